Background: an optimization exercise with open tools, aiming at small area. Do not read the settings as production practice.
At most, simulation tests tie the RTL to the original design; equivalence was not proved.
Runs are listed by start time; runs that overlapped did not see each other's results, and the first one shown may already differ from the original design.
The series may have gaps, and a smaller design here may also do less where the tests do not look.
For runs 1 and 2, only the layout was checked, not whether the RTL still works.
Power figures rest on the tool's default switching activity, not on a simulated workload.

===== flow/run.sh =====
#!/bin/bash
# synth_recipe.tcl (not shown) runs the flow's synth.tcl, then flattens the netlist and writes it again
# the make line also repeats each setting of config.mk as NAME=value (left out here)
make -C /OpenROAD-flow-scripts/flow DESIGN_CONFIG=/design/flow/config.mk WORK_HOME=/design/flow/orfs CLKGATE_MAP_FILE= SYNTH_SCRIPT=/design/flow/synth_recipe.tcl finish

===== flow/config.mk =====
export PLATFORM = sky130hd
export DESIGN_NAME = link_monitor_top
export DESIGN_NICKNAME = link_monitor_top
export VERILOG_FILES = /design/flow/design.v
export SDC_FILE = /design/flow/constraint.sdc
export NUM_CORES = 4
export LEC_CHECK = 0
export CAP_MARGIN = 20
export CORE_MARGIN = 2
export CORE_UTILIZATION = 40
export SLEW_MARGIN = 20

===== flow/constraint.sdc =====
create_clock -name core_clock -period 5.0 [get_ports {iol2clk}]
set_input_delay 1.0000 -clock core_clock [delete_from_list [all_inputs] [get_ports {iol2clk}]]
set_output_delay 1.0000 -clock core_clock [all_outputs]
set_load 0.01 [all_outputs]

===== flow/design.v =====
package link_mon_pkg;
    localparam int NIBBLE_W = 4;
    localparam int PKT_W = 128;
    typedef logic [NIBBLE_W-1:0] nibble_t;
    typedef logic [PKT_W-1:0] packet_t;
    typedef enum logic
    {
        DIR_DOWN = 1'b0,
        DIR_UP   = 1'b1
    } dir_e;
    typedef enum logic [NIBBLE_W-1:0]
    {
        READ_REQ  = 4'b0100,
        WRITE_REQ = 4'b0101,
        IFILL_REQ = 4'b0110
    } dn_cmd_e;
    typedef enum logic [NIBBLE_W-1:0]
    {
        READ_NACK  = 4'b0000,
        READ_ACK   = 4'b0001,
        IFILL_ACK  = 4'b0011,
        IFILL_NACK = 4'b0111,
        INT        = 4'b1000,
        INT_VEC    = 4'b1100
    } up_cmd_e;
    typedef union packed
    {
        dn_cmd_e dn;
        up_cmd_e up;
    } cmd_u;
    typedef struct packed
    {
        logic    vld;
        nibble_t data;
        logic    stall;
    } link_t;
    typedef logic [7:0] stall_cnt_t;
    typedef logic [7:0] abort_cnt_t;
    typedef struct packed
    {
        dir_e       dir;
        cmd_u       cmd;
        logic       cmd_known;
        stall_cnt_t stall_cnt;
        packet_t    packet;
    } report_t;
endpackage
`timescale 1ns/1ns
module nibble_assembler #(
    parameter int NIBBLES = 32
) (
    input  logic                     iol2clk,
    input  logic                     rst_n,
    input  link_mon_pkg::link_t      link,
    output logic                     pkt_done,
    output logic                     pkt_abort,
    output link_mon_pkg::packet_t    pkt,
    output link_mon_pkg::stall_cnt_t stall_cnt
);
    localparam int CNT_W = $clog2(NIBBLES + 1);
    localparam logic [CNT_W-1:0] FULL_CNT = CNT_W'(NIBBLES);
    logic [CNT_W-1:0]         beat_cnt;
    logic                     vld_q;
    logic                     stall_q;
    link_mon_pkg::stall_cnt_t stall_acc;
    logic                     accept;
    logic                     pkt_end;
    logic                     stall_rise;
    assign accept = link.vld && !link.stall && (beat_cnt < FULL_CNT);
    assign pkt_end = vld_q && !link.vld;
    assign stall_rise = link.vld && link.stall && !stall_q;
    always_ff @(posedge iol2clk)
    begin
        if (!rst_n)
        begin
            beat_cnt  <= '0;
            vld_q     <= 1'b0;
            stall_q   <= 1'b0;
            stall_acc <= '0;
            pkt_done  <= 1'b0;
            pkt_abort <= 1'b0;
        end
        else
        begin
            vld_q     <= link.vld;
            stall_q   <= link.stall;
            pkt_done  <= pkt_end && (beat_cnt == FULL_CNT);
            pkt_abort <= pkt_end && (beat_cnt != FULL_CNT);
            if (!link.vld)
            begin
                beat_cnt  <= '0;
                stall_acc <= '0;
            end
            else
            begin
                if (accept)
                    beat_cnt <= beat_cnt + 1'b1;
                if (stall_rise && (stall_acc != '1))
                    stall_acc <= stall_acc + 1'b1;
            end
        end
    end
    always_ff @(posedge iol2clk)
    begin
        if (accept)
        begin
            if (beat_cnt == '0)
                pkt <= link_mon_pkg::packet_t'(link.data);
            else
                pkt[beat_cnt * link_mon_pkg::NIBBLE_W +: link_mon_pkg::NIBBLE_W] <= link.data;
        end
        if (pkt_end)
            stall_cnt <= stall_acc;
    end
endmodule
`timescale 1ns/1ns
module report_builder #(
    parameter logic DIR = 1'b0
) (
    input  logic                     iol2clk,
    input  logic                     rst_n,
    input  logic                     pkt_done,
    input  link_mon_pkg::packet_t    pkt,
    input  link_mon_pkg::stall_cnt_t stall_cnt,
    input  logic                     take,
    output link_mon_pkg::report_t    entry,
    output logic                     full,
    output logic                     overflow_pulse
);
    link_mon_pkg::cmd_u cmd;
    logic               cmd_known;
    logic               load;
    assign cmd = pkt[link_mon_pkg::NIBBLE_W-1:0];
    always_comb
    begin
        cmd_known = 1'b0;
        if (DIR == link_mon_pkg::DIR_DOWN)
        begin
            case (cmd.dn)
                link_mon_pkg::READ_REQ,
                link_mon_pkg::WRITE_REQ,
                link_mon_pkg::IFILL_REQ: cmd_known = 1'b1;
                default:                 cmd_known = 1'b0;
            endcase
        end
        else
        begin
            case (cmd.up)
                link_mon_pkg::READ_NACK,
                link_mon_pkg::READ_ACK,
                link_mon_pkg::IFILL_ACK,
                link_mon_pkg::IFILL_NACK,
                link_mon_pkg::INT,
                link_mon_pkg::INT_VEC:   cmd_known = 1'b1;
                default:                 cmd_known = 1'b0;
            endcase
        end
    end
    assign load = pkt_done && (!full || take);
    assign overflow_pulse = pkt_done && full && !take;
    always_ff @(posedge iol2clk)
    begin
        if (!rst_n)
            full <= 1'b0;
        else if (load)
            full <= 1'b1;
        else if (take)
            full <= 1'b0;
    end
    always_ff @(posedge iol2clk)
    begin
        if (load)
        begin
            entry.dir       <= link_mon_pkg::dir_e'(DIR);
            entry.cmd       <= cmd;
            entry.cmd_known <= cmd_known;
            entry.stall_cnt <= stall_cnt;
            entry.packet    <= pkt;
        end
    end
endmodule
`timescale 1ns/1ns
module report_ctrl (
    input  logic                     iol2clk,
    input  logic                     rst_n,
    input  link_mon_pkg::report_t    dn_entry,
    input  logic                     dn_full,
    input  link_mon_pkg::report_t    up_entry,
    input  logic                     up_full,
    input  logic                     dn_overflow_pulse,
    input  logic                     up_overflow_pulse,
    input  logic                     dn_abort,
    input  logic                     up_abort,
    input  logic                     rpt_ack,
    output logic                     dn_take,
    output logic                     up_take,
    output logic                     rpt_req,
    output link_mon_pkg::report_t    rpt,
    output logic                     overflow,
    output link_mon_pkg::abort_cnt_t dn_abort_cnt,
    output link_mon_pkg::abort_cnt_t up_abort_cnt
);
    typedef enum logic [1:0]
    {
        IDLE,
        REQ,
        WAIT_ACK_LOW
    } state_e;
    state_e state;
    logic   launch;
    function automatic link_mon_pkg::abort_cnt_t sat_inc(input link_mon_pkg::abort_cnt_t v);
        sat_inc = (v == '1) ? v : v + 1'b1;
    endfunction
    assign launch = (state == IDLE) && !rpt_ack && (dn_full || up_full);
    always_ff @(posedge iol2clk)
    begin
        if (!rst_n)
        begin
            state   <= IDLE;
            rpt_req <= 1'b0;
            dn_take <= 1'b0;
            up_take <= 1'b0;
        end
        else
        begin
            dn_take <= 1'b0;
            up_take <= 1'b0;
            case (state)
                IDLE:
                begin
                    if (launch)
                    begin
                        rpt_req <= 1'b1;
                        state   <= REQ;
                    end
                end
                REQ:
                begin
                    if (rpt_ack)
                    begin
                        rpt_req <= 1'b0;
                        dn_take <= (rpt.dir == link_mon_pkg::DIR_DOWN);
                        up_take <= (rpt.dir == link_mon_pkg::DIR_UP);
                        state   <= WAIT_ACK_LOW;
                    end
                end
                WAIT_ACK_LOW:
                begin
                    if (!rpt_ack)
                        state <= IDLE;
                end
                default: state <= IDLE;
            endcase
        end
    end
    always_ff @(posedge iol2clk)
    begin
        if (launch)
            rpt <= dn_full ? dn_entry : up_entry;
    end
    always_ff @(posedge iol2clk)
    begin
        if (!rst_n)
        begin
            overflow     <= 1'b0;
            dn_abort_cnt <= '0;
            up_abort_cnt <= '0;
        end
        else
        begin
            if (dn_overflow_pulse || up_overflow_pulse)
                overflow <= 1'b1;
            if (dn_abort)
                dn_abort_cnt <= sat_inc(dn_abort_cnt);
            if (up_abort)
                up_abort_cnt <= sat_inc(up_abort_cnt);
        end
    end
endmodule
`timescale 1ns/1ns
module link_monitor_top #(
    parameter int NIBBLES = 32
) (
    input  logic                     iol2clk,
    input  logic                     rst_n,
    input  link_mon_pkg::link_t      dn_link,
    input  link_mon_pkg::link_t      up_link,
    input  logic                     rpt_ack,
    output logic                     rpt_req,
    output link_mon_pkg::report_t    rpt,
    output logic                     overflow,
    output link_mon_pkg::abort_cnt_t dn_abort_cnt,
    output link_mon_pkg::abort_cnt_t up_abort_cnt
);
    logic                     dn_pkt_done;
    logic                     dn_pkt_abort;
    link_mon_pkg::packet_t    dn_pkt;
    link_mon_pkg::stall_cnt_t dn_stall_cnt;
    link_mon_pkg::report_t    dn_entry;
    logic                     dn_full;
    logic                     dn_overflow_pulse;
    logic                     dn_take;
    logic                     up_pkt_done;
    logic                     up_pkt_abort;
    link_mon_pkg::packet_t    up_pkt;
    link_mon_pkg::stall_cnt_t up_stall_cnt;
    link_mon_pkg::report_t    up_entry;
    logic                     up_full;
    logic                     up_overflow_pulse;
    logic                     up_take;
    nibble_assembler #(.NIBBLES(NIBBLES)) u_dn_asm (
        .iol2clk(iol2clk), .rst_n(rst_n), .link(dn_link),
        .pkt_done(dn_pkt_done), .pkt_abort(dn_pkt_abort),
        .pkt(dn_pkt), .stall_cnt(dn_stall_cnt)
    );
    nibble_assembler #(.NIBBLES(NIBBLES)) u_up_asm (
        .iol2clk(iol2clk), .rst_n(rst_n), .link(up_link),
        .pkt_done(up_pkt_done), .pkt_abort(up_pkt_abort),
        .pkt(up_pkt), .stall_cnt(up_stall_cnt)
    );
    report_builder #(.DIR(link_mon_pkg::DIR_DOWN)) u_dn_bld (
        .iol2clk(iol2clk), .rst_n(rst_n), .pkt_done(dn_pkt_done), .pkt(dn_pkt),
        .stall_cnt(dn_stall_cnt), .take(dn_take), .entry(dn_entry),
        .full(dn_full), .overflow_pulse(dn_overflow_pulse)
    );
    report_builder #(.DIR(link_mon_pkg::DIR_UP)) u_up_bld (
        .iol2clk(iol2clk), .rst_n(rst_n), .pkt_done(up_pkt_done), .pkt(up_pkt),
        .stall_cnt(up_stall_cnt), .take(up_take), .entry(up_entry),
        .full(up_full), .overflow_pulse(up_overflow_pulse)
    );
    report_ctrl u_ctrl (
        .iol2clk(iol2clk), .rst_n(rst_n),
        .dn_entry(dn_entry), .dn_full(dn_full),
        .up_entry(up_entry), .up_full(up_full),
        .dn_overflow_pulse(dn_overflow_pulse), .up_overflow_pulse(up_overflow_pulse),
        .dn_abort(dn_pkt_abort), .up_abort(up_pkt_abort),
        .rpt_ack(rpt_ack), .dn_take(dn_take), .up_take(up_take),
        .rpt_req(rpt_req), .rpt(rpt), .overflow(overflow),
        .dn_abort_cnt(dn_abort_cnt), .up_abort_cnt(up_abort_cnt)
    );
endmodule

==> results.toml, run 1 <==
[clock_tree]
cts_resized = 0
htreeDepth = 3
cts_buffer_depth = 3
postCtsSetupRepairBufs = 0
clk_latency_ns = 0.63
cts_tree = "done"
cts_hold_buf = 0
cts_root_buffer = "clkbuf_16"
numCtsBuffers = 80
clkTransAtPathRegs_ns = 0.06
clkSinkCount = 744

[routing]
antenna_left = 0
first_iter_violations = 1587
drtPass1Iterations = 5
routed_wl_um = 73600
via_per_inst = 5.45
wl_per_cell_um = 23.0
route.detailed.drc = 0
num_vias = 17400

[synth]
syn_area_per_cell_sq_um = 15.0
synthFlopType = "edfxtp_1"
syn_nets = 2012
syn_inst = 1987
ys_top_cells_by_area = "edfxtp_1, mux2i_1, mux2_2"
ys_warn_count = 4
syn_area_sq_um = 29800
synth_cell_types = 67
ys_ff_latch = 744
yosysSeqAreaShare_pct = 73.0
synth.top_cell.area_share_pct = 68.9
async_flop_share_pct = 0
synth_common_cells = "edfxtp_1, nand2_1, mux2i_1"
synth.most_common_cell = "edfxtp_1"
synth_edf_count = 684
yosys.area.top_type = "edfxtp_1"

[floorplanning]
die_area_sq_um = 76700
die_y_um = 277
die_w_um = 277
rows = 100
ios = 175
core_area_sq_um = 74100
initial_core_util_pct = 40.2

[final_layout]
syn_to_final_growth_pct = 18.9
fin_nets = 2194
antennaDiodeCount = 0
fillers = 6346
layout-drive-gt1-share_pct = 14.1
final_core_util_pct = 47.8
final_area_sq_um = 35400

[critical_path]
worst-path-max-fanout = 22
critical_path_arrival_ns = 3.91
cp_cell_sequence = "inv_1, ha_1, a2111oi_4, nand3_1, mux2i_1"
worstSetupPathType = "flip-flop to flip-flop"
cp_slowest_cell = "a2111oi_4"
rrSetupSlack_ns = 1.43
cp-end-kind = "flip-flop"
slowest_delay_ns = 1.04
worstReg2RegStart = "u_up_asm.beat_cnt[0]"
cp_data_required_time_ns = 5.34
reg2reg_depth = 5
rr_endpoint = "u_up_asm.pkt[25]"
critPathLaunchType = "flip-flop"

[sta]
min_period_ns = 3.57
hold_viol_final = 0
rsz0062_at_grt = "false"
clock.fmax_mhz = 280
report.final.slew_viol_count = 0
fin_skew_ns = 0.0243
setup_ws_ns = 1.43
worst_pin_slew_ns = 1.13
setup_viol = 0
relSlewSlack_pct = 23.7
period_share_pct = 71.3

[worst_hold_path]
hold_path_end = "u_up_bld.entry[133]"
hp-start = "u_up_asm.stall_cnt[5]"
whs_path_depth = 0
hp-class = "flip-flop to flip-flop"

[placement]
place_hpwl_um = 47500
io_buffers = 174
gp_congestion = 0.879
post_dp_cell_area_sq_um = 32800
place_ws_ns = 1.50

[power]
p_per_area_nw_per_um2 = 368
leakage_nw = 12.2
vdd_drop_max_uv = 218

[global_routing]
grt_start_max_net_pins = 138
grtUsageTotal_pct = 19.1
grt_pass1_wl_um = 111000
grt_overflow = 0
antenna_found_initial = 1
first_global_vias = 17600

[status]
status = "finished clean"

[job]
drv_cap = 0
## area by class of cell
class | count | area, sq um | area share, %
sequential | 744 | 21700 | 61.4
multi-input combinational | 1106 | 7590 | 21.4
clock buffer | 106 | 2190 | 6.19
timing repair buffer | 213 | 2170 | 6.12
tap | 969 | 1210 | 3.42
clock inverter | 41 | 424 | 1.20
inverter | 24 | 90.1 | 0.254
## worst max path at each step
stage	startpoint	endpoint	depth (start not counted)
after global placement	u_up_asm.beat_cnt[0]	u_up_asm.pkt[24]	5
after global routing	u_up_asm.beat_cnt[0]	u_up_asm.pkt[88]	6
after CTS	u_up_asm.beat_cnt[0]	u_up_asm.pkt[112]	7
final	u_up_asm.beat_cnt[0]	u_up_asm.pkt[25]	5
after floorplan	rpt_ack	u_ctrl.rpt[100]	1
after detailed placement	u_up_asm.beat_cnt[0]	u_up_asm.pkt[49]	7
## routing by layer
metal  share of wire (%)  GRT usage (%)  wire length, um  vias to the layer above
li1                    -              -                -                     7902
met2                  49           31.8            36000                      671
met3                 7.1           3.80             5190                      136
met1                  41           24.7            30100                     8730
met4                 3.2           7.12             2370                        2
met5               0.016              0               12                        -
## cell usage in the layout, fill, tap and decap left out, drive strengths merged, types with 15 or more instances in the layout
master	synthesis	routed
clkinv	2	29
dfxtp	60	60
o21ai	93	93
edfxtp	684	684
clkdlybuf4s50	0	174
nand3	123	123
a21oi	90	90
clkbuf	84	106
xnor2	15	15
buf	29	39
inv	22	25
nand2	223	223
mux2i	159	159
xor2	18	18
o211ai	20	20
nor2	62	62
mux2	137	137
## cells by family (layout without fill, tap and decap cells)
group,Yosys count,after routing,share of synthesized area [%]
multiplexers,296,296,10.5
flip-flops,744,744,73.0
AND/OR/NAND/NOR,511,511,8.09
XOR/XNOR,33,33,0.970
adder cells (fa/ha/maj),10,10,0.420
AO/OA/AOI/OAI,256,256,5.20
buffers and inverters,137,384,1.82
## sequential cells by signal (all words and copies together) (netlist names), 128 cells and up
signal	count
u_ctrl.rpt	138
u_up_bld.entry	137
u_up_asm.pkt	128
u_dn_asm.pkt	128
u_dn_bld.entry	137
## power breakdown
part	internal [mW]	switching, mW	total (mW)	leakage, nW
logic	0.0768	0.208	0.285	4.14
clock network	3.42	2.45	5.87	1.27
registers	6.84	0.0521	6.89	6.84
total	10.3	2.71	13.0	12.2
## critical path: cells and delay by family, from the launching register on
family | cells | cell delay [ns]
multiplexers | 1 | 0.24
AO/OA/AOI/OAI | 1 | 1.04
buffers and inverters | 1 | 0.21
flip-flops | 1 | 0.76
adder cells (fa/ha/maj) | 1 | 0.47
AND/OR/NAND/NOR | 1 | 0.57
## per-stage QoR
step                      std cells  total power, mW  hold slack (ns)  setup TNS [ns]
after floorplan                1987             7.17            0.400         -119.30
after global placement         3053             7.29            0.403               0
after detailed placement       3054             7.30            0.406               0
after CTS                      3201             13.1            0.417               0
after global routing           3203             13.4            0.419               0
final                          3203             13.0            0.419               0
==> run 2, diff against run 1 <==
==> flow/design.v (replaced) <==
package link_mon_pkg;
    localparam int NIBBLE_W = 4;
    localparam int PKT_W = 128;
    typedef logic [NIBBLE_W-1:0] nibble_t;
    typedef logic [PKT_W-1:0] packet_t;
    typedef enum logic
    {
        DIR_DOWN = 1'b0,
        DIR_UP   = 1'b1
    } dir_e;
    typedef enum logic [NIBBLE_W-1:0]
    {
        READ_REQ  = 4'b0100,
        WRITE_REQ = 4'b0101,
        IFILL_REQ = 4'b0110
    } dn_cmd_e;
    typedef enum logic [NIBBLE_W-1:0]
    {
        READ_NACK  = 4'b0000,
        READ_ACK   = 4'b0001,
        IFILL_ACK  = 4'b0011,
        IFILL_NACK = 4'b0111,
        INT        = 4'b1000,
        INT_VEC    = 4'b1100
    } up_cmd_e;
    typedef union packed
    {
        dn_cmd_e dn;
        up_cmd_e up;
    } cmd_u;
    typedef struct packed
    {
        logic    vld;
        nibble_t data;
        logic    stall;
    } link_t;
    typedef logic [7:0] stall_cnt_t;
    typedef logic [7:0] abort_cnt_t;
    typedef struct packed
    {
        dir_e       dir;
        cmd_u       cmd;
        logic       cmd_known;
        stall_cnt_t stall_cnt;
        packet_t    packet;
    } report_t;
endpackage
`timescale 1ns/1ns
module nibble_assembler #(
    parameter int NIBBLES = 32
) (
    input  logic                     iol2clk,
    input  logic                     rst_n,
    input  link_mon_pkg::link_t      link,
    input  logic                     take,
    output logic                     pkt_abort,
    output logic                     full,
    output logic                     overflow_pulse,
    output link_mon_pkg::packet_t    entry_pkt_n,
    output link_mon_pkg::stall_cnt_t entry_stall_cnt
);
    localparam int PKT_W = NIBBLES * link_mon_pkg::NIBBLE_W;
    localparam int CNT_W = $clog2(NIBBLES + 1);
    localparam logic [CNT_W-1:0] FULL_CNT = CNT_W'(NIBBLES);
    logic [CNT_W-1:0]         beat_cnt;
    logic                     vld_q;
    logic                     stall_q;
    logic                     pkt_done;
    link_mon_pkg::stall_cnt_t stall_acc;
    link_mon_pkg::stall_cnt_t stall_base;
    logic [PKT_W-1:0]         pkt_n;
    logic                     accept;
    logic                     pkt_end;
    logic                     stall_rise;
    logic                     load;
    assign accept = link.vld && !link.stall && (beat_cnt < FULL_CNT);
    assign pkt_end = vld_q && !link.vld;
    assign stall_rise = link.vld && link.stall && !stall_q;
    assign stall_base = vld_q ? stall_acc : '0;
    always_ff @(posedge iol2clk)
    begin
        if (!rst_n)
        begin
            beat_cnt  <= '0;
            vld_q     <= 1'b0;
            stall_q   <= 1'b0;
            pkt_done  <= 1'b0;
            pkt_abort <= 1'b0;
        end
        else
        begin
            vld_q     <= link.vld;
            stall_q   <= link.stall;
            pkt_done  <= pkt_end && (beat_cnt == FULL_CNT);
            pkt_abort <= pkt_end && (beat_cnt != FULL_CNT);
            if (!link.vld)
                beat_cnt <= '0;
            else if (accept)
                beat_cnt <= beat_cnt + 1'b1;
        end
    end
    always_ff @(posedge iol2clk)
    begin
        if (link.vld)
        begin
            if (stall_rise && (stall_base != '1))
                stall_acc <= stall_base + 1'b1;
            else
                stall_acc <= stall_base;
        end
    end
    always_ff @(posedge iol2clk)
    begin
        if (accept)
            pkt_n <= {~link.data, pkt_n[PKT_W-1:link_mon_pkg::NIBBLE_W]};
    end
    assign load = pkt_done && (!full || take);
    assign overflow_pulse = pkt_done && full && !take;
    always_ff @(posedge iol2clk)
    begin
        if (!rst_n)
            full <= 1'b0;
        else if (load)
            full <= 1'b1;
        else if (take)
            full <= 1'b0;
    end
    always_ff @(posedge iol2clk)
    begin
        if (load)
        begin
            entry_pkt_n     <= pkt_n;
            entry_stall_cnt <= stall_acc;
        end
    end
endmodule
`timescale 1ns/1ns
module report_builder (
    input  logic                    dir,
    input  link_mon_pkg::nibble_t   cmd,
    output logic                    cmd_known
);
    always_comb
    begin
        cmd_known = 1'b0;
        if (dir == link_mon_pkg::DIR_DOWN)
        begin
            case (cmd)
                link_mon_pkg::READ_REQ,
                link_mon_pkg::WRITE_REQ,
                link_mon_pkg::IFILL_REQ: cmd_known = 1'b1;
                default:                 cmd_known = 1'b0;
            endcase
        end
        else
        begin
            case (cmd)
                link_mon_pkg::READ_NACK,
                link_mon_pkg::READ_ACK,
                link_mon_pkg::IFILL_ACK,
                link_mon_pkg::IFILL_NACK,
                link_mon_pkg::INT,
                link_mon_pkg::INT_VEC:   cmd_known = 1'b1;
                default:                 cmd_known = 1'b0;
            endcase
        end
    end
endmodule
`timescale 1ns/1ns
module report_ctrl (
    input  logic                     iol2clk,
    input  logic                     rst_n,
    input  link_mon_pkg::packet_t    dn_pkt_n,
    input  link_mon_pkg::stall_cnt_t dn_stall_cnt,
    input  logic                     dn_full,
    input  link_mon_pkg::packet_t    up_pkt_n,
    input  link_mon_pkg::stall_cnt_t up_stall_cnt,
    input  logic                     up_full,
    input  logic                     dn_overflow_pulse,
    input  logic                     up_overflow_pulse,
    input  logic                     dn_abort,
    input  logic                     up_abort,
    input  logic                     rpt_ack,
    output logic                     dn_take,
    output logic                     up_take,
    output logic                     rpt_req,
    output link_mon_pkg::report_t    rpt,
    output logic                     overflow,
    output link_mon_pkg::abort_cnt_t dn_abort_cnt,
    output link_mon_pkg::abort_cnt_t up_abort_cnt
);
    logic   wait_ack_low;
    logic   take;
    logic   dn_off;
    logic   up_off;
    logic   launch;
    link_mon_pkg::packet_t packet;
    logic   cmd_known;
    function automatic link_mon_pkg::abort_cnt_t sat_inc(input link_mon_pkg::abort_cnt_t v);
        sat_inc = (v == '1) ? v : v + 1'b1;
    endfunction
    assign launch = !rpt_req && !wait_ack_low && !rpt_ack && (dn_full || up_full);
    always_ff @(posedge iol2clk)
    begin
        if (!rst_n)
        begin
            rpt_req      <= 1'b0;
            wait_ack_low <= 1'b0;
            take         <= 1'b0;
        end
        else
        begin
            take <= rpt_req && rpt_ack;
            if (launch)
                rpt_req <= 1'b1;
            else if (rpt_req && rpt_ack)
            begin
                rpt_req      <= 1'b0;
                wait_ack_low <= 1'b1;
            end
            else if (wait_ack_low && !rpt_ack)
                wait_ack_low <= 1'b0;
        end
    end
    always_ff @(posedge iol2clk)
    begin
        if (launch)
        begin
            dn_off <= !dn_full;
            up_off <= dn_full;
        end
    end
    assign dn_take = take && up_off;
    assign up_take = take && dn_off;
    assign packet = ~((dn_pkt_n | {$bits(packet){dn_off}}) & (up_pkt_n | {$bits(packet){up_off}}));
    report_builder u_cmd (.dir(dn_off), .cmd(packet[link_mon_pkg::NIBBLE_W-1:0]),
                          .cmd_known(cmd_known));
    always_comb
    begin
        rpt.dir       = link_mon_pkg::dir_e'(dn_off);
        rpt.cmd       = packet[link_mon_pkg::NIBBLE_W-1:0];
        rpt.cmd_known = cmd_known;
        rpt.stall_cnt = dn_off ? up_stall_cnt : dn_stall_cnt;
        rpt.packet    = packet;
    end
    always_ff @(posedge iol2clk)
    begin
        if (!rst_n)
        begin
            overflow     <= 1'b0;
            dn_abort_cnt <= '0;
            up_abort_cnt <= '0;
        end
        else
        begin
            if (dn_overflow_pulse || up_overflow_pulse)
                overflow <= 1'b1;
            if (dn_abort)
                dn_abort_cnt <= sat_inc(dn_abort_cnt);
            if (up_abort)
                up_abort_cnt <= sat_inc(up_abort_cnt);
        end
    end
endmodule
`timescale 1ns/1ns
module link_monitor_top #(
    parameter int NIBBLES = 32
) (
    input  logic                     iol2clk,
    input  logic                     rst_n,
    input  link_mon_pkg::link_t      dn_link,
    input  link_mon_pkg::link_t      up_link,
    input  logic                     rpt_ack,
    output logic                     rpt_req,
    output link_mon_pkg::report_t    rpt,
    output logic                     overflow,
    output link_mon_pkg::abort_cnt_t dn_abort_cnt,
    output link_mon_pkg::abort_cnt_t up_abort_cnt
);
    logic                     dn_pkt_abort;
    link_mon_pkg::packet_t    dn_pkt_n;
    link_mon_pkg::stall_cnt_t dn_stall_cnt;
    logic                     dn_full;
    logic                     dn_overflow_pulse;
    logic                     dn_take;
    logic                     up_pkt_abort;
    link_mon_pkg::packet_t    up_pkt_n;
    link_mon_pkg::stall_cnt_t up_stall_cnt;
    logic                     up_full;
    logic                     up_overflow_pulse;
    logic                     up_take;
    nibble_assembler #(.NIBBLES(NIBBLES)) u_dn_asm (
        .iol2clk(iol2clk), .rst_n(rst_n), .link(dn_link), .take(dn_take),
        .pkt_abort(dn_pkt_abort), .full(dn_full), .overflow_pulse(dn_overflow_pulse),
        .entry_pkt_n(dn_pkt_n), .entry_stall_cnt(dn_stall_cnt)
    );
    nibble_assembler #(.NIBBLES(NIBBLES)) u_up_asm (
        .iol2clk(iol2clk), .rst_n(rst_n), .link(up_link), .take(up_take),
        .pkt_abort(up_pkt_abort), .full(up_full), .overflow_pulse(up_overflow_pulse),
        .entry_pkt_n(up_pkt_n), .entry_stall_cnt(up_stall_cnt)
    );
    report_ctrl u_ctrl (
        .iol2clk(iol2clk), .rst_n(rst_n),
        .dn_pkt_n(dn_pkt_n), .dn_stall_cnt(dn_stall_cnt), .dn_full(dn_full),
        .up_pkt_n(up_pkt_n), .up_stall_cnt(up_stall_cnt), .up_full(up_full),
        .dn_overflow_pulse(dn_overflow_pulse), .up_overflow_pulse(up_overflow_pulse),
        .dn_abort(dn_pkt_abort), .up_abort(up_pkt_abort),
        .rpt_ack(rpt_ack), .dn_take(dn_take), .up_take(up_take),
        .rpt_req(rpt_req), .rpt(rpt), .overflow(overflow),
        .dn_abort_cnt(dn_abort_cnt), .up_abort_cnt(up_abort_cnt)
    );
endmodule
--- a/flow/config.mk
+++ b/flow/config.mk
@@ -5,6 +5,7 @@
 export SDC_FILE = /design/flow/constraint.sdc
 export NUM_CORES = 4
 export LEC_CHECK = 0
+export ABC_AREA = 1
 export CAP_MARGIN = 20
 export CORE_MARGIN = 2
 export CORE_UTILIZATION = 40
==> run 2 against run 1 <==
Hold slack got worse by 0.0011 ns. Design area fell by 31%. Clock power fell by 31%. Sequential power fell by about 20%. Total power fell by 26%. Sequential share of layout area rose by 8.9 points. Non-clock buffer count fell by 27. Area after synthesis fell by 32%. Sequential cell count fell by 156. Synthesized cell count fell by 42%. Clock skew fell by 0.015 ns. Critical path type is now flip-flop to primary output. Largest power group unchanged.
==> results.toml, run 2 <==
[synth]
synth_edf_count = 546
ys_ff_latch = 588
yosys.area.top_type = "edfxtp_1"
syn_inst = 1162
synth_cell_types = 33
synth_common_cells = "edfxtp_1, nand2_1, o22ai_1"
yosys-mux-area-fraction_pct = 0
synth_compound_area_share_pct = 4.81
syn_area_sq_um = 20200
synthSimpleGateAreaFrac_pct = 6.35
synth_xor_area_share_pct = 0.520
syn_nets = 1185
synth.most_common_cell = "edfxtp_1"
synth.top_cell.area_share_pct = 81.2
synthFlopType = "edfxtp_1"
synthAdderAreaFrac_pct = 0.496
synth_comb_area_leader = "simple AND/OR/NAND/NOR gates"
syn_area_per_cell_sq_um = 17.4
yosysSeqAreaShare_pct = 85.3
ys_top_cells_by_area = "edfxtp_1, dfxtp_1, o22ai_1"
ys_warn_count = 3
async_flop_share_pct = 0

[power]
p_per_area_nw_per_um2 = 395
leakage_nw = 8.17
p_comb_share_pct = 1.1
vdd_drop_max_uv = 274
clkPwrFrac_pct = 41.9
power.internal_mw = 7.77
seqPwrFrac_pct = 57.0
netSwitchingFraction_pct = 19.7
power.switching_mw = 1.91

[final_layout]
fillers = 4196
final_common_cell = "edfxtp_1"
syn_to_final_growth_pct = 21.4
antennaDiodeCount = 0
layout_common_cells = "edfxtp_1, clkdlybuf4s50_1, nand2_1"
fin_cells = 2080
fin_nets = 1389
final_core_util_pct = 49.1
final_area_sq_um = 24500
layout-drive-gt1-share_pct = 9.16

[status]
status = "finished clean"

[critical_path]
rr_endpoint = "u_up_asm.entry_pkt_n[86]"
reg2reg_depth = 4
rrSetupSlack_ns = 1.96
critPathLaunchType = "flip-flop"
worstSetupPathType = "flip-flop to primary output"
worst-path-max-fanout = 131
critical_path_arrival_ns = 2.68
cp_data_required_time_ns = 4.00
crit_path_start = "u_ctrl.up_off"
cp-endpoint = "rpt[136]"
cp-end-kind = "primary output"
worstReg2RegStart = "u_ctrl.dn_off"

[sta]
rsz0062_at_grt = "false"
worst_pin_slew_ns = 1.02
fin_setup_tns_ns = 0
relSlewSlack_pct = 31.7
fin_skew_ns = 0.00970
report.final.slew_viol_count = 0
setup_ws_ns = 1.32
clock.fmax_mhz = 272
min_period_ns = 3.68
hold_viol_final = 0
period_share_pct = 73.6
setup_viol = 0

[routing]
wl_per_cell_um = 18.6
via_per_inst = 4.91
drtPass1Iterations = 6
route.detailed.drc = 0
antenna_left = 0
first_iter_violations = 836
num_vias = 10200
routed_wl_um = 38800

[global_routing]
first_global_vias = 10200
grtUsageTotal_pct = 14.5
grt_overflow = 0
antenna_found_initial = 0
grt_pass1_wl_um = 59100
grt_start_max_net_pins = 132

[clock_tree]
clkTransAtPathRegs_ns = 0.06
clkSinkCount = 588
cts_tree = "done"
numCtsBuffers = 58
htreeDepth = 2
cts_buffer_depth = 3
cts_root_buffer = "clkbuf_16"
cts_hold_buf = 0
clk_latency_ns = 0.60
cts_resized = 0
postCtsSetupRepairBufs = 0

[placement]
placed_cells = 1978
place_hpwl_um = 23000
io_buffers = 174
place_ws_ns = 1.39
post_dp_cell_area_sq_um = 22800
gp_congestion = 0.786

[floorplanning]
core_area_sq_um = 50000
initial_core_util_pct = 40.4
rows = 82
die_area_sq_um = 52300
die_w_um = 229
ios = 175
die_y_um = 229

[worst_hold_path]
hp-class = "flip-flop to flip-flop"
hp-start = "u_dn_asm.pkt_n[1]"

[job]
drv_cap = 0
-- run 2: cell count changes after synthesis, sizes merged, moves of 82 or more --
| cell | delta |
|---|---|
| clkbuf | -82 |
| edfxtp | -138 |
| mux2 | -137 |
| mux2i | -159 |
| nand3 | -90 |
| o22ai | +125 |
-- run 2: kinds of logic (layout without fill, tap and decap cells) --
family                     Yosys count  in the layout
DFF                                588            588
and+or+nand+nor                    280            280
AOI/OAI and AO/OA                  160            160
buffers and inverters              114            360
xor gates and xnor gates            12             12
adders and majority gates            8              8
-- run 2: cell type report --
| type | instances | area, sq um | area share [%] |
|---|---|---|---|
| Sequential cell | 588 | 17200 | 70.3 |
| Multi-Input combinational cell | 460 | 2470 | 10.1 |
| Timing Repair Buffer | 186 | 1920 | 7.83 |
| Clock buffer | 68 | 1490 | 6.07 |
| Tap cell | 672 | 841 | 3.43 |
| Inverter | 72 | 280 | 1.14 |
| Clock inverter | 34 | 277 | 1.13 |
-- run 2: metal layers --
layer	track usage [%]	up-vias	share of wire [%]
li1	-	4779	-
met1	20.2	5116	45
met2	22.5	260	47
met3	4.07	51	6.8
met4	4.13	0	1.8
met5	0	-	0
-- run 2: power by group through the flow --
stage	clock (mW)	combinational (mW)	sequential, mW
final	4.05	0.110	5.52
after global routing	4.37	0.123	5.53
after CTS	4.19	0.114	5.52
after detailed placement	0	0.114	5.62
after global placement	0	0.111	5.62
after floorplan	0	0.0699	5.60
-- run 2: how the worst min path moves through the flow --
stage	endpoint	slack, ns	cells after the start
floorplan	u_dn_asm.entry_pkt_n[0]	0.40	0
global placement	u_dn_asm.entry_pkt_n[1]	0.40	0
detailed placement	u_dn_asm.entry_pkt_n[1]	0.40	0
CTS	u_dn_asm.entry_pkt_n[1]	0.42	0
global route	u_dn_asm.entry_pkt_n[1]	0.44	0
finish	u_dn_asm.entry_pkt_n[1]	0.42	0
-- run 2: per-stage QoR --
stage / total power, mW / hold slack (ns)
after CTS: 9.82 / 0.419
after global placement: 5.73 / 0.403
after global routing: 10.0 / 0.438
final: 9.68 / 0.418
after detailed placement: 5.74 / 0.405
after floorplan: 5.67 / 0.400
-- run 2: critical path, cell delays in order (launching register included) --
cell             delay [ns]
edfxtp_1               0.41
buf_12                 0.24
or2_1                  0.31
o21ai_1                0.22
nand2_1                0.12
nand2_1                0.08
nand2_1                0.05
nand2_1                0.09
clkdlybuf4s50_1        0.54
==> run 3, diff against run 2 <==
--- a/flow/design.v
+++ b/flow/design.v
@@ -232,7 +232,7 @@
     end
     assign dn_take = take && up_off;
     assign up_take = take && dn_off;
-    assign packet = ~((dn_pkt_n | {$bits(packet){dn_off}}) & (up_pkt_n | {$bits(packet){up_off}}));
+    assign packet = ~((dn_pkt_n | {link_mon_pkg::PKT_W{dn_off}}) & (up_pkt_n | {link_mon_pkg::PKT_W{up_off}}));
     report_builder u_cmd (.dir(dn_off), .cmd(packet[link_mon_pkg::NIBBLE_W-1:0]),
                           .cmd_known(cmd_known));
     always_comb
==> run 3 against run 2 <==
Die area stayed put. Synthesized cell count did not move. Clock-buffer cell count unchanged. Critical path depth is the same. Wire length is the same. Global-route usage unchanged. Setup slack stayed put. Total power is the same. Critical endpoint unchanged. Largest cell class unchanged.
==> results.toml, run 3 <==
[power]
leakage_nw = 8.17
vdd_drop_max_uv = 274
total_power_mw = 9.68
p_per_area_nw_per_um2 = 395

[routing]
routed_wl_um = 38800
wl_per_cell_um = 18.6
first_iter_violations = 836
antenna_left = 0
num_vias = 10200
drtPass1Iterations = 6
via_per_inst = 4.91
route.detailed.drc = 0

[synth]
async_flop_share_pct = 0
synth_common_cells = "edfxtp_1, nand2_1, o22ai_1"
ys_ff_latch = 588
synth.most_common_cell = "edfxtp_1"
ys_top_cells_by_area = "edfxtp_1, dfxtp_1, o22ai_1"
synthFlopType = "edfxtp_1"
syn_area_per_cell_sq_um = 17.4
yosysSeqAreaShare_pct = 85.3
synth_edf_count = 546
syn_nets = 1185
synth_cell_types = 33
ys_warn_count = 3
syn_area_sq_um = 20200
yosys.area.top_type = "edfxtp_1"
syn_inst = 1162
synth.top_cell.area_share_pct = 81.2

[sta]
fin_skew_ns = 0.00970
period_share_pct = 73.6
fin_hold_ws_ns = 0.418
clock.fmax_mhz = 272
fin_setup_tns_ns = 0
rsz0062_at_grt = "false"
min_period_ns = 3.68
setup_ws_ns = 1.32
setup_viol = 0
relSlewSlack_pct = 31.7
worst_pin_slew_ns = 1.02
hold_viol_final = 0
report.final.slew_viol_count = 0

[clock_tree]
cts_buffer_depth = 3
clkTransAtPathRegs_ns = 0.06
htreeDepth = 2
cts_tree = "done"
cts_root_buffer = "clkbuf_16"
numCtsBuffers = 58
clk_latency_ns = 0.60
cts_hold_buf = 0
postCtsSetupRepairBufs = 0
clkSinkCount = 588
cts_resized = 0

[critical_path]
worstSetupPathType = "flip-flop to primary output"
critical_path_arrival_ns = 2.68
reg2reg_depth = 4
cp-end-kind = "primary output"
crit_path_start = "u_ctrl.up_off"
rr_endpoint = "u_up_asm.entry_pkt_n[86]"
worstReg2RegStart = "u_ctrl.dn_off"
worst-path-max-fanout = 131
cp_data_required_time_ns = 4.00
critPathLaunchType = "flip-flop"
rrSetupSlack_ns = 1.96

[global_routing]
grt_pass1_wl_um = 59100
antenna_found_initial = 0
grt_overflow = 0
grtUsageTotal_pct = 14.5
first_global_vias = 10200
grt_start_max_net_pins = 132

[placement]
io_buffers = 174
gp_congestion = 0.786
place_ws_ns = 1.39
place_hpwl_um = 23000
placed_cells = 1978

[floorplanning]
die_area_sq_um = 52300
initial_core_util_pct = 40.4
rows = 82
die_w_um = 229
die_y_um = 229
ios = 175
core_area_sq_um = 50000

[worst_hold_path]
hold_path_end = "u_dn_asm.entry_pkt_n[1]"
hp-class = "flip-flop to flip-flop"
whs_path_depth = 0
hp-start = "u_dn_asm.pkt_n[1]"

[job]
drv_cap = 0

[final_layout]
layout_common_cells = "edfxtp_1, clkdlybuf4s50_1, nand2_1"
antennaDiodeCount = 0
syn_to_final_growth_pct = 21.4
fin_nets = 1389
fin_cells = 2080
layout-drive-gt1-share_pct = 9.16
final_common_cell = "edfxtp_1"

[status]
status = "finished clean"
run 3: cell counts after synthesis:
No cell type changed its count.
run 3: worst max path at each step:
| stage | endpoint |
|---|---|
| final | rpt[136] |
| after global routing | rpt[136] |
| after CTS | rpt[136] |
| after detailed placement | u_up_asm.pkt_n[67] |
| after global placement | u_up_asm.pkt_n[123] |
| after floorplan | u_dn_asm.entry_pkt_n[0] |
run 3: final cells by class:
cell class                 instances  area, sq um
multi-input combinational        460         2470
timing repair buffer             186         1920
fill                            4196        25400
tap                              672          841
clock buffer                      68         1490
sequential                       588        17200
inverter                          72          280
clock inverter                    34          277
run 3: through the flow:
stage / area (sq um) / utilization (%)
floorplan: 20200 / -
global route: 24500 / 49.1
CTS: 24500 / 49.1
finish: 24500 / 49.1
detailed placement: 22800 / 45.5
global placement: 22800 / 45.5
run 3: per-layer routing:
metal	up-vias	global-route usage (%)	routed length, um	part of all wire, %
met5	-	0	0	0
met2	260	22.5	18000	47
met3	51	4.07	2650	6.8
met1	5116	20.2	17400	45
met4	0	4.13	680	1.8
li1	4779	-	-	-
run 3: power breakdown:
part	internal [mW]	total [mW]	leakage, nW	switching [mW]
clock	2.28	4.05	0.864	1.77
combinational	0.0290	0.110	1.94	0.0814
sequential	5.46	5.52	5.37	0.0558
total	7.77	9.68	8.17	1.91
run 3: worst max-delay path: stages (launching register included):
cell and delay, ns:
edfxtp_1 0.41, buf_12 0.24, or2_1 0.31, o21ai_1 0.22, nand2_1 0.12, nand2_1 0.08, nand2_1 0.05, nand2_1 0.09
clkdlybuf4s50_1 0.54
run 3: logic make-up after synthesis:
group | count (synthesis) | synth area share, %
fa+ha+maj | 8 | 0.496
flops | 588 | 85.3
compound gates | 160 | 4.81
buf+inv | 114 | 2.48
simple gates | 280 | 6.35
xor+xnor | 12 | 0.520
==> run 4, diff against run 3 <==
--- a/flow/design.v
+++ b/flow/design.v
@@ -57,7 +57,7 @@
     output logic                     full,
     output logic                     overflow_pulse,
     output link_mon_pkg::packet_t    entry_pkt_n,
-    output link_mon_pkg::stall_cnt_t entry_stall_cnt
+    output link_mon_pkg::stall_cnt_t entry_stall_cnt_n
 );
     localparam int PKT_W = NIBBLES * link_mon_pkg::NIBBLE_W;
     localparam int CNT_W = $clog2(NIBBLES + 1);
@@ -66,7 +66,7 @@
     logic                     vld_q;
     logic                     stall_q;
     logic                     pkt_done;
-    link_mon_pkg::stall_cnt_t stall_acc;
+    link_mon_pkg::stall_cnt_t stall_acc_n;
     link_mon_pkg::stall_cnt_t stall_base;
     logic [PKT_W-1:0]         pkt_n;
     logic                     accept;
@@ -76,7 +76,7 @@
     assign accept = link.vld && !link.stall && (beat_cnt < FULL_CNT);
     assign pkt_end = vld_q && !link.vld;
     assign stall_rise = link.vld && link.stall && !stall_q;
-    assign stall_base = vld_q ? stall_acc : '0;
+    assign stall_base = vld_q ? ~stall_acc_n : '0;
     always_ff @(posedge iol2clk)
     begin
         if (!rst_n)
@@ -101,13 +101,10 @@
     end
     always_ff @(posedge iol2clk)
     begin
-        if (link.vld)
-        begin
-            if (stall_rise && (stall_base != '1))
-                stall_acc <= stall_base + 1'b1;
-            else
-                stall_acc <= stall_base;
-        end
+        if (stall_rise && (stall_base != '1))
+            stall_acc_n <= ~(stall_base + 1'b1);
+        else
+            stall_acc_n <= ~stall_base;
     end
     always_ff @(posedge iol2clk)
     begin
@@ -130,7 +127,7 @@
         if (load)
         begin
             entry_pkt_n     <= pkt_n;
-            entry_stall_cnt <= stall_acc;
+            entry_stall_cnt_n <= stall_acc_n;
         end
     end
 endmodule
@@ -171,10 +168,10 @@
     input  logic                     iol2clk,
     input  logic                     rst_n,
     input  link_mon_pkg::packet_t    dn_pkt_n,
-    input  link_mon_pkg::stall_cnt_t dn_stall_cnt,
+    input  link_mon_pkg::stall_cnt_t dn_stall_cnt_n,
     input  logic                     dn_full,
     input  link_mon_pkg::packet_t    up_pkt_n,
-    input  link_mon_pkg::stall_cnt_t up_stall_cnt,
+    input  link_mon_pkg::stall_cnt_t up_stall_cnt_n,
     input  logic                     up_full,
     input  logic                     dn_overflow_pulse,
     input  logic                     up_overflow_pulse,
@@ -240,7 +237,7 @@
         rpt.dir       = link_mon_pkg::dir_e'(dn_off);
         rpt.cmd       = packet[link_mon_pkg::NIBBLE_W-1:0];
         rpt.cmd_known = cmd_known;
-        rpt.stall_cnt = dn_off ? up_stall_cnt : dn_stall_cnt;
+        rpt.stall_cnt = ~((dn_stall_cnt_n | {8{dn_off}}) & (up_stall_cnt_n | {8{up_off}}));
         rpt.packet    = packet;
     end
     always_ff @(posedge iol2clk)
@@ -279,30 +276,30 @@
 );
     logic                     dn_pkt_abort;
     link_mon_pkg::packet_t    dn_pkt_n;
-    link_mon_pkg::stall_cnt_t dn_stall_cnt;
+    link_mon_pkg::stall_cnt_t dn_stall_cnt_n;
     logic                     dn_full;
     logic                     dn_overflow_pulse;
     logic                     dn_take;
     logic                     up_pkt_abort;
     link_mon_pkg::packet_t    up_pkt_n;
-    link_mon_pkg::stall_cnt_t up_stall_cnt;
+    link_mon_pkg::stall_cnt_t up_stall_cnt_n;
     logic                     up_full;
     logic                     up_overflow_pulse;
     logic                     up_take;
     nibble_assembler #(.NIBBLES(NIBBLES)) u_dn_asm (
         .iol2clk(iol2clk), .rst_n(rst_n), .link(dn_link), .take(dn_take),
         .pkt_abort(dn_pkt_abort), .full(dn_full), .overflow_pulse(dn_overflow_pulse),
-        .entry_pkt_n(dn_pkt_n), .entry_stall_cnt(dn_stall_cnt)
+        .entry_pkt_n(dn_pkt_n), .entry_stall_cnt_n(dn_stall_cnt_n)
     );
     nibble_assembler #(.NIBBLES(NIBBLES)) u_up_asm (
         .iol2clk(iol2clk), .rst_n(rst_n), .link(up_link), .take(up_take),
         .pkt_abort(up_pkt_abort), .full(up_full), .overflow_pulse(up_overflow_pulse),
-        .entry_pkt_n(up_pkt_n), .entry_stall_cnt(up_stall_cnt)
+        .entry_pkt_n(up_pkt_n), .entry_stall_cnt_n(up_stall_cnt_n)
     );
     report_ctrl u_ctrl (
         .iol2clk(iol2clk), .rst_n(rst_n),
-        .dn_pkt_n(dn_pkt_n), .dn_stall_cnt(dn_stall_cnt), .dn_full(dn_full),
-        .up_pkt_n(up_pkt_n), .up_stall_cnt(up_stall_cnt), .up_full(up_full),
+        .dn_pkt_n(dn_pkt_n), .dn_stall_cnt_n(dn_stall_cnt_n), .dn_full(dn_full),
+        .up_pkt_n(up_pkt_n), .up_stall_cnt_n(up_stall_cnt_n), .up_full(up_full),
         .dn_overflow_pulse(dn_overflow_pulse), .up_overflow_pulse(up_overflow_pulse),
         .dn_abort(dn_pkt_abort), .up_abort(up_pkt_abort),
         .rpt_ack(rpt_ack), .dn_take(dn_take), .up_take(up_take),
--- a/flow/config.mk
+++ b/flow/config.mk
@@ -9,4 +9,7 @@
 export CAP_MARGIN = 20
 export CORE_MARGIN = 2
 export CORE_UTILIZATION = 40
+export CTS_BUF_LIST = sky130_fd_sc_hd__clkbuf_8
+export CTS_CLUSTER_DIAMETER = 40
+export CTS_CLUSTER_SIZE = 16
 export SLEW_MARGIN = 20
==> run 4 against run 3 <==
Core utilization up 0.13 points. Largest power group unchanged. Global-route usage up 0.24 points. Combinational power up 6%. Cell count up 2.3%. Total power up 2.4%. Register-to-register slack better by 0.06 ns.
==> results.toml, run 4 <==
[status]
status = "finished clean"

[global_routing]
grt_start_max_net_pins = 137
grtUsageTotal_pct = 14.8
grt_overflow = 0
antenna_found_initial = 0
grt_pass1_wl_um = 60000
first_global_vias = 10600

[floorplanning]
initial_core_util_pct = 40.3
ios = 175
die_y_um = 228
core_area_sq_um = 50000
die_w_um = 228
die_area_sq_um = 52100
rows = 82

[critical_path]
critical_path_arrival_ns = 2.84
cp_data_required_time_ns = 4.00
critPathLaunchType = "flip-flop"
worst-path-max-fanout = 69
cp-end-kind = "primary output"
worstSetupPathType = "flip-flop to primary output"

[synth]
syn_nets = 1187
synth.most_common_cell = "edfxtp_1"
ys_warn_count = 3
ys_top_cells_by_area = "edfxtp_1, dfxtp_1, o22ai_1"
synth_edf_count = 530
yosysSeqAreaShare_pct = 84.8
ys_ff_latch = 588
syn_area_sq_um = 20100
async_flop_share_pct = 0
synth.top_cell.area_share_pct = 79.1
synthFlopType = "edfxtp_1"
syn_inst = 1164
synth_cell_types = 35
synth_common_cells = "edfxtp_1, o22ai_1, nand2_1"
syn_area_per_cell_sq_um = 17.3
yosys.area.top_type = "edfxtp_1"

[routing]
wl_per_cell_um = 18.1
via_per_inst = 4.85
routed_wl_um = 38500
first_iter_violations = 703
antenna_left = 0
route.detailed.drc = 0
drtPass1Iterations = 5
num_vias = 10300

[final_layout]
syn_to_final_growth_pct = 22.1
layout_common_cells = "edfxtp_1, clkdlybuf4s50_1, o22ai_1"
final_common_cell = "edfxtp_1"
fin_nets = 1412
layout-drive-gt1-share_pct = 12.6
antennaDiodeCount = 0

[sta]
hold_viol_final = 0
setup_viol = 0
clock.fmax_mhz = 261
rsz0062_at_grt = "false"
relSlewSlack_pct = 28.0
period_share_pct = 76.7
fin_skew_ns = 0.0330
worst_pin_slew_ns = 1.08
min_period_ns = 3.84
fin_setup_tns_ns = 0
report.final.slew_viol_count = 0

[clock_tree]
cts_hold_buf = 0
clkSinkCount = 588
cts_buffer_depth = 3
postCtsSetupRepairBufs = 0
cts_resized = 0
cts_tree = "done"
cts_root_buffer = "clkbuf_8"
numCtsBuffers = 80
htreeDepth = 3
clk_latency_ns = 0.65
clkTransAtPathRegs_ns = 0.07

[job]
drv_cap = 0

[placement]
place_hpwl_um = 21700
io_buffers = 174
gp_congestion = 0.760

[power]
leakage_nw = 8.24
p_per_area_nw_per_um2 = 403
vdd_drop_max_uv = 243
total_power_mw = 9.91

[worst_hold_path]
hp-class = "flip-flop to flip-flop"
[run 4: worst paths after layout]
kind                                         startpoint                       endpoint  slack (ns)  cells past startpoint
worst max-delay path                      u_ctrl.dn_off                        rpt[45]        1.16                      3
worst min-delay path            u_up_asm.stall_acc_n[3]  u_up_asm.entry_stall_cnt_n[3]        0.42                      0
worst max register to register            u_ctrl.dn_off      u_up_asm.entry_pkt_n[119]        2.02                      4
worst min register to register  u_up_asm.stall_acc_n[3]  u_up_asm.entry_stall_cnt_n[3]        0.42                      0
[run 4: layout make-up]
class / count / area [sq um]
tap: 672 / 841
multi-input combinational: 458 / 2520
clock buffer: 85 / 1170
sequential: 588 / 17100
fill: 4169 / 25400
timing repair buffer: 187 / 1910
clock inverter: 63 / 767
inverter: 74 / 293
[run 4: stage by stage]
stage / setup WS (ns) / utilization, % / instance area [sq um] / hold WS [ns] / cells
global placement: 1.67 / 45.3 / 22600 / 0.404 / 1979
floorplan: 0.391 / - / 20100 / 0.400 / 1164
finish: 1.16 / 49.2 / 24600 / 0.423 / 2127
detailed placement: 1.64 / 45.3 / 22600 / 0.412 / 1979
global route: 0.991 / 49.2 / 24600 / 0.435 / 2127
CTS: 1.07 / 49.2 / 24600 / 0.424 / 2127
[run 4: per-layer routing]
metal	global-route usage (%)	part of all wire, %	vias to the layer above	wire length (um)
met1	18.7	43	5118	16600
met4	5.07	2.5	0	965
met5	0	0	-	0
met2	23.2	46	273	17900
met3	5.99	7.9	75	3040
li1	-	-	4858	-
[run 4: logic make-up after synthesis]
| kind of cell | after synthesis | synth area share [%] |
|---|---|---|
| fa+ha+maj | 8 | 0.497 |
| xor+xnor | 7 | 0.305 |
| compound gates | 169 | 5.12 |
| flops | 588 | 84.8 |
| buf+inv | 118 | 2.72 |
| simple gates | 274 | 6.52 |
[run 4: critical path, cell delays in order, from the launching register on]
cell and delay (ns):
edfxtp_1 0.77, buf_12 0.36, o22ai_1 0.40, clkdlybuf4s50_1 0.62
[run 4: power by group]
part	leakage, nW	switching (mW)	total [mW]	internal, mW
clock	0.985	1.95	4.31	2.36
combinational	1.92	0.0865	0.117	0.0309
sequential	5.33	0.0531	5.49	5.44
total	8.24	2.09	9.91	7.83
==> run 5, diff against run 4 <==
--- a/flow/config.mk
+++ b/flow/config.mk
@@ -9,7 +9,7 @@
 export CAP_MARGIN = 20
 export CORE_MARGIN = 2
 export CORE_UTILIZATION = 40
-export CTS_BUF_LIST = sky130_fd_sc_hd__clkbuf_8
-export CTS_CLUSTER_DIAMETER = 40
-export CTS_CLUSTER_SIZE = 16
+export CTS_BUF_LIST = sky130_fd_sc_hd__clkbuf_4 sky130_fd_sc_hd__clkbuf_8
+export CTS_CLUSTER_DIAMETER = 30
+export CTS_CLUSTER_SIZE = 12
 export SLEW_MARGIN = 20
==> run 5 against run 4 <==
Fmax down 0.75%. Sequential share of layout area down 1.8 points. Area after synthesis unchanged. First-iteration DRC count down 10%. Total power up 9.9%. Sequential power about the same. Wire length up 1.1%. Critical endpoint is now rpt[65]. Largest cell class unchanged. Largest power group unchanged.
==> results.toml, run 5 <==
[clock_tree]
postCtsSetupRepairBufs = 0
cts_tree = "done"
clkSinkCount = 588
clk_latency_ns = 0.69
cts_root_buffer = "clkbuf_8"
clkTransAtPathRegs_ns = 0.06
cts_resized = 0
htreeDepth = 3
cts_hold_buf = 0
numCtsBuffers = 110
cts_buffer_depth = 3

[final_layout]
final_common_cell = "edfxtp_1"
fillers = 4107
fin_nets = 1442
syn_to_final_growth_pct = 25.4
antennaDiodeCount = 0
layout-drive-gt1-share_pct = 16.1
layout_common_cells = "edfxtp_1, clkdlybuf4s50_1, o22ai_1"
final_core_util_pct = 50.5

[floorplanning]
die_area_sq_um = 52100
initial_core_util_pct = 40.3
core_area_sq_um = 50000
die_w_um = 228
rows = 82
die_y_um = 228
ios = 175

[critical_path]
critPathLaunchType = "flip-flop"
reg2reg_depth = 4
cp_data_required_time_ns = 4.00
cp-end-kind = "primary output"
critical_path_arrival_ns = 2.86
worstSetupPathType = "flip-flop to primary output"
rrSetupSlack_ns = 2.08
worst-path-max-fanout = 69

[sta]
worst_pin_slew_ns = 0.944
fin_skew_ns = 0.0280
report.final.slew_viol_count = 0
fin_setup_tns_ns = 0
rsz0062_at_grt = "false"
hold_viol_final = 0
min_period_ns = 3.86
period_share_pct = 77.3
relSlewSlack_pct = 37.1
clock.fmax_mhz = 259
setup_viol = 0

[power]
p_comb_share_pct = 1.1
vdd_drop_max_uv = 247
p_per_area_nw_per_um2 = 432
leakage_nw = 8.52
netSwitchingFraction_pct = 21.4
power.switching_mw = 2.33
clkPwrFrac_pct = 48.5
seqPwrFrac_pct = 50.5
power.internal_mw = 8.56

[routing]
via_per_inst = 4.79
antenna_left = 0
first_iter_violations = 630
wl_per_cell_um = 17.8
route.detailed.drc = 0
drtPass1Iterations = 4
num_vias = 10500
routed_wl_um = 38900

[synth]
synth_edf_count = 530
yosys.area.top_type = "edfxtp_1"
ys_ff_latch = 588
ys_warn_count = 3
synth.top_cell.area_share_pct = 79.1
syn_inst = 1164
synthFlopType = "edfxtp_1"
yosysSeqAreaShare_pct = 84.8
syn_area_sq_um = 20100
synth_cell_types = 35
synth_common_cells = "edfxtp_1, o22ai_1, nand2_1"
syn_nets = 1187
syn_area_per_cell_sq_um = 17.3
synth.most_common_cell = "edfxtp_1"
ys_top_cells_by_area = "edfxtp_1, dfxtp_1, o22ai_1"
async_flop_share_pct = 0

[global_routing]
grt_overflow = 0
antenna_found_initial = 0
met3_usage_pct = 6.30
grt.busiest_layer = "met2"
grtUsageTotal_pct = 14.9
grt_use_met2_pct = 23.2
first_global_vias = 10900
grtUsageMet1_pct = 18.5
grt_pass1_wl_um = 60900
grt_start_max_net_pins = 137

[worst_hold_path]
hp-class = "flip-flop to flip-flop"
whs_path_depth = 0

[placement]
io_buffers = 174
gp_congestion = 0.760
place_hpwl_um = 21700

[job]
drv_cap = 0

[status]
status = "finished clean"
-- run 5: worst paths after layout --
check,from,end
setup reg to reg,u_ctrl.up_off,u_dn_asm.entry_pkt_n[95]
hold reg to reg,u_dn_asm.pkt_n[3],u_dn_asm.entry_pkt_n[3]
setup / recovery,u_ctrl.dn_off,rpt[65]
hold / removal,u_dn_asm.pkt_n[3],u_dn_asm.entry_pkt_n[3]
-- run 5: logic make-up (layout without fill, tap and decap cells) --
logic type	Yosys count	in the layout	synth area share [%]
AO/OA/AOI/OAI	169	169	5.12
XOR/XNOR	7	7	0.305
adder cells (fa/ha/maj)	8	8	0.497
buffers and inverters	118	468	2.72
flip-flops	588	588	84.8
AND/OR/NAND/NOR	274	274	6.52
-- run 5: critical path, cell delays in order (launching register included) --
cell             delay [ns]
edfxtp_1               0.97
buf_12                 0.38
o22ai_1                0.17
clkdlybuf4s50_1        0.60
-- run 5: routing by layer --
layer | part of all wire [%] | routed length, um
met1 | 43 | 16700
met2 | 46 | 18100
met3 | 8.2 | 3190
met4 | 2.4 | 933
met5 | 0 | 0
-- run 5: final cells by class --
type	instances	area [sq um]	share of cell area [%]
inverters	74	293	1.16
repair buffers	187	1910	7.59
multi-input cells	458	2520	9.99
clock buffers	115	1550	6.15
flip-flops and latches	588	17100	67.7
clock inverters	92	1040	4.11
well taps	672	841	3.33
-- run 5: power by group through the flow --
| stage | Combinational (mW) | Clock, mW | Sequential, mW |
|---|---|---|---|
| after floorplan | 0.0762 | 0 | 5.58 |
| after global placement | 0.117 | 0 | 5.60 |
| after detailed placement | 0.121 | 0 | 5.60 |
| after CTS | 0.121 | 5.41 | 5.50 |
| after global routing | 0.134 | 5.63 | 5.51 |
| final | 0.117 | 5.28 | 5.50 |
-- run 5: stage by stage --
stage               area, sq um  power, mW  instances  hold WS, ns  setup slack (ns)
floorplan                 20100       5.66       1164        0.400             0.391
global placement          22600       5.71       1979        0.404              1.67
detailed placement        22600       5.72       1979        0.412              1.64
CTS                       25200       11.0       2186        0.424              1.04
global route              25200       11.3       2186        0.436             0.965
finish                    25200       10.9       2186        0.426              1.14
==> run 6, diff against run 5 <==
==> flow/config.mk (replaced) <==
export PLATFORM = sky130hd
export DESIGN_NAME = link_monitor_top
export DESIGN_NICKNAME = link_monitor_top
export VERILOG_FILES = /design/flow/design.v
export SDC_FILE = /design/flow/constraint.sdc
export NUM_CORES = 4
export LEC_CHECK = 0
export CAP_MARGIN = 20
export CORE_MARGIN = 2
export CORE_UTILIZATION = 65
export CTS_BUF_LIST = sky130_fd_sc_hd__clkbuf_8
export CTS_CLUSTER_DIAMETER = 50
export CTS_CLUSTER_SIZE = 20
export SLEW_MARGIN = 20
==> run 6 against run 5 <==
Design area down 10%. Die area is 40% lower. Largest cell class unchanged. Clock power fell by 51%. Hold slack better by 0.0049 ns. First-iteration DRC count increased by 27%. Critical path type unchanged. Setup slack got worse by 0.0075 ns.
==> results.toml, run 6 <==
[global_routing]
grtUsageTotal_pct = 21.2
first_global_vias = 8887
grt_start_max_net_pins = 137
grt_pass1_wl_um = 50000
grt_overflow = 0
antenna_found_initial = 0

[power]
p_per_area_nw_per_um2 = 359
vdd_drop_max_uv = 408
leakage_nw = 7.28

[sta]
fin_hold_ws_ns = 0.431
hold_viol_final = 0
period_share_pct = 77.4
fin_skew_ns = 0.0253
rsz0062_at_grt = "false"
relSlewSlack_pct = 38.5
min_period_ns = 3.87
setup_viol = 0
setup_ws_ns = 1.13
worst_pin_slew_ns = 0.920
clock.fmax_mhz = 258
report.final.slew_viol_count = 0

[synth]
synth_common_cells = "edfxtp_1, o22ai_1, dfxtp_1"
synth_cell_types = 43
ys_ff_latch = 588
ys_top_cells_by_area = "edfxtp_1, dfxtp_1, o22ai_1"
ys_warn_count = 3
syn_nets = 996
syn_area_sq_um = 19500
syn_area_per_cell_sq_um = 20.1
yosysSeqAreaShare_pct = 87.5
async_flop_share_pct = 0
syn_inst = 973
synth.most_common_cell = "edfxtp_1"
yosys.area.top_type = "edfxtp_1"
synth.top_cell.area_share_pct = 81.5
synth_edf_count = 530
synthFlopType = "edfxtp_1"

[routing]
met1Wirelength_um = 14600
wl_per_cell_um = 21.0
route.met3.wl_um = 2520
routed_wl_um = 33300
wl_met2_um = 15500
first_iter_violations = 797
maxUsedRoutingLayer = "met4"
drtPass1Iterations = 5
route.detailed.drc = 0
via_per_inst = 5.80
antenna_left = 0
num_vias = 9195

[final_layout]
register_area_sq_um = 17100
layout-drive-gt1-share_pct = 7.36
fin_nets = 1185
final_area_sq_um = 22700
fillers = 1685
multi_input_area_sq_um = 2240
layout_common_cells = "edfxtp_1, clkdlybuf4s50_1, o22ai_1"
antennaDiodeCount = 0
fin_cells = 1586
final_common_cell = "edfxtp_1"
syn_to_final_growth_pct = 16.3

[critical_path]
crit_cells = 5
worstSetupPathType = "flip-flop to primary output"
cp_num_buf_inv = 1
reg2reg_depth = 4
cp-end-kind = "primary output"
critical_path_arrival_ns = 2.87
path_delay_family = "flip-flops"
slowest_delay_ns = 0.89
cp_data_required_time_ns = 4.00
cp_slowest_cell = "edfxtp_1"
critPathLaunchType = "flip-flop"
worst-path-max-fanout = 24
cp_cell_sequence = "o22ai_1, nand2b_1, a21oi_1, mux2i_1, clkdlybuf4s50_1"

[floorplanning]
initial_core_util_pct = 65.9
die_area_sq_um = 31400
core_area_sq_um = 29600
ios = 175
die_y_um = 177
die_w_um = 177
rows = 63

[job]
drv_cap = 0

[clock_tree]
clkSinkCount = 588
cts_tree = "done"
clkTransAtPathRegs_ns = 0.11
postCtsSetupRepairBufs = 0
numCtsBuffers = 42
clk_latency_ns = 0.60
cts_buffer_depth = 3
htreeDepth = 2
cts_hold_buf = 0
cts_resized = 0
cts_root_buffer = "clkbuf_8"

[placement]
placed_cells = 1507
io_buffers = 174
post_dp_cell_area_sq_um = 21700
place_hpwl_um = 18500
place_ws_ns = 1.73
gp_congestion = 0.772

[status]
status = "finished clean"

[worst_hold_path]
hp-class = "flip-flop to flip-flop"
whs_path_depth = 0
==> run 6: changes by cell type after synthesis, sizes merged, moves of 13 or more <==
cell	before	now
xnor2	1	20
nor2	70	27
nand2	141	15
inv	74	15
nor2b	0	14
clkbuf	7	20
nand3	38	6
buf	37	20
==> run 6: power by group <==
group | switching (mW) | internal, mW
clock | 1.52 | 1.07
combinational | 0.0615 | 0.0248
sequential | 0.0454 | 5.42
total | 1.63 | 6.52
==> run 6: kinds of logic (layout without fill, tap and decap cells) <==
| kind of cell | after synthesis | in the layout | synth area share [%] |
|---|---|---|---|
| compound gates | 175 | 175 | 5.76 |
| xor+xnor | 26 | 26 | 1.17 |
| fa+ha+maj | 8 | 8 | 0.513 |
| buf+inv | 55 | 278 | 1.20 |
| flops | 588 | 588 | 87.5 |
| mux | 6 | 6 | 0.314 |
| simple gates | 115 | 115 | 3.56 |
==> run 6: layer usage <==
metal / track usage (%) / vias up
met2: 32.3 / 306
met3: 5.25 / 43
li1: - / 4245
met5: 0 / -
met4: 5.46 / 0
met1: 31.4 / 4601
==> run 6: path summary, 6_finish.rpt <==
check,start,endpoint,slack (ns)
min,u_dn_asm.pkt_n[0],u_dn_asm.entry_pkt_n[0],0.43
min reg2reg,u_dn_asm.pkt_n[0],u_dn_asm.entry_pkt_n[0],0.43
max,u_ctrl.dn_off,rpt[136],1.13
max reg2reg,u_ctrl.up_off,u_dn_asm.entry_pkt_n[127],2.38
==> run 6: layout make-up <==
cell class / instances / area share [%]
clock buffers: 46 / 2.79
clock inverters: 32 / 1.31
inverters: 15 / 0.248
multi-input cells: 330 / 9.85
flip-flops and latches: 588 / 75.2
well taps: 390 / 2.15
repair buffers: 185 / 8.42
==> run 6: per-stage QoR <==
stage                     TNS, ns  total power [mW]  util (%)
after CTS                       0              8.22      76.5
after floorplan            -0.534              5.62         -
after detailed placement        0              5.67      73.4
after global placement          0              5.66      73.4
after global routing            0              8.40      76.6
final                           0              8.14      76.6
==> run 7, diff against run 6 <==
--- a/flow/config.mk
+++ b/flow/config.mk
@@ -8,7 +8,7 @@
 export CAP_MARGIN = 20
 export CORE_MARGIN = 2
 export CORE_UTILIZATION = 65
-export CTS_BUF_LIST = sky130_fd_sc_hd__clkbuf_8
-export CTS_CLUSTER_DIAMETER = 50
-export CTS_CLUSTER_SIZE = 20
+export CTS_BUF_LIST = sky130_fd_sc_hd__clkbuf_16
+export CTS_CLUSTER_DIAMETER = 60
+export CTS_CLUSTER_SIZE = 30
 export SLEW_MARGIN = 20
==> run 7 against run 6 <==
Sequential cell count is the same. Design area grew 1.3%. Global-route usage is essentially flat. Register-to-register slack improved by 0.04 ns. Clock skew rose by 0.0047 ns. Hold slack worse by 0.0050 ns. Setup slack better by 0.067 ns. Cell count is 1.0% lower.
==> results.toml, run 7 <==
[synth]
async_flop_share_pct = 0
ys_top_cells_by_area = "edfxtp_1, dfxtp_1, o22ai_1"
yosys.area.top_type = "edfxtp_1"
yosysSeqAreaShare_pct = 87.5
synth.top_cell.area_share_pct = 81.5
syn_area_sq_um = 19500
synthFlopType = "edfxtp_1"
synth_edf_count = 530
syn_inst = 973
syn_nets = 996
synth.most_common_cell = "edfxtp_1"
syn_area_per_cell_sq_um = 20.1
synth_common_cells = "edfxtp_1, o22ai_1, dfxtp_1"
synth_cell_types = 43
ys_warn_count = 3
ys_ff_latch = 588

[sta]
period_share_pct = 76.1
clock.fmax_mhz = 263
setup_ws_ns = 1.20
rsz0062_at_grt = "false"
relSlewSlack_pct = 35.6
hold_viol_final = 0
report.final.slew_viol_count = 0
worst_pin_slew_ns = 0.966
setup_viol = 0
min_period_ns = 3.80
fin_skew_ns = 0.0300

[routing]
first_iter_violations = 889
route.detailed.drc = 0
antenna_left = 0
drtPass1Iterations = 5
via_per_inst = 5.86
routed_wl_um = 33300
num_vias = 9200
wl_per_cell_um = 21.2

[final_layout]
layout-drive-gt1-share_pct = 6.78
syn_to_final_growth_pct = 17.8
antennaDiodeCount = 0
final_common_cell = "edfxtp_1"
fin_nets = 1177
layout_common_cells = "edfxtp_1, clkdlybuf4s50_1, o22ai_1"

[worst_hold_path]
hp-class = "flip-flop to flip-flop"

[critical_path]
cp_num_buf_inv = 2
rrSetupSlack_ns = 2.42
worstSetupPathType = "flip-flop to primary output"
path_delay_family = "buffers and inverters"
critPathLaunchType = "flip-flop"
cp_cell_sequence = "buf_12, o22ai_1, clkdlybuf4s50_1"
slowest_delay_ns = 0.88
worst-path-max-fanout = 101
cp_slowest_cell = "edfxtp_1"
cp-end-kind = "primary output"
cp_data_required_time_ns = 4.00
critical_path_arrival_ns = 2.80

[placement]
io_buffers = 174
place_ws_ns = 1.73
place_hpwl_um = 18500
gp_congestion = 0.772

[floorplanning]
initial_core_util_pct = 65.9
core_area_sq_um = 29600
ios = 175
rows = 63
die_w_um = 177
die_area_sq_um = 31400
die_y_um = 177

[clock_tree]
clkSinkCount = 588
postCtsSetupRepairBufs = 0
cts_resized = 0
cts_root_buffer = "clkbuf_16"
numCtsBuffers = 34
clkTransAtPathRegs_ns = 0.08
clk_latency_ns = 0.54
htreeDepth = 2
cts_hold_buf = 0
cts_tree = "done"
cts_buffer_depth = 3

[global_routing]
first_global_vias = 8715
grt_pass1_wl_um = 50300
grtUsageTotal_pct = 21.1
grt_start_max_net_pins = 137
grt_overflow = 0
antenna_found_initial = 0

[power]
p_per_area_nw_per_um2 = 378
leakage_nw = 7.41
vdd_drop_max_uv = 419
total_power_mw = 8.69

[job]
drv_cap = 0

[status]
status = "finished clean"
## run 7: cell families after synthesis
| family | count (synthesis) | share of synthesized area [%] |
|---|---|---|
| xor+xnor | 26 | 1.17 |
| buf+inv | 55 | 1.20 |
| mux | 6 | 0.314 |
| simple gates | 115 | 3.56 |
| fa+ha+maj | 8 | 0.513 |
| compound gates | 175 | 5.76 |
| flops | 588 | 87.5 |
## run 7: final cells by class
class,count,area (sq um)
fillers,1665,6640
multi-input cells,330,2240
clock inverters,25,293
inverters,15,56.3
repair buffers,185,1920
flip-flops and latches,588,17100
well taps,390,488
clock buffers,37,926
## run 7: worst paths after layout
kind	from	cells past startpoint	end
max	u_ctrl.dn_off	3	rpt[92]
min	u_dn_asm.pkt_n[0]	0	u_dn_asm.entry_pkt_n[0]
max reg2reg	u_ctrl.up_off	3	u_dn_asm.entry_pkt_n[85]
min reg2reg	u_dn_asm.pkt_n[0]	0	u_dn_asm.entry_pkt_n[0]
## run 7: layer usage
layer / wire [um] / GRT usage [%]
met4: 587 / 4.88
met5: 0 / 0
met2: 15600 / 32.4
met1: 14800 / 32.0
met3: 2360 / 4.67
## run 7: where the power goes
| group | total, mW | leakage, nW | switching (mW) | internal [mW] |
|---|---|---|---|---|
| logic | 0.0856 | 1.46 | 0.0608 | 0.0248 |
| clock network | 3.14 | 0.607 | 1.64 | 1.50 |
| registers | 5.47 | 5.35 | 0.0460 | 5.42 |
## run 7: stage by stage
step | utilization [%] | instance area [sq um] | setup TNS [ns] | hold slack [ns] | std cells
after global routing | 77.6 | 23000 | 0 | 0.443 | 1570
after global placement | 73.4 | 21700 | 0 | 0.402 | 1507
after floorplan | - | 19500 | -0.534 | 0.400 | 973
final | 77.6 | 23000 | 0 | 0.426 | 1570
after detailed placement | 73.4 | 21700 | 0 | 0.405 | 1507
after CTS | 77.5 | 23000 | 0 | 0.425 | 1569
==> run 8, diff against run 7 <==
==> flow/flow/run.sh (new file) <==
#!/bin/bash
# The standard layout (standard.sh: the standard synthesis and the
# ORFS steps from floorplan to finish) with two changes:
#  - the buffers that global placement puts on every input and output port
#    are the platform's smallest buffer, sky130_fd_sc_hd__buf_1, instead of
#    the cell buffer_ports picks by default;
#  - clock tree synthesis adds no dummy loads to the clock tree leaves (the
#    other CTS arguments are the ones cts.tcl builds from config.mk).
# The make output goes to flow_make.log in this folder.
set -euo pipefail
export BUFFER_PORTS_ARGS="-buffer_cell sky130_fd_sc_hd__buf_1"
export CTS_ARGS="-sink_clustering_enable -repair_clock_nets -sink_clustering_size 20 -sink_clustering_max_diameter 50 -buf_list sky130_fd_sc_hd__clkbuf_8 -dont_use_dummy_load"
bash standard.sh finish > flow_make.log 2>&1
==> flow/standard.sh (new file) <==
#!/bin/bash
# synth_recipe.tcl (not shown) runs the flow's synth.tcl, then flattens the netlist and writes it again
# the make line also repeats each setting of config.mk as NAME=value (left out here)
make -C /OpenROAD-flow-scripts/flow DESIGN_CONFIG=/design/flow/config.mk WORK_HOME=/design/flow/orfs CLKGATE_MAP_FILE= SYNTH_SCRIPT=/design/flow/synth_recipe.tcl "${@:-finish}"
--- a/flow/config.mk
+++ b/flow/config.mk
@@ -8,7 +8,7 @@
 export CAP_MARGIN = 20
 export CORE_MARGIN = 2
 export CORE_UTILIZATION = 65
-export CTS_BUF_LIST = sky130_fd_sc_hd__clkbuf_16
-export CTS_CLUSTER_DIAMETER = 60
-export CTS_CLUSTER_SIZE = 30
+export CTS_BUF_LIST = sky130_fd_sc_hd__clkbuf_8
+export CTS_CLUSTER_DIAMETER = 50
+export CTS_CLUSTER_SIZE = 20
 export SLEW_MARGIN = 20
removed: flow/run.sh
==> run 8 against run 7 <==
Still clean. Clock power shrank 35%. Clock-buffer cell count up 5. Global-route usage shrank 1.1 points. Area after synthesis stayed put. Design area shrank 7.6%. Total power shrank 13%. Sequential share of layout area is 6.1 points higher. Critical path type unchanged. Critical endpoint is now rpt[100]. Largest power group unchanged. Highest routed layer unchanged.
==> results.toml, run 8 <==
[status]
status = "finished clean"

[power]
power.internal_mw = 6.20
netSwitchingFraction_pct = 18.5
clkPwrFrac_pct = 27.0
leakage_nw = 6.64
power.switching_mw = 1.40
p_comb_share_pct = 1.0
p_per_area_nw_per_um2 = 358
vdd_drop_max_uv = 285
seqPwrFrac_pct = 71.9

[global_routing]
antenna_found_initial = 0
grt_start_max_net_pins = 135
grt_pass1_wl_um = 47900
first_global_vias = 8571
grt_overflow = 0
grtUsageTotal_pct = 20.1

[sta]
hold_viol_final = 0
min_period_ns = 3.69
worst_pin_slew_ns = 0.962
relSlewSlack_pct = 35.8
fin_skew_ns = 0.0412
clock.fmax_mhz = 271
rsz0062_at_grt = "false"
setup_viol = 0
report.final.slew_viol_count = 0
period_share_pct = 73.8
fin_hold_ws_ns = 0.410

[clock_tree]
postCtsSetupRepairBufs = 0
cts_root_buffer = "clkbuf_8"
clkTransAtPathRegs_ns = 0.10
cts_tree = "done"
cts_resized = 0
htreeDepth = 2
numCtsBuffers = 42
clkSinkCount = 588
cts_hold_buf = 0
clk_latency_ns = 0.57
cts_buffer_depth = 3

[floorplanning]
die_y_um = 177
initial_core_util_pct = 65.9
die_area_sq_um = 31400
ios = 175
rows = 63
die_w_um = 177
core_area_sq_um = 29600

[critical_path]
worstReg2RegStart = "u_ctrl.dn_off"
rr_endpoint = "u_up_asm.entry_pkt_n[6]"
worstSetupPathType = "flip-flop to primary output"
rrSetupSlack_ns = 2.14
reg2reg_depth = 3
critPathLaunchType = "flip-flop"
cp_data_required_time_ns = 4.00
worst-path-max-fanout = 115
critical_path_arrival_ns = 2.69
cp-end-kind = "primary output"

[worst_hold_path]
hold_path_end = "u_up_asm.entry_pkt_n[2]"
hp-class = "flip-flop to flip-flop"
hp-start = "u_up_asm.pkt_n[2]"
whs_path_depth = 0

[synth]
syn_area_sq_um = 19500
ys_warn_count = 3
ys_top_cells_by_area = "edfxtp_1, dfxtp_1, o22ai_1"
ys_ff_latch = 588
synth_edf_count = 530
syn_area_per_cell_sq_um = 20.1
yosysSeqAreaShare_pct = 87.5
async_flop_share_pct = 0
syn_nets = 996
synth_cell_types = 43
synth_common_cells = "edfxtp_1, o22ai_1, dfxtp_1"
synth.most_common_cell = "edfxtp_1"
syn_inst = 973
synthFlopType = "edfxtp_1"
synth.top_cell.area_share_pct = 81.5
yosys.area.top_type = "edfxtp_1"

[routing]
drtPass1Iterations = 5
num_vias = 9034
via_per_inst = 5.84
route.detailed.drc = 0
first_iter_violations = 586
wl_per_cell_um = 20.6
antenna_left = 0
routed_wl_um = 32000

[job]
drv_cap = 0

[final_layout]
fillers = 1848
final_common_cell = "edfxtp_1"
antennaDiodeCount = 0
layout_common_cells = "edfxtp_1, buf_1, o22ai_1"
layout-drive-gt1-share_pct = 5.35
syn_to_final_growth_pct = 8.83
final_core_util_pct = 71.7
fin_nets = 1183

[placement]
io_buffers = 174
gp_congestion = 0.759
place_hpwl_um = 17400
[run 8: area by class of cell]
cell class | instances | area (sq um) | share of cell area, %
Clock buffer | 42 | 578 | 2.72
Inverter | 15 | 56.3 | 0.265
Multi-Input combinational cell | 330 | 2240 | 10.5
Sequential cell | 588 | 17100 | 80.4
Tap cell | 390 | 488 | 2.30
Timing Repair Buffer | 183 | 808 | 3.80
[run 8: kinds of logic (layout without fill, tap and decap cells)]
group                    after synthesis  after routing  synth area share (%)
adder cells (fa/ha/maj)                8              8                 0.513
XOR/XNOR                              26             26                  1.17
multiplexers                           6              6                 0.314
buffers and inverters                 55            240                  1.20
flip-flops                           588            588                  87.5
AND/OR/NAND/NOR                      115            115                  3.56
AO/OA/AOI/OAI                        175            175                  5.76
[run 8: metrics by stage]
stage	total power [mW]	setup slack (ns)	cell area (sq um)	setup TNS (ns)	cells
final	7.60	1.31	21200	0	1548
after floorplan	5.62	-0.133	19500	-0.534	973
after global placement	5.65	1.97	20700	0	1506
after detailed placement	5.66	1.92	20700	0	1506
after global routing	7.85	1.23	21200	0	1548
after CTS	7.67	1.31	21200	0	1548
[run 8: how the worst max path moves through the flow]
stage               slack, ns          start                    to  cells after the start
floorplan               -0.13     dn_link[5]  u_dn_asm.beat_cnt[3]                      4
global placement         1.97  u_ctrl.up_off              rpt[136]                      6
detailed placement       1.92  u_ctrl.up_off              rpt[136]                      6
CTS                      1.31  u_ctrl.up_off              rpt[136]                      6
global route             1.23  u_ctrl.up_off              rpt[136]                      6
finish                   1.31  u_ctrl.dn_off              rpt[100]                      3
[run 8: power groups by stage]
| stage | clock (mW) | combinational, mW | sequential, mW |
|---|---|---|---|
| final | 2.05 | 0.0781 | 5.47 |
| after global routing | 2.29 | 0.0879 | 5.48 |
| after CTS | 2.12 | 0.0810 | 5.47 |
| after detailed placement | 0 | 0.0812 | 5.58 |
| after global placement | 0 | 0.0805 | 5.57 |
| after floorplan | 0 | 0.0503 | 5.57 |
[run 8: routing by layer]
metal / vias up / GRT usage, % / share of wire (%)
met1: 4537 / 30.4 / 46
met3: 45 / 3.71 / 5.8
met5: - / 0 / 0
li1: 4197 / - / -
met2: 255 / 31.0 / 47
met4: 0 / 5.16 / 1.9
[run 8: critical path, cell delays in order, from the launching register on]
cell      delay (ns)
edfxtp_1        0.99
buf_12          0.44
o22ai_1         0.30
buf_1           0.20
==> run 9, diff against run 8 <==
--- a/flow/flow/run.sh
+++ b/flow/flow/run.sh
@@ -9,5 +9,5 @@
 # The make output goes to flow_make.log in this folder.
 set -euo pipefail
 export BUFFER_PORTS_ARGS="-buffer_cell sky130_fd_sc_hd__buf_1"
-export CTS_ARGS="-sink_clustering_enable -repair_clock_nets -sink_clustering_size 20 -sink_clustering_max_diameter 50 -buf_list sky130_fd_sc_hd__clkbuf_8 -dont_use_dummy_load"
+export CTS_ARGS="-sink_clustering_enable -repair_clock_nets -sink_clustering_size 40 -sink_clustering_max_diameter 60 -buf_list sky130_fd_sc_hd__clkbuf_16 -dont_use_dummy_load"
 bash standard.sh finish > flow_make.log 2>&1
--- a/flow/config.mk
+++ b/flow/config.mk
@@ -7,8 +7,5 @@
 export LEC_CHECK = 0
 export CAP_MARGIN = 20
 export CORE_MARGIN = 2
-export CORE_UTILIZATION = 65
-export CTS_BUF_LIST = sky130_fd_sc_hd__clkbuf_8
-export CTS_CLUSTER_DIAMETER = 50
-export CTS_CLUSTER_SIZE = 20
+export CORE_UTILIZATION = 75
 export SLEW_MARGIN = 20
==> run 9 against run 8 <==
Non-clock buffer count is 6 higher. Sequential cell count stayed put. Critical path depth stayed put. First-iteration DRC count is 61% higher. Total power is 4.6% higher. Die area is 13% lower. Still clean.
==> results.toml, run 9 <==
[critical_path]
cp_data_required_time_ns = 4.00
rrSetupSlack_ns = 2.21
slowest_delay_ns = 0.52
critPathLaunchType = "flip-flop"
critical_path_arrival_ns = 2.22
path_delay_family = "flip-flops"
cp_cell_sequence = "buf_12, o22ai_1, buf_1"
worstReg2RegStart = "u_ctrl.dn_off"
cp-end-kind = "primary output"
worstSetupPathType = "flip-flop to primary output"
cp_slowest_cell = "edfxtp_1"
cp_num_buf_inv = 2
rr_endpoint = "u_up_asm.entry_pkt_n[26]"
worst-path-max-fanout = 132
reg2reg_depth = 4

[final_layout]
final_core_util_pct = 82.8
layout_common_cells = "edfxtp_1, buf_1, o22ai_1"
multi_input_area_sq_um = 2240
fillers = 1213
final_common_cell = "edfxtp_1"
layout-drive-gt1-share_pct = 4.94
final_area_sq_um = 21400
antennaDiodeCount = 0
syn_to_final_growth_pct = 9.60
fin_nets = 1178
register_area_sq_um = 17100

[sta]
report.final.slew_viol_count = 0
period_share_pct = 64.4
min_period_ns = 3.22
clock.fmax_mhz = 311
setup_ws_ns = 1.78
relSlewSlack_pct = 35.0
hold_viol_final = 0
fin_skew_ns = 0.0467
setup_viol = 0
rsz0062_at_grt = "false"
fin_setup_tns_ns = 0
fin_hold_ws_ns = 0.418
worst_pin_slew_ns = 0.976

[clock_tree]
cts_buffer_depth = 3
cts_hold_buf = 0
cts_root_buffer = "clkbuf_16"
cts_tree = "done"
htreeDepth = 1
clkSinkCount = 588
clkTransAtPathRegs_ns = 0.11
postCtsSetupRepairBufs = 0
cts_resized = 0
numCtsBuffers = 31
clk_latency_ns = 0.58

[floorplanning]
initial_core_util_pct = 75.5
die_w_um = 165
rows = 59
die_area_sq_um = 27300
ios = 175
core_area_sq_um = 25800
die_y_um = 165

[placement]
place_ws_ns = 2.18
post_dp_cell_area_sq_um = 20600
place_hpwl_um = 18000
gp_congestion = 0.784
io_buffers = 174

[synth]
async_flop_share_pct = 0
ys_ff_latch = 588
ys_warn_count = 3
synth.top_cell.area_share_pct = 81.5
synth_common_cells = "edfxtp_1, o22ai_1, dfxtp_1"
syn_inst = 973
syn_area_sq_um = 19500
syn_area_per_cell_sq_um = 20.1
synth.most_common_cell = "edfxtp_1"
synth_edf_count = 530
yosys.area.top_type = "edfxtp_1"
ys_top_cells_by_area = "edfxtp_1, dfxtp_1, o22ai_1"
yosysSeqAreaShare_pct = 87.5
synthFlopType = "edfxtp_1"
synth_cell_types = 43
syn_nets = 996

[worst_hold_path]
hold_path_end = "u_up_asm.pkt_n[62]"
hp-class = "flip-flop to flip-flop"
hp-start = "u_up_asm.pkt_n[66]"
whs_path_depth = 0

[routing]
antenna_left = 0
num_vias = 9267
route.detailed.drc = 0
via_per_inst = 6.23
first_iter_violations = 944
routed_wl_um = 33000
drtPass1Iterations = 5
wl_per_cell_um = 22.2

[status]
status = "finished clean"

[power]
leakage_nw = 6.74
netSwitchingFraction_pct = 17.8
p_per_area_nw_per_um2 = 372
seqPwrFrac_pct = 68.8
clkPwrFrac_pct = 30.2
power.internal_mw = 6.54
power.switching_mw = 1.41
vdd_drop_max_uv = 457
p_comb_share_pct = 1.0

[global_routing]
grt_pass1_wl_um = 48900
grtUsageTotal_pct = 24.0
antenna_found_initial = 0
grt_start_max_net_pins = 137
first_global_vias = 8819
grt_overflow = 0

[job]
drv_cap = 0
-- run 9: cells by family (layout without fill, tap and decap cells) --
logic type / count (synthesis) / in the layout / share of synthesized area (%)
mux: 6 / 6 / 0.314
xor+xnor: 26 / 26 / 1.17
buf+inv: 55 / 235 / 1.20
flops: 588 / 588 / 87.5
compound gates: 175 / 175 / 5.76
simple gates: 115 / 115 / 3.56
fa+ha+maj: 8 / 8 / 0.513
-- run 9: how the worst max path moves through the flow --
stage          slack (ns)                       end     startpoint  cells after the start
4_1_cts              1.79                  rpt[136]  u_ctrl.dn_off                      4
3_3_place_gp         2.24  u_up_asm.entry_pkt_n[19]  u_ctrl.dn_off                      4
5_1_grt              1.71                  rpt[136]  u_ctrl.dn_off                      4
3_5_place_dp         2.18  u_up_asm.entry_pkt_n[30]  u_ctrl.dn_off                      4
2_1_floorplan       -0.13      u_dn_asm.beat_cnt[3]     dn_link[5]                      4
6_report             1.78                  rpt[111]  u_ctrl.up_off                      3
-- run 9: area by class of cell --
class / count / area share (%)
repair buffers: 189 / 3.87
inverters: 15 / 0.263
well taps: 335 / 1.96
clock buffers: 31 / 3.63
multi-input cells: 330 / 10.5
flip-flops and latches: 588 / 79.8
-- run 9: layer usage --
layer	GRT usage [%]	part of all wire (%)	vias to the layer above
met5	0	0	-
met4	4.98	1.6	0
met3	3.52	6.7	42
met2	40.3	50	364
met1	34.7	41	4662
li1	-	-	4199
-- run 9: power groups by stage --
stage | Sequential [mW] | Combinational [mW] | Clock [mW]
2_1_floorplan | 5.57 | 0.0503 | 0
3_3_place_gp | 5.57 | 0.0780 | 0
3_5_place_dp | 5.58 | 0.0802 | 0
4_1_cts | 5.47 | 0.0801 | 2.44
5_1_grt | 5.48 | 0.0871 | 2.60
6_report | 5.47 | 0.0780 | 2.40
-- run 9: per-stage QoR --
stage	instances	power [mW]
global placement	1457	5.65
floorplan	973	5.62
global route	1488	8.17
finish	1488	7.95
detailed placement	1457	5.66
CTS	1488	7.99
-- run 9: worst register-to-register path: stages, from the launching register on --
cell and delay (ns):
edfxtp_1 0.46, buf_12 0.49, a21boi_1 0.32, nor2b_4 0.76, buf_4 0.43
==> run 10, diff against run 9 <==
--- a/flow/flow/run.sh
+++ b/flow/flow/run.sh
@@ -9,5 +9,5 @@
 # The make output goes to flow_make.log in this folder.
 set -euo pipefail
 export BUFFER_PORTS_ARGS="-buffer_cell sky130_fd_sc_hd__buf_1"
-export CTS_ARGS="-sink_clustering_enable -repair_clock_nets -sink_clustering_size 40 -sink_clustering_max_diameter 60 -buf_list sky130_fd_sc_hd__clkbuf_16 -dont_use_dummy_load"
+export CTS_ARGS="-sink_clustering_enable -repair_clock_nets -sink_clustering_size 12 -sink_clustering_max_diameter 30 -buf_list sky130_fd_sc_hd__clkbuf_4 -dont_use_dummy_load"
 bash standard.sh finish > flow_make.log 2>&1
--- a/flow/config.mk
+++ b/flow/config.mk
@@ -7,5 +7,5 @@
 export LEC_CHECK = 0
 export CAP_MARGIN = 20
 export CORE_MARGIN = 2
-export CORE_UTILIZATION = 75
+export CORE_UTILIZATION = 65
 export SLEW_MARGIN = 20
==> run 10 against run 9 <==
Still clean on timing, DRC and antenna. Non-clock buffer count down 6. Clock skew up 0.015 ns. Critical path depth unchanged. Register-to-register slack worse by 0.08 ns. Fmax down 14%. Via count up 0.83%. Sequential share of layout area up 0.18 points. Core utilization down 11 points. Largest cell class unchanged.
==> results.toml, run 10 <==
[status]
status = "finished clean"

[sta]
fin_setup_tns_ns = 0
fin_skew_ns = 0.0613
min_period_ns = 3.76
setup_viol = 0
period_share_pct = 75.2
clock.fmax_mhz = 266
worst_pin_slew_ns = 0.948
hold_viol_final = 0
rsz0062_at_grt = "false"
relSlewSlack_pct = 36.8
report.final.slew_viol_count = 0

[power]
total_power_mw = 7.76
power.internal_mw = 6.27
seqPwrFrac_pct = 70.5
power.switching_mw = 1.49
p_comb_share_pct = 1.0
leakage_nw = 6.75
clkPwrFrac_pct = 28.5
netSwitchingFraction_pct = 19.2
p_per_area_nw_per_um2 = 364
vdd_drop_max_uv = 221

[clock_tree]
cts_root_buffer = "clkbuf_4"
clkSinkCount = 588
numCtsBuffers = 90
htreeDepth = 3
clkTransAtPathRegs_ns = 0.10
cts_buffer_depth = 3
postCtsSetupRepairBufs = 0
clk_latency_ns = 0.72
cts_hold_buf = 0
cts_resized = 0
cts_tree = "done"

[job]
drv_cap = 0

[routing]
antenna_left = 0
via_per_inst = 5.85
num_vias = 9344
route.detailed.drc = 0
routed_wl_um = 32600
drtPass1Iterations = 5
wl_per_cell_um = 20.4
first_iter_violations = 653

[global_routing]
grtUsageTotal_pct = 20.7
grt_pass1_wl_um = 49100
grt_start_max_net_pins = 135
antenna_found_initial = 1
first_global_vias = 8992
grt_overflow = 0

[critical_path]
worst-path-max-fanout = 115
cp_cell_sequence = "buf_12, o22ai_1, buf_1"
cp-end-kind = "primary output"
rrSetupSlack_ns = 2.13
cp_slowest_cell = "edfxtp_1"
worstSetupPathType = "flip-flop to primary output"
critPathLaunchType = "flip-flop"
slowest_delay_ns = 0.97
cp_data_required_time_ns = 4.00
critical_path_arrival_ns = 2.76

[synth]
synth.top_cell.area_share_pct = 81.5
yosys.area.top_type = "edfxtp_1"
ys_warn_count = 3
syn_inst = 973
synthFlopType = "edfxtp_1"
async_flop_share_pct = 0
synth_cell_types = 43
syn_nets = 996
synth_common_cells = "edfxtp_1, o22ai_1, dfxtp_1"
ys_top_cells_by_area = "edfxtp_1, dfxtp_1, o22ai_1"
ys_ff_latch = 588
yosysSeqAreaShare_pct = 87.5
syn_area_per_cell_sq_um = 20.1
syn_area_sq_um = 19500
synth_edf_count = 530
synth.most_common_cell = "edfxtp_1"

[final_layout]
fin_nets = 1231
final_common_cell = "edfxtp_1"
syn_to_final_growth_pct = 9.35
layout_common_cells = "edfxtp_1, buf_1, o22ai_1"
fin_cells = 1597
multi_input_area_sq_um = 2240
layout-drive-gt1-share_pct = 9.12
fillers = 1874
final_area_sq_um = 21300
register_area_sq_um = 17100

[placement]
post_dp_cell_area_sq_um = 20700
gp_congestion = 0.759
placed_cells = 1506
io_buffers = 174
place_hpwl_um = 17400

[worst_hold_path]
hp-class = "flip-flop to flip-flop"

[floorplanning]
core_area_sq_um = 29600
ios = 175
rows = 63
die_y_um = 177
die_area_sq_um = 31400
initial_core_util_pct = 65.9
die_w_um = 177
## run 10: cell types whose count changed in the layout (fill, tap and decap cells not counted), sizes merged
cell / previous run / this run
clkbuf: 31 / 90
diode: 0 / 1
buf: 189 / 183
## run 10: worst paths after layout
kind                     start                        to  cells past startpoint
max              u_ctrl.dn_off                   rpt[82]                      3
max reg2reg      u_ctrl.dn_off  u_up_asm.entry_pkt_n[34]                      3
min reg2reg  u_up_asm.pkt_n[3]   u_up_asm.entry_pkt_n[3]                      0
min          u_up_asm.pkt_n[3]   u_up_asm.entry_pkt_n[3]                      0
## run 10: critical path: cells and delay by family (launching register included)
| family | cells | cell delay [ns] |
|---|---|---|
| DFF | 1 | 0.97 |
| buffers and inverters | 2 | 0.67 |
| AOI/OAI and AO/OA | 1 | 0.28 |
## run 10: stage by stage
step / hold WS [ns] / setup slack (ns) / utilization, %
2_1_floorplan: 0.400 / -0.133 / -
3_3_place_gp: 0.402 / 1.97 / 69.7
3_5_place_dp: 0.406 / 1.92 / 69.7
4_1_cts: 0.396 / 1.17 / 72.0
5_1_grt: 0.409 / 1.10 / 72.0
6_report: 0.391 / 1.24 / 72.0
## run 10: cell type report
cell class	instances	share of cell area (%)
Antenna cell	1	0.0117
Tap cell	390	2.29
Multi-Input combinational cell	330	10.5
Clock buffer	90	3.17
Sequential cell	588	80.0
Timing Repair Buffer	183	3.79
Inverter	15	0.264
## run 10: power groups by stage
| stage | Sequential, mW | Combinational (mW) | Clock (mW) |
|---|---|---|---|
| after detailed placement | 5.58 | 0.0812 | 0 |
| final | 5.47 | 0.0781 | 2.21 |
| after floorplan | 5.57 | 0.0503 | 0 |
| after global placement | 5.57 | 0.0805 | 0 |
| after CTS | 5.47 | 0.0812 | 2.30 |
| after global routing | 5.48 | 0.0880 | 2.51 |
## run 10: logic make-up (layout without fill, tap and decap cells)
logic type | after synthesis | after routing | share of synthesized area, %
AOI/OAI and AO/OA | 175 | 175 | 5.76
xor gates and xnor gates | 26 | 26 | 1.17
adders and majority gates | 8 | 8 | 0.513
buffers and inverters | 55 | 288 | 1.20
DFF | 588 | 588 | 87.5
muxes | 6 | 6 | 0.314
other | 0 | 1 | 0
and+or+nand+nor | 115 | 115 | 3.56
## run 10: layer usage
metal	part of all wire (%)	global-route usage [%]
met5	0	0
met2	47	31.0
met1	45	30.9
met4	1.3	5.94
met3	7.0	5.42
==> run 11, diff against run 10 <==
--- a/flow/flow/run.sh
+++ b/flow/flow/run.sh
@@ -9,5 +9,5 @@
 # The make output goes to flow_make.log in this folder.
 set -euo pipefail
 export BUFFER_PORTS_ARGS="-buffer_cell sky130_fd_sc_hd__buf_1"
-export CTS_ARGS="-sink_clustering_enable -repair_clock_nets -sink_clustering_size 12 -sink_clustering_max_diameter 30 -buf_list sky130_fd_sc_hd__clkbuf_4 -dont_use_dummy_load"
+export CTS_ARGS="-sink_clustering_enable -repair_clock_nets -sink_clustering_size 20 -sink_clustering_max_diameter 50 -buf_list sky130_fd_sc_hd__clkbuf_8 -dont_use_dummy_load"
 bash standard.sh finish > flow_make.log 2>&1
--- a/flow/config.mk
+++ b/flow/config.mk
@@ -5,7 +5,7 @@
 export SDC_FILE = /design/flow/constraint.sdc
 export NUM_CORES = 4
 export LEC_CHECK = 0
-export CAP_MARGIN = 20
+export CAP_MARGIN = 0
 export CORE_MARGIN = 2
 export CORE_UTILIZATION = 65
-export SLEW_MARGIN = 20
+export SLEW_MARGIN = 0
==> run 11 against run 10 <==
Core utilization is 0.34 points lower. Still clean. Critical endpoint is now rpt[100]. Sequential cell count unchanged. Area after synthesis unchanged. Clock power fell by 7%. Die area unchanged. Total power is 2.1% lower. Sequential share of layout area grew 0.38 points. Wire length decreased by 1.9%. Via count down 3.3%.
==> results.toml, run 11 <==
[sta]
clock.fmax_mhz = 271
min_period_ns = 3.69
period_share_pct = 73.8
setup_ws_ns = 1.31
rsz0062_at_grt = "false"
hold_viol_final = 0
worst_pin_slew_ns = 0.962
relSlewSlack_pct = 35.8
fin_skew_ns = 0.0412
setup_viol = 0
report.final.slew_viol_count = 0

[synth]
synth_cell_types = 43
synth_edf_count = 530
syn_inst = 973
synth_common_cells = "edfxtp_1, o22ai_1, dfxtp_1"
syn_nets = 996
synth.most_common_cell = "edfxtp_1"
async_flop_share_pct = 0
yosysSeqAreaShare_pct = 87.5
synth.top_cell.area_share_pct = 81.5
yosys.area.top_type = "edfxtp_1"
ys_warn_count = 3
ys_top_cells_by_area = "edfxtp_1, dfxtp_1, o22ai_1"
ys_ff_latch = 588
synthFlopType = "edfxtp_1"
syn_area_per_cell_sq_um = 20.1
syn_area_sq_um = 19500

[global_routing]
grt_pass1_wl_um = 47900
grt_start_max_net_pins = 135
grt_overflow = 0
first_global_vias = 8571
antenna_found_initial = 0
grtUsageTotal_pct = 20.1

[final_layout]
layout-drive-gt1-share_pct = 5.35
fin_cells = 1548
fin_nets = 1183
final_area_sq_um = 21200
antennaDiodeCount = 0
layout_common_cells = "edfxtp_1, buf_1, o22ai_1"
final_common_cell = "edfxtp_1"
syn_to_final_growth_pct = 8.83

[clock_tree]
clkTransAtPathRegs_ns = 0.10
cts_buffer_depth = 3
postCtsSetupRepairBufs = 0
cts_resized = 0
numCtsBuffers = 42
cts_tree = "done"
cts_root_buffer = "clkbuf_8"
htreeDepth = 2
clk_latency_ns = 0.57
cts_hold_buf = 0
clkSinkCount = 588

[critical_path]
critical_path_arrival_ns = 2.69
cp-end-kind = "primary output"
worst-path-max-fanout = 115
critPathLaunchType = "flip-flop"
worstSetupPathType = "flip-flop to primary output"
cp_data_required_time_ns = 4.00

[floorplanning]
die_area_sq_um = 31400
ios = 175
die_w_um = 177
rows = 63
core_area_sq_um = 29600
initial_core_util_pct = 65.9
die_y_um = 177

[worst_hold_path]
hp-class = "flip-flop to flip-flop"

[routing]
routed_wl_um = 32000
first_iter_violations = 586
drtPass1Iterations = 5
route.met3.wl_um = 1860
met1Wirelength_um = 14600
wl_per_cell_um = 20.6
num_vias = 9034
via_per_inst = 5.84
antenna_left = 0
route.detailed.drc = 0
wl_met2_um = 14900
maxUsedRoutingLayer = "met4"

[job]
drv_cap = 0

[power]
total_power_mw = 7.60
power.internal_mw = 6.20
seqPwrFrac_pct = 71.9
leakage_nw = 6.64
vdd_drop_max_uv = 285
netSwitchingFraction_pct = 18.5
p_per_area_nw_per_um2 = 358
clkPwrFrac_pct = 27.0
power.switching_mw = 1.40
p_comb_share_pct = 1.0

[placement]
post_dp_cell_area_sq_um = 20700
gp_congestion = 0.759
io_buffers = 174
place_ws_ns = 1.92
placed_cells = 1506
place_hpwl_um = 17400

[status]
status = "finished clean"
==> run 11: cell counts after synthesis <==
Identical to the previous run, type by type.
==> run 11: through the flow <==
stage | util, % | hold slack (ns) | TNS [ns]
2_1_floorplan | - | 0.400 | -0.534
3_3_place_gp | 69.7 | 0.402 | 0
3_5_place_dp | 69.7 | 0.406 | 0
4_1_cts | 71.7 | 0.405 | 0
5_1_grt | 71.7 | 0.404 | 0
6_report | 71.7 | 0.410 | 0
==> run 11: cell families after synthesis <==
group	after synthesis	share of synthesized area (%)
DFF	588	87.5
and+or+nand+nor	115	3.56
adders and majority gates	8	0.513
muxes	6	0.314
buffers and inverters	55	1.20
AOI/OAI and AO/OA	175	5.76
xor gates and xnor gates	26	1.17
==> run 11: final timing paths <==
| kind | cells after the start | slack (ns) | to | start |
|---|---|---|---|---|
| worst max-delay path | 3 | 1.31 | rpt[100] | u_ctrl.dn_off |
| worst min-delay path | 0 | 0.41 | u_up_asm.entry_pkt_n[2] | u_up_asm.pkt_n[2] |
| worst max register to register | 3 | 2.14 | u_up_asm.entry_pkt_n[6] | u_ctrl.dn_off |
| worst min register to register | 0 | 0.41 | u_up_asm.entry_pkt_n[2] | u_up_asm.pkt_n[2] |
==> run 11: critical path, cell delays in order, from the launching register on <==
cell	delay, ns
edfxtp_1	0.99
buf_12	0.44
o22ai_1	0.30
buf_1	0.20
==> run 11: area by class of cell <==
type | count | area [sq um]
fillers | 1848 | 8400
clock buffers | 42 | 578
flip-flops and latches | 588 | 17100
inverters | 15 | 56.3
repair buffers | 183 | 808
multi-input cells | 330 | 2240
well taps | 390 | 488
==> run 11: routing by layer <==
metal | global-route usage (%) | vias up
met4 | 5.16 | 0
met2 | 31.0 | 255
met5 | 0 | -
met3 | 3.71 | 45
met1 | 30.4 | 4537
li1 | - | 4197
==> run 11: power by group through the flow <==
stage | Combinational, mW | Sequential [mW] | Clock [mW]
2_1_floorplan | 0.0503 | 5.57 | 0
3_3_place_gp | 0.0805 | 5.57 | 0
3_5_place_dp | 0.0812 | 5.58 | 0
4_1_cts | 0.0810 | 5.47 | 2.12
5_1_grt | 0.0879 | 5.48 | 2.29
6_report | 0.0781 | 5.47 | 2.05
==> run 12, diff against run 11 <==
==> flow/run.sh (new file) <==
#!/bin/bash
# synth_recipe.tcl (not shown) runs the flow's synth.tcl, then flattens the netlist and writes it again
# the make line also repeats each setting of config.mk as NAME=value (left out here)
make -C /OpenROAD-flow-scripts/flow DESIGN_CONFIG=/design/flow/config.mk WORK_HOME=/design/flow/orfs CLKGATE_MAP_FILE= SYNTH_SCRIPT=/design/flow/synth_recipe.tcl finish
--- a/flow/config.mk
+++ b/flow/config.mk
@@ -5,7 +5,10 @@
 export SDC_FILE = /design/flow/constraint.sdc
 export NUM_CORES = 4
 export LEC_CHECK = 0
-export CAP_MARGIN = 0
+export CAP_MARGIN = 20
 export CORE_MARGIN = 2
-export CORE_UTILIZATION = 65
-export SLEW_MARGIN = 0
+export CORE_UTILIZATION = 75
+export CTS_BUF_LIST = sky130_fd_sc_hd__clkbuf_8
+export CTS_CLUSTER_DIAMETER = 50
+export CTS_CLUSTER_SIZE = 20
+export SLEW_MARGIN = 20
removed: flow/flow/run.sh
removed: flow/standard.sh
==> run 12 against run 11 <==
Non-clock buffer count up 3. Wire length up 14%. Clock power up 18%. Critical path depth up 1. Total power up 4.8%. Largest cell class unchanged. Largest power group unchanged.
==> results.toml, run 12 <==
[critical_path]
cpMostUsedCell = "buf_4"
cp_cell_sequence = "buf_4, buf_4, o22ai_1, clkdlybuf4s50_1"
critical_path_arrival_ns = 3.05
rrSetupSlack_ns = 2.37
worstSetupPathType = "flip-flop to primary output"
cp_slowest_cell = "buf_4"
critPathLaunchType = "flip-flop"
cp_data_required_time_ns = 4.00
rr_endpoint = "u_up_asm.entry_pkt_n[80]"
crit_cells = 4
slowest_delay_ns = 0.71
reg2reg_depth = 4
crit_path_start = "u_ctrl.dn_off"
cp_num_buf_inv = 3
cp-end-kind = "primary output"
path_delay_family = "buffers and inverters"
worst-path-max-fanout = 62
cp-endpoint = "rpt[120]"
worstReg2RegStart = "u_ctrl.dn_off"

[sta]
worst_pin_slew_ns = 1.09
fin_hold_ws_ns = 0.432
clock.fmax_mhz = 247
report.final.slew_viol_count = 0
min_period_ns = 4.05
period_share_pct = 81.1
fin_skew_ns = 0.0266
hold_viol_final = 0
rsz0062_at_grt = "false"
setup_viol = 0
relSlewSlack_pct = 27.5

[synth]
yosysSeqAreaShare_pct = 87.5
synth_edf_count = 530
synth.most_common_cell = "edfxtp_1"
synthFlopType = "edfxtp_1"
synth.top_cell.area_share_pct = 81.5
synth_comb_area_leader = "compound AO/OA/AOI/OAI gates"
ys_warn_count = 3
syn_inst = 973
yosys-mux-area-fraction_pct = 0.314
synth_xor_area_share_pct = 1.17
synth_cell_types = 43
synthSimpleGateAreaFrac_pct = 3.56
syn_area_per_cell_sq_um = 20.1
async_flop_share_pct = 0
synth_compound_area_share_pct = 5.76
synthAdderAreaFrac_pct = 0.513
synth_common_cells = "edfxtp_1, o22ai_1, dfxtp_1"
ys_top_cells_by_area = "edfxtp_1, dfxtp_1, o22ai_1"
syn_area_sq_um = 19500
yosys.area.top_type = "edfxtp_1"
ys_ff_latch = 588
syn_nets = 996

[global_routing]
grt_overflow = 0
grtUsageTotal_pct = 26.9
grt_start_max_net_pins = 135
grt_pass1_wl_um = 53600
antenna_found_initial = 0
first_global_vias = 9307

[final_layout]
layout_common_cells = "edfxtp_1, clkdlybuf4s50_1, o22ai_1"
final_core_util_pct = 87.1
fin_nets = 1184
fin_cells = 1521
layout-drive-gt1-share_pct = 7.00
syn_to_final_growth_pct = 15.4
antennaDiodeCount = 0
final_area_sq_um = 22500
final_common_cell = "edfxtp_1"

[clock_tree]
clk_latency_ns = 0.58
cts_root_buffer = "clkbuf_8"
cts_hold_buf = 0
htreeDepth = 2
clkTransAtPathRegs_ns = 0.11
cts_tree = "done"
clkSinkCount = 588
cts_resized = 0
numCtsBuffers = 40
postCtsSetupRepairBufs = 0
cts_buffer_depth = 3

[floorplanning]
initial_core_util_pct = 75.5
die_area_sq_um = 27300
die_w_um = 165
core_area_sq_um = 25800
die_y_um = 165
rows = 59
ios = 175

[placement]
post_dp_cell_area_sq_um = 21700
io_buffers = 174
placed_cells = 1454
place_hpwl_um = 21100
gp_congestion = 0.770

[worst_hold_path]
hp-class = "flip-flop to flip-flop"
hp-start = "u_dn_asm.pkt_n[0]"

[power]
p_comb_share_pct = 1.1
leakage_nw = 7.24
seqPwrFrac_pct = 68.7
clkPwrFrac_pct = 30.2
vdd_drop_max_uv = 435
power.internal_mw = 6.41
p_per_area_nw_per_um2 = 354
netSwitchingFraction_pct = 19.6
total_power_mw = 7.97
power.switching_mw = 1.56

[routing]
num_vias = 9597
route.detailed.drc = 0
antenna_left = 0
via_per_inst = 6.31
routed_wl_um = 36400
first_iter_violations = 1137
drtPass1Iterations = 5
wl_per_cell_um = 23.9

[job]
drv_cap = 0

[status]
status = "finished clean"
## run 12: layout make-up
class,instances,area (sq um)
flip-flops and latches,588,17100
fillers,1024,3320
repair buffers,186,1910
inverters,15,56.3
clock inverters,23,215
well taps,335,419
multi-input cells,330,2240
clock buffers,44,606
## run 12: cell families (layout without fill, tap and decap cells)
family / count (synthesis) / after routing
muxes: 6 / 6
adders and majority gates: 8 / 8
buffers and inverters: 55 / 268
xor gates and xnor gates: 26 / 26
DFF: 588 / 588
and+or+nand+nor: 115 / 115
AOI/OAI and AO/OA: 175 / 175
## run 12: worst min-delay path by stage
stage / end / slack [ns] / cells after the start
floorplan: u_dn_asm.entry_pkt_n[0] / 0.40 / 0
global placement: u_dn_asm.entry_pkt_n[3] / 0.40 / 0
detailed placement: u_up_asm.entry_pkt_n[1] / 0.41 / 0
CTS: u_dn_asm.entry_pkt_n[0] / 0.44 / 0
global route: u_dn_asm.entry_pkt_n[0] / 0.45 / 0
finish: u_dn_asm.entry_pkt_n[0] / 0.43 / 0
## run 12: power groups by stage
stage | Clock (mW) | Sequential (mW) | Combinational [mW]
after global placement | 0 | 5.57 | 0.0862
after detailed placement | 0 | 5.58 | 0.0890
after floorplan | 0 | 5.57 | 0.0503
after global routing | 2.60 | 5.48 | 0.0961
final | 2.41 | 5.47 | 0.0874
after CTS | 2.44 | 5.47 | 0.0888
## run 12: per-layer routing
layer / vias to the layer above / GRT usage [%] / routed length (um)
li1: 4222 / - / -
met1: 4772 / 36.7 / 14000
met2: 509 / 44.2 / 18200
met3: 94 / 5.89 / 3010
met4: 0 / 8.89 / 1140
met5: - / 0 / 0
## run 12: per-stage QoR
| step | setup WS, ns | TNS, ns |
|---|---|---|
| 6_report | 0.946 | 0 |
| 5_1_grt | 0.859 | 0 |
| 4_1_cts | 0.919 | 0 |
| 3_5_place_dp | 1.58 | 0 |
| 3_3_place_gp | 1.65 | 0 |
| 2_1_floorplan | -0.133 | -0.534 |
==> run 13, diff against run 12 <==
==> flow/flow/run.sh (new file) <==
#!/bin/bash
# The standard layout (standard.sh: the standard synthesis and the
# ORFS steps from floorplan to finish) with these changes:
#  - the buffers that global placement puts on every input and output port
#    are the platform's smallest buffer, sky130_fd_sc_hd__buf_1, instead of
#    the cell buffer_ports picks by default;
#  - clock tree synthesis adds no dummy loads to the clock tree leaves (the
#    other CTS arguments are the ones cts.tcl would build from config.mk);
#  - after global routing, ORFS's power recovery (repair_timing
#    -recover_power) downsizes gates on paths with slack to spare, and the
#    resizer may pick cells of any footprint.
# The make output goes to flow_make.log in this folder.
set -euo pipefail
export BUFFER_PORTS_ARGS="-buffer_cell sky130_fd_sc_hd__buf_1"
export CTS_ARGS="-sink_clustering_enable -repair_clock_nets -sink_clustering_size 20 -sink_clustering_max_diameter 50 -buf_list sky130_fd_sc_hd__clkbuf_8 -dont_use_dummy_load"
export RECOVER_POWER=100
bash standard.sh MATCH_CELL_FOOTPRINT=0 finish > flow_make.log 2>&1
==> flow/standard.sh (new file) <==
#!/bin/bash
# synth_recipe.tcl (not shown) runs the flow's synth.tcl, then flattens the netlist and writes it again
# the make line also repeats each setting of config.mk as NAME=value (left out here)
make -C /OpenROAD-flow-scripts/flow DESIGN_CONFIG=/design/flow/config.mk WORK_HOME=/design/flow/orfs CLKGATE_MAP_FILE= SYNTH_SCRIPT=/design/flow/synth_recipe.tcl "${@:-finish}"
--- a/flow/config.mk
+++ b/flow/config.mk
@@ -7,7 +7,7 @@
 export LEC_CHECK = 0
 export CAP_MARGIN = 20
 export CORE_MARGIN = 2
-export CORE_UTILIZATION = 75
+export CORE_UTILIZATION = 65
 export CTS_BUF_LIST = sky130_fd_sc_hd__clkbuf_8
 export CTS_CLUSTER_DIAMETER = 50
 export CTS_CLUSTER_SIZE = 20
removed: flow/run.sh
==> run 13 against run 12 <==
Largest cell class unchanged. Setup slack better by 0.083 ns. Wire length is 12% lower. First-iteration DRC count is 49% lower. Now fails the layout checks on max-capacitance violations, max-slew violations. Total power is 4.6% lower. Sequential cell count stayed put. Non-clock buffer count is 3 lower. Die area is 15% higher. Critical endpoint is now u_up_asm.entry_pkt_n[74]. Cell count is 1.8% higher. Clock skew is 0.015 ns higher.
==> results.toml, run 13 <==
[status]
status = "finished with violations"
violations = "max-capacitance violations, max-slew violations"

[routing]
first_iter_violations = 585
routed_wl_um = 31900
wl_met2_um = 15000
antenna_left = 0
num_vias = 9025
route.met3.wl_um = 1810
wl_per_cell_um = 20.6
drtPass1Iterations = 7
met1Wirelength_um = 14500
via_per_inst = 5.83
route.detailed.drc = 0
maxUsedRoutingLayer = "met4"

[floorplanning]
die_area_sq_um = 31400
rows = 63
core_area_sq_um = 29600
initial_core_util_pct = 65.9
ios = 175
die_y_um = 177
die_w_um = 177

[sta]
clock.fmax_mhz = 252
min_period_ns = 3.97
rsz0062_at_grt = "false"
hold_viol_final = 0
report.final.slew_viol_count = 275
setup_viol = 0
fin_skew_ns = 0.0415
period_share_pct = 79.4
fin_setup_tns_ns = 0
worst_pin_slew_ns = 3.24
relSlewSlack_pct = -116

[clock_tree]
numCtsBuffers = 42
htreeDepth = 2
clk_latency_ns = 0.57
cts_root_buffer = "clkbuf_8"
postCtsSetupRepairBufs = 0
clkTransAtPathRegs_ns = 0.10
clkSinkCount = 588
cts_hold_buf = 0
cts_resized = 0
cts_tree = "done"
cts_buffer_depth = 3

[synth]
ys_ff_latch = 588
synth.most_common_cell = "edfxtp_1"
synth.top_cell.area_share_pct = 81.5
async_flop_share_pct = 0
syn_area_per_cell_sq_um = 20.1
syn_nets = 996
yosys.area.top_type = "edfxtp_1"
syn_area_sq_um = 19500
synth_edf_count = 530
ys_warn_count = 3
synthFlopType = "edfxtp_1"
synth_common_cells = "edfxtp_1, o22ai_1, dfxtp_1"
synth_cell_types = 43
yosysSeqAreaShare_pct = 87.5
ys_top_cells_by_area = "edfxtp_1, dfxtp_1, o22ai_1"
syn_inst = 973

[placement]
gp_congestion = 0.759
place_hpwl_um = 17400
placed_cells = 1506
post_dp_cell_area_sq_um = 20700
io_buffers = 174

[global_routing]
grtUsageTotal_pct = 20.1
grt_start_max_net_pins = 135
first_global_vias = 8571
grt_overflow = 0
grt_pass1_wl_um = 47900
antenna_found_initial = 0

[power]
leakage_nw = 6.61
p_per_area_nw_per_um2 = 360
vdd_drop_max_uv = 285

[final_layout]
syn_to_final_growth_pct = 8.30
layout_common_cells = "edfxtp_1, buf_1, o22ai_1"
layout-drive-gt1-share_pct = 4.49
fin_cells = 1548
final_common_cell = "edfxtp_1"
final_area_sq_um = 21100
fin_nets = 1183
antennaDiodeCount = 0

[critical_path]
critical_path_arrival_ns = 4.10
cp_data_required_time_ns = 5.13
cp-end-kind = "flip-flop"
worstSetupPathType = "flip-flop to flip-flop"
worst-path-max-fanout = 33
critPathLaunchType = "flip-flop"

[job]
drv_cap = 5

[worst_hold_path]
hp-class = "flip-flop to flip-flop"
[run 13: per-layer routing]
layer	global-route usage, %	up-vias
li1	-	4198
met1	30.4	4524
met2	31.0	260
met3	3.71	43
met4	5.16	0
met5	0	-
[run 13: kinds of logic after synthesis]
| logic type | Yosys count | synth area share (%) |
|---|---|---|
| flip-flops | 588 | 87.5 |
| multiplexers | 6 | 0.314 |
| AND/OR/NAND/NOR | 115 | 3.56 |
| AO/OA/AOI/OAI | 175 | 5.76 |
| XOR/XNOR | 26 | 1.17 |
| buffers and inverters | 55 | 1.20 |
| adder cells (fa/ha/maj) | 8 | 0.513 |
[run 13: area by class of cell]
type,count,area [sq um]
well taps,390,488
fillers,1857,8500
inverters,15,56.3
clock buffers,42,578
multi-input cells,330,2190
repair buffers,183,754
flip-flops and latches,588,17100
[run 13: path summary, 6_finish.rpt]
path                            slack, ns               from                       end  cells past startpoint
worst min register to register       0.41  u_up_asm.pkt_n[2]   u_up_asm.entry_pkt_n[2]                      0
worst max-delay path                 1.03      u_ctrl.dn_off  u_up_asm.entry_pkt_n[74]                      3
worst min-delay path                 0.41  u_up_asm.pkt_n[2]   u_up_asm.entry_pkt_n[2]                      0
worst max register to register       1.03      u_ctrl.dn_off  u_up_asm.entry_pkt_n[74]                      3
[run 13: critical path, cell delays in order, from the launching register on]
cell and delay [ns]:
edfxtp_1 0.98, a21boi_0 0.43, nor2b_4 0.67, clkbuf_1 1.44
[run 13: through the flow]
stage	power, mW	setup slack [ns]	hold slack, ns	util, %
floorplan	5.62	-0.133	0.400	-
finish	7.60	1.03	0.411	71.3
CTS	7.67	1.31	0.405	71.7
global placement	5.65	1.97	0.402	69.7
global route	7.86	0.647	0.404	71.3
detailed placement	5.66	1.92	0.406	69.7
[run 13: power breakdown]
part	internal, mW	switching [mW]
Combinational	0.0144	0.0596
Clock	0.757	1.30
Sequential	5.43	0.0450
Total	6.20	1.41
==> run 14, diff against run 13 <==
==> flow/flow/run.sh (replaced) <==
#!/bin/bash
# The standard layout (standard.sh: the standard synthesis and the
# ORFS steps from floorplan to finish) with two changes:
#  - the buffers that global placement puts on every input and output port
#    are the platform's smallest buffer, sky130_fd_sc_hd__buf_1, instead of
#    the cell buffer_ports picks by default;
#  - clock tree synthesis adds no dummy loads to the clock tree leaves (the
#    other CTS arguments are the ones cts.tcl builds from config.mk).
# The make output goes to flow_make.log in this folder.
set -euo pipefail
export BUFFER_PORTS_ARGS="-buffer_cell sky130_fd_sc_hd__buf_1"
export CTS_ARGS="-sink_clustering_enable -repair_clock_nets -sink_clustering_size 16 -sink_clustering_max_diameter 40 -buf_list sky130_fd_sc_hd__clkbuf_8 -dont_use_dummy_load"
bash standard.sh finish > flow_make.log 2>&1
--- a/flow/config.mk
+++ b/flow/config.mk
@@ -7,8 +7,5 @@
 export LEC_CHECK = 0
 export CAP_MARGIN = 20
 export CORE_MARGIN = 2
-export CORE_UTILIZATION = 65
-export CTS_BUF_LIST = sky130_fd_sc_hd__clkbuf_8
-export CTS_CLUSTER_DIAMETER = 50
-export CTS_CLUSTER_SIZE = 20
+export CORE_UTILIZATION = 80
 export SLEW_MARGIN = 20
==> run 14 against run 13 <==
Non-clock buffer count is 4 higher. Critical path type is now flip-flop to primary output. Area after synthesis unchanged. Now clean on timing, DRC and antenna. Critical endpoint is now rpt[94]. Hold slack got worse by 0.0042 ns. Sequential power about the same.
==> results.toml, run 14 <==
[critical_path]
rr_endpoint = "u_dn_asm.entry_pkt_n[85]"
worstSetupPathType = "flip-flop to primary output"
critPathLaunchType = "flip-flop"
worst-path-max-fanout = 64
slowest_delay_ns = 0.67
critical_path_arrival_ns = 2.29
rrSetupSlack_ns = 1.82
cp_slowest_cell = "buf_4"
cp-end-kind = "primary output"
reg2reg_depth = 4
cp_cell_sequence = "buf_4, o22ai_1, buf_1"
worstReg2RegStart = "u_ctrl.up_off"
cp_data_required_time_ns = 4.00

[synth]
ys_warn_count = 3
synthAdderAreaFrac_pct = 0.513
synth_common_cells = "edfxtp_1, o22ai_1, dfxtp_1"
synth_cell_types = 43
synth_edf_count = 530
async_flop_share_pct = 0
synth_compound_area_share_pct = 5.76
syn_area_sq_um = 19500
ys_top_cells_by_area = "edfxtp_1, dfxtp_1, o22ai_1"
synth.most_common_cell = "edfxtp_1"
yosys-mux-area-fraction_pct = 0.314
yosysSeqAreaShare_pct = 87.5
synth_comb_area_leader = "compound AO/OA/AOI/OAI gates"
synth_xor_area_share_pct = 1.17
synthSimpleGateAreaFrac_pct = 3.56
syn_area_per_cell_sq_um = 20.1
yosys.area.top_type = "edfxtp_1"
synth.top_cell.area_share_pct = 81.5
synthFlopType = "edfxtp_1"
syn_nets = 996
syn_inst = 973
ys_ff_latch = 588

[routing]
via_per_inst = 6.54
antenna_left = 0
wl_per_cell_um = 24.9
num_vias = 9759
route.detailed.drc = 0
drtPass1Iterations = 12
first_iter_violations = 1070
routed_wl_um = 37200

[power]
power.switching_mw = 1.46
p_comb_share_pct = 1.1
vdd_drop_max_uv = 308
p_per_area_nw_per_um2 = 366
netSwitchingFraction_pct = 18.8
clkPwrFrac_pct = 28.6
leakage_nw = 6.70
power.internal_mw = 6.32
seqPwrFrac_pct = 70.4

[final_layout]
fillers = 914
fin_nets = 1194
layout_common_cells = "edfxtp_1, buf_1, o22ai_1"
syn_to_final_growth_pct = 8.97
antennaDiodeCount = 0
layout-drive-gt1-share_pct = 6.24
final_common_cell = "edfxtp_1"

[floorplanning]
core_area_sq_um = 24100
die_area_sq_um = 25700
ios = 175
die_w_um = 160
die_y_um = 160
initial_core_util_pct = 81.0
rows = 57

[placement]
place_ws_ns = 1.79
place_hpwl_um = 20900
gp_congestion = 0.769
io_buffers = 174

[sta]
min_period_ns = 3.29
setup_ws_ns = 1.71
fin_setup_tns_ns = 0
rsz0062_at_grt = "false"
worst_pin_slew_ns = 1.02
clock.fmax_mhz = 304
fin_skew_ns = 0.0587
report.final.slew_viol_count = 0
relSlewSlack_pct = 31.7
hold_viol_final = 0
setup_viol = 0
period_share_pct = 65.7

[worst_hold_path]
hp-start = "u_up_asm.pkt_n[0]"
hp-class = "flip-flop to flip-flop"
hold_path_end = "u_up_asm.entry_pkt_n[0]"
whs_path_depth = 0

[global_routing]
grtUsageTotal_pct = 29.1
grt_overflow = 0
first_global_vias = 9646
grt_pass1_wl_um = 55500
grt_start_max_net_pins = 135
antenna_found_initial = 0

[clock_tree]
cts_hold_buf = 0
numCtsBuffers = 49
clkTransAtPathRegs_ns = 0.09
cts_buffer_depth = 3
cts_resized = 0
postCtsSetupRepairBufs = 0
htreeDepth = 2
cts_tree = "done"
clk_latency_ns = 0.58
clkSinkCount = 588
cts_root_buffer = "clkbuf_8"

[status]
status = "finished clean"

[job]
drv_cap = 0
## run 14: changes by cell type in the layout (fill, tap and decap cells not counted), moves of 2 or more
cell	before	now
clkbuf_1	3	0
clkbuf_8	42	49
o21ai_1	4	7
buf_4	0	7
o21ai_0	3	0
nor3b_4	0	2
nor3b_1	5	3
a21oi_1	10	8
a21oi_2	0	2
## run 14: power by group through the flow
stage / clock (mW) / sequential, mW / combinational [mW]
global route: 2.40 / 5.49 / 0.0896
finish: 2.22 / 5.48 / 0.0817
CTS: 2.26 / 5.48 / 0.0831
detailed placement: 0 / 5.58 / 0.0836
global placement: 0 / 5.57 / 0.0801
floorplan: 0 / 5.57 / 0.0503
## run 14: metrics by stage
stage / area, sq um / total power, mW / cells / hold WS [ns] / util [%]
CTS: 21300 / 7.82 / 1492 / 0.405 / 88.2
global placement: 20600 / 5.65 / 1443 / 0.402 / 85.4
global route: 21300 / 7.97 / 1493 / 0.416 / 88.2
detailed placement: 20600 / 5.67 / 1443 / 0.406 / 85.4
floorplan: 19500 / 5.62 / 973 / 0.400 / -
finish: 21300 / 7.78 / 1493 / 0.407 / 88.2
## run 14: cell families after synthesis
family	after synthesis
flip-flops	588
AO/OA/AOI/OAI	175
AND/OR/NAND/NOR	115
buffers and inverters	55
XOR/XNOR	26
adder cells (fa/ha/maj)	8
multiplexers	6
## run 14: cell type report
| cell class | instances | area (sq um) | share of cell area [%] |
|---|---|---|---|
| Multi-Input combinational cell | 330 | 2240 | 10.5 |
| Sequential cell | 588 | 17100 | 80.3 |
| Tap cell | 324 | 405 | 1.91 |
| Inverter | 15 | 56.3 | 0.265 |
| Timing Repair Buffer | 187 | 821 | 3.86 |
| Clock buffer | 49 | 674 | 3.17 |
## run 14: worst max-delay path by stage
stage,start,end,slack [ns],cells past startpoint
global placement,u_ctrl.dn_off,rpt[136],1.91,5
detailed placement,u_ctrl.dn_off,rpt[136],1.79,5
global route,u_ctrl.up_off,rpt[25],1.65,3
finish,u_ctrl.up_off,rpt[94],1.71,3
CTS,u_ctrl.dn_off,rpt[136],1.20,5
floorplan,dn_link[5],u_dn_asm.beat_cnt[3],-0.13,4
## run 14: critical path: cells and delay by family, from the launching register on
kind	cells	cell delay, ns
buffers and inverters	2	0.88
AOI/OAI and AO/OA	1	0.30
DFF	1	0.51
## run 14: routing by layer
metal  vias up  track usage (%)  wire (um)  part of all wire, %
li1       4222                -          -                    -
met1      4853             39.3      13600                   37
met2       591             50.9      19500                   52
met3        93             3.92       2890                  7.8
met4         0             9.42       1240                  3.3
met5         -                0          0                    0
==> run 15, diff against run 14 <==
--- a/flow/flow/run.sh
+++ b/flow/flow/run.sh
@@ -9,5 +9,5 @@
 # The make output goes to flow_make.log in this folder.
 set -euo pipefail
 export BUFFER_PORTS_ARGS="-buffer_cell sky130_fd_sc_hd__buf_1"
-export CTS_ARGS="-sink_clustering_enable -repair_clock_nets -sink_clustering_size 16 -sink_clustering_max_diameter 40 -buf_list sky130_fd_sc_hd__clkbuf_8 -dont_use_dummy_load"
+export CTS_ARGS="-sink_clustering_enable -repair_clock_nets -sink_clustering_size 20 -sink_clustering_max_diameter 50 -buf_list sky130_fd_sc_hd__clkbuf_8 -dont_use_dummy_load"
 bash standard.sh finish > flow_make.log 2>&1
--- a/flow/config.mk
+++ b/flow/config.mk
@@ -7,5 +7,5 @@
 export LEC_CHECK = 0
 export CAP_MARGIN = 20
 export CORE_MARGIN = 2
-export CORE_UTILIZATION = 80
+export CORE_UTILIZATION = 75
 export SLEW_MARGIN = 20
==> run 15 against run 14 <==
Critical path depth stayed put. Core utilization fell by 6.4 points. Via count is 6.3% lower. Non-clock buffer count up 2. Wire length decreased by 15%. Global-route usage decreased by 6.3 points. Die area is 6.5% higher. Synthesized cell count unchanged. Sequential cell count did not move. Total power down 3.6%. Area after synthesis unchanged. Critical endpoint is now rpt[98]. Highest routed layer unchanged.
==> results.toml, run 15 <==
[status]
status = "finished clean"

[synth]
syn_nets = 996
yosysSeqAreaShare_pct = 87.5
synth_xor_area_share_pct = 1.17
synth_cell_types = 43
synthSimpleGateAreaFrac_pct = 3.56
synth_edf_count = 530
async_flop_share_pct = 0
yosys.area.top_type = "edfxtp_1"
syn_area_per_cell_sq_um = 20.1
ys_ff_latch = 588
synth.top_cell.area_share_pct = 81.5
synth_compound_area_share_pct = 5.76
synthFlopType = "edfxtp_1"
ys_warn_count = 3
synth_common_cells = "edfxtp_1, o22ai_1, dfxtp_1"
syn_area_sq_um = 19500
synthAdderAreaFrac_pct = 0.513
yosys-mux-area-fraction_pct = 0.314
synth.most_common_cell = "edfxtp_1"
syn_inst = 973
ys_top_cells_by_area = "edfxtp_1, dfxtp_1, o22ai_1"
synth_comb_area_leader = "compound AO/OA/AOI/OAI gates"

[clock_tree]
clk_latency_ns = 0.57
clkTransAtPathRegs_ns = 0.09
cts_buffer_depth = 3
cts_resized = 0
cts_tree = "done"
clkSinkCount = 588
cts_hold_buf = 0
postCtsSetupRepairBufs = 0
htreeDepth = 2
numCtsBuffers = 38
cts_root_buffer = "clkbuf_8"

[routing]
route.detailed.drc = 0
drtPass1Iterations = 6
antenna_left = 0
via_per_inst = 6.12
first_iter_violations = 874
routed_wl_um = 31600
wl_per_cell_um = 21.1
num_vias = 9146

[global_routing]
grt_start_max_net_pins = 137
grt_pass1_wl_um = 46800
first_global_vias = 8647
grtUsageTotal_pct = 22.9
antenna_found_initial = 0
grt_overflow = 0

[sta]
period_share_pct = 62.8
clock.fmax_mhz = 319
worst_pin_slew_ns = 0.990
setup_viol = 0
hold_viol_final = 0
fin_hold_ws_ns = 0.425
fin_skew_ns = 0.0448
min_period_ns = 3.14
relSlewSlack_pct = 34.0
fin_setup_tns_ns = 0
rsz0062_at_grt = "false"
report.final.slew_viol_count = 0

[power]
p_comb_share_pct = 1.0
leakage_nw = 6.63
netSwitchingFraction_pct = 18.3
seqPwrFrac_pct = 72.9
vdd_drop_max_uv = 313
p_per_area_nw_per_um2 = 355
power.switching_mw = 1.37
clkPwrFrac_pct = 26.0
power.internal_mw = 6.13

[worst_hold_path]
hp-start = "u_dn_asm.pkt_n[2]"
whs_path_depth = 0
hp-class = "flip-flop to flip-flop"

[placement]
gp_congestion = 0.784
io_buffers = 174
place_hpwl_um = 18000

[critical_path]
worstSetupPathType = "flip-flop to primary output"
worst-path-max-fanout = 132
reg2reg_depth = 4
critical_path_arrival_ns = 2.14
worstReg2RegStart = "u_ctrl.dn_off"
cp_slowest_cell = "edfxtp_1"
critPathLaunchType = "flip-flop"
crit_path_start = "u_ctrl.up_off"
rrSetupSlack_ns = 2.29
cp-end-kind = "primary output"
slowest_delay_ns = 0.53
cp_data_required_time_ns = 4.00
cp_cell_sequence = "buf_12, o22ai_1, buf_1"

[final_layout]
syn_to_final_growth_pct = 8.30
layout-drive-gt1-share_pct = 5.52
fillers = 1287
final_core_util_pct = 81.8
antennaDiodeCount = 0
fin_nets = 1185
final_common_cell = "edfxtp_1"
layout_common_cells = "edfxtp_1, buf_1, o22ai_1"

[floorplanning]
rows = 59
die_area_sq_um = 27300
die_y_um = 165
initial_core_util_pct = 75.5
die_w_um = 165
core_area_sq_um = 25800
ios = 175

[job]
drv_cap = 0
[run 15: cell counts after synthesis]
Identical to the previous run, type by type.
[run 15: final cells by class]
type	count	area [sq um]	area share (%)
well taps	335	419	1.98
inverters	15	56.3	0.266
flip-flops and latches	588	17100	80.8
clock buffers	38	523	2.47
multi-input cells	330	2240	10.6
repair buffers	189	828	3.92
[run 15: metal layers]
layer	up-vias	part of all wire [%]	GRT usage [%]
li1	4200	-	-
met1	4567	43	33.7
met2	333	48	36.1
met3	46	7.0	4.75
met4	0	2.1	6.35
met5	-	0	0
[run 15: per-stage QoR]
step	area (sq um)	total power, mW	worst slack, ns	instances
final	21100	7.50	1.86	1495
after global routing	21100	7.71	1.75	1495
after CTS	21100	7.54	1.84	1495
after detailed placement	20600	5.66	2.18	1457
after global placement	20600	5.65	2.24	1457
after floorplan	19500	5.62	-0.133	973
[run 15: logic make-up after synthesis]
kind of cell,after synthesis
buffers and inverters,55
flip-flops,588
AO/OA/AOI/OAI,175
adder cells (fa/ha/maj),8
XOR/XNOR,26
multiplexers,6
AND/OR/NAND/NOR,115
[run 15: power by group through the flow]
stage	Combinational [mW]	Sequential [mW]	Clock (mW)
detailed placement	0.0802	5.58	0
CTS	0.0795	5.47	1.99
finish	0.0776	5.47	1.95
global placement	0.0780	5.57	0
global route	0.0867	5.48	2.14
floorplan	0.0503	5.57	0
[run 15: final timing paths]
check                                   to
setup reg to reg  u_up_asm.entry_pkt_n[18]
hold / removal     u_dn_asm.entry_pkt_n[2]
setup / recovery                   rpt[98]
hold reg to reg    u_dn_asm.entry_pkt_n[2]
[run 15: critical path: cells and delay by family (launching register included)]
family,cells,cell delay (ns)
buffers and inverters,2,0.69
DFF,1,0.53
AOI/OAI and AO/OA,1,0.24

-- afterwards: timing with drivers on the ports --
How much do the figures lean on ideal ports? The routed layouts below were timed once more, with nothing changed but the port constraints.
Step 1 (the two cells are an assumption about what drives the block):
set clk [get_ports {iol2clk}]
set_driving_cell -lib_cell sky130_fd_sc_hd__clkbuf_16 $clk
set_driving_cell -lib_cell sky130_fd_sc_hd__buf_2 [delete_from_list [all_inputs] $clk]
Step 2 also shifts input and output timing later by t, the mid clock arrival at the registers, as if the neighbouring blocks saw the same clock.
a / b / c = ideal ports / drivers / drivers and shift; a / b = the first two.
run	t (ns)	slack for setup (ns)	worst slew at a driven data input, ns
run 1	0.678	1.435 / 1.435 / 1.435	0.12
run 2	0.645	1.322 / 1.273 / 1.365	0.06
run 3	0.645	1.322 / 1.273 / 1.365	0.06
run 4	0.675	1.165 / 1.117 / 1.706	0.05
run 5	0.722	1.136 / 1.086 / 1.697	0.05
run 6	0.625	1.128 / 1.085 / 1.711	0.04
run 7	0.576	1.195 / 1.145 / 1.721	0.04
run 8	0.603	1.308 / 1.257 / 1.861	0.05
run 9	0.607	1.780 / 1.730 / 2.208	0.04
run 10	0.725	1.241 / 1.197 / 1.922	0.06
run 11	0.603	1.308 / 1.257 / 1.861	0.05
run 12	0.607	0.946 / 0.901 / 1.508	0.05
run 13	0.605	1.029 / 1.029 / 0.562	0.05
run 14	0.598	1.714 / 1.673 / 1.823	0.05
run 15	0.593	1.861 / 1.814 / 2.286	0.05
For run 13, which loses most, drivers alone change the setup slack by 0.000 ns; drivers and shift together by -0.467 ns.
